This is an optimization exercise on Yosys and OpenROAD, whose aim is a short achievable clock period and few clock cycles, not a production implementation.
RTL that was checked went through simulation tests only; none was proved equivalent to the original.
The runs stand in the order in which they began. Some may have run side by side, so a run need not build on the results above it, and the first need not be the original design.
Not every run is shown, and edits may drop behaviour that the tests do not exercise.
The RTL of runs 2 and 3 was laid out without a check of its function.
No activity file was given, so power comes from the tool's default toggle rates.

[flow/config.mk]
export PLATFORM = sky130hd
export DESIGN_NAME = dlx_core
export DESIGN_NICKNAME = dlx_core
export VERILOG_FILES = /design/flow/design.v
export SDC_FILE = /design/flow/constraint.sdc
export NUM_CORES = 4
export LEC_CHECK = 0
export CAP_MARGIN = 20
export CORE_MARGIN = 2
export CORE_UTILIZATION = 25
export PLACE_DENSITY = 0.4
export SLEW_MARGIN = 20
[flow/constraint.sdc]
create_clock -name core_clock -period 9.0 [get_ports {clk}]
set_input_delay 1.8000 -clock core_clock [delete_from_list [all_inputs] [get_ports {clk}]]
set_output_delay 1.8000 -clock core_clock [all_outputs]
set_load 0.01 [all_outputs]
[flow/design.v]
`default_nettype none
package dlx_isa_pkg;
   localparam int data_width     = 32;
   localparam int pc_width       = 20;
   localparam int reg_addr_width = 5;
   localparam int imm_width      = 16;
   localparam int opcode_width   = 6;
   localparam int func_width     = 6;
   localparam int alu_op_width   = 3;
   localparam int opcode_lsb = 26;
   localparam int rs1_lsb    = 21;
   localparam int rs2_lsb    = 16;
   localparam int rd_lsb     = 11;
   typedef logic [data_width-1:0]     data_t;
   typedef logic [pc_width-1:0]       pc_t;
   typedef logic [reg_addr_width-1:0] reg_addr_t;
   localparam pc_t pc_reset = '0;
   typedef enum logic [opcode_width-1:0] {
      op_rtype = 6'h00,
      op_beqz  = 6'h04,
      op_bnez  = 6'h05,
      op_addi  = 6'h08,
      op_lw    = 6'h23,
      op_sw    = 6'h2b
   } opcode_e;
   typedef enum logic [func_width-1:0] {
      fn_add = 6'h20,
      fn_sub = 6'h22,
      fn_and = 6'h24,
      fn_or  = 6'h25,
      fn_xor = 6'h26,
      fn_slt = 6'h2a
   } func_e;
   typedef enum logic [alu_op_width-1:0] {
      alu_add,
      alu_sub,
      alu_and,
      alu_or,
      alu_xor,
      alu_slt
   } alu_op_e;
endpackage
`default_nettype wire
`default_nettype none
package dlx_pipe_pkg;
   typedef enum logic [1:0] {
      fwd_none,
      fwd_ex_mem,
      fwd_mem_wb
   } fwd_sel_e;
   typedef struct packed {
      logic      valid;
      logic [2:0] alu_op;
      logic      use_imm;
      logic [31:0] imm;
      logic [31:0] a;
      logic [31:0] b;
      logic [4:0] rs1;
      logic [4:0] rs2;
      logic [4:0] rd;
      logic      reg_wr_en;
      logic      mem_rd_en;
      logic      mem_wr_en;
      logic      is_branch;
      logic      branch_on_zero;
      logic [19:0] next_pc;
   } id_ex_t;
   typedef struct packed {
      logic [31:0] alu_data;
      logic [31:0] store_data;
      logic [4:0] rd;
      logic      reg_wr_en;
      logic      mem_rd_en;
      logic      mem_wr_en;
   } ex_mem_t;
   typedef struct packed {
      logic [31:0] alu_data;
      logic [4:0] rd;
      logic      reg_wr_en;
      logic      mem_to_reg;
   } mem_wb_t;
   typedef struct packed {
      logic [4:0] rd;
      logic      wr_en;
      logic [31:0] data;
   } wb_t;
   typedef struct packed {
      logic take;
      logic [19:0]target;
   } redirect_t;
endpackage
`default_nettype wire
`timescale 1ns/1ns
`default_nettype none
import dlx_isa_pkg::*;
import dlx_pipe_pkg::*;
module fetch_stage (
   input  logic      clk,
   input  logic      arst_n,
   input  logic      stall,
   input  logic      flush,
   input  dlx_pipe_pkg::redirect_t redirect,
   input  dlx_isa_pkg::data_t     instruction,
   output logic      instr_rd_en,
   output dlx_isa_pkg::pc_t       instr_addr,
   output dlx_isa_pkg::data_t     if_instr,
   output dlx_isa_pkg::pc_t       if_next_pc,
   output logic      if_valid
);
   dlx_isa_pkg::pc_t  pc_q;
   dlx_isa_pkg::pc_t  fetch_pc_q;
   logic fetch_valid_q;
   logic rd_en_q;
   dlx_isa_pkg::pc_t  fetch_addr;
   always_comb begin
      if (redirect.take) begin
         fetch_addr = redirect.target;
      end else if (stall) begin
         fetch_addr = fetch_pc_q;
      end else begin
         fetch_addr = pc_q;
      end
   end
   assign instr_addr  = fetch_addr;
   assign instr_rd_en = rd_en_q;
   always_ff @(posedge clk or negedge arst_n) begin
      if (!arst_n) begin
         rd_en_q       <= 1'b0;
         fetch_valid_q <= 1'b0;
         pc_q          <= pc_reset;
         fetch_pc_q    <= pc_reset;
      end else begin
         rd_en_q       <= 1'b1;
         fetch_valid_q <= rd_en_q;
         if (rd_en_q) begin
            pc_q       <= fetch_addr + dlx_isa_pkg::pc_t'(4);
            fetch_pc_q <= fetch_addr;
         end
      end
   end
   always_ff @(posedge clk or negedge arst_n) begin
      if (!arst_n) begin
         if_valid <= 1'b0;
      end else if (flush) begin
         if_valid <= 1'b0;
      end else if (!stall) begin
         if_valid <= fetch_valid_q;
      end
   end
   always_ff @(posedge clk) begin
      if (!stall) begin
         if_instr   <= instruction;
         if_next_pc <= fetch_pc_q + dlx_isa_pkg::pc_t'(4);
      end
   end
endmodule
`default_nettype wire
`timescale 1ns/1ns
`default_nettype none
import dlx_isa_pkg::*;
import dlx_pipe_pkg::*;
module reg_file (
   input  logic      clk,
   input  logic      arst_n,
   input  dlx_isa_pkg::reg_addr_t rd_addr_a,
   input  dlx_isa_pkg::reg_addr_t rd_addr_b,
   output dlx_isa_pkg::data_t     rd_data_a,
   output dlx_isa_pkg::data_t     rd_data_b,
   input  dlx_pipe_pkg::wb_t       wb
);
   dlx_isa_pkg::data_t regs [2**reg_addr_width];
   logic  wr_hit;
   assign wr_hit = wb.wr_en && (wb.rd != '0);
   always_ff @(posedge clk or negedge arst_n) begin
      if (!arst_n) begin
         for (int i = 0; i < 2**reg_addr_width; i++) begin
            regs[i] <= '0;
         end
      end else if (wr_hit) begin
         regs[wb.rd] <= wb.data;
      end
   end
   assign rd_data_a = (wr_hit && wb.rd == rd_addr_a) ? wb.data : regs[rd_addr_a];
   assign rd_data_b = (wr_hit && wb.rd == rd_addr_b) ? wb.data : regs[rd_addr_b];
endmodule
`default_nettype wire
`timescale 1ns/1ns
`default_nettype none
import dlx_isa_pkg::*;
import dlx_pipe_pkg::*;
module decode_stage (
   input  logic      clk,
   input  logic      arst_n,
   input  dlx_isa_pkg::data_t     if_instr,
   input  dlx_isa_pkg::pc_t       if_next_pc,
   input  logic      if_valid,
   input  logic      stall,
   input  logic      flush,
   output dlx_isa_pkg::reg_addr_t rs1,
   output dlx_isa_pkg::reg_addr_t rs2,
   input  dlx_isa_pkg::data_t     rd_data_a,
   input  dlx_isa_pkg::data_t     rd_data_b,
   output dlx_pipe_pkg::id_ex_t    id_ex
);
   dlx_isa_pkg::opcode_e opcode;
   dlx_isa_pkg::func_e   func;
   dlx_isa_pkg::data_t   imm_ext;
   logic    known;
   dlx_pipe_pkg::id_ex_t  id_next;
   assign opcode = dlx_isa_pkg::opcode_e'(if_instr[opcode_lsb +: opcode_width]);
   assign func   = dlx_isa_pkg::func_e'(if_instr[func_width-1:0]);
   assign rs1    = if_instr[rs1_lsb +: reg_addr_width];
   assign rs2    = if_instr[rs2_lsb +: reg_addr_width];
   assign imm_ext = {{(data_width-imm_width){if_instr[imm_width-1]}},
                     if_instr[imm_width-1:0]};
   always_comb begin
      id_next         = '0;
      id_next.alu_op  = alu_add;
      id_next.imm     = imm_ext;
      id_next.a       = rd_data_a;
      id_next.b       = rd_data_b;
      id_next.rs1     = rs1;
      id_next.rs2     = rs2;
      id_next.rd      = rs2;
      id_next.next_pc = if_next_pc;
      known           = 1'b1;
      case (opcode)
         op_rtype: begin
            id_next.rd        = if_instr[rd_lsb +: reg_addr_width];
            id_next.reg_wr_en = 1'b1;
            case (func)
               fn_add:  id_next.alu_op = alu_add;
               fn_sub:  id_next.alu_op = alu_sub;
               fn_and:  id_next.alu_op = alu_and;
               fn_or:   id_next.alu_op = alu_or;
               fn_xor:  id_next.alu_op = alu_xor;
               fn_slt:  id_next.alu_op = alu_slt;
               default: known = 1'b0;
            endcase
         end
         op_addi: begin
            id_next.use_imm   = 1'b1;
            id_next.reg_wr_en = 1'b1;
         end
         op_lw: begin
            id_next.use_imm   = 1'b1;
            id_next.reg_wr_en = 1'b1;
            id_next.mem_rd_en = 1'b1;
         end
         op_sw: begin
            id_next.use_imm   = 1'b1;
            id_next.mem_wr_en = 1'b1;
         end
         op_beqz: begin
            id_next.is_branch      = 1'b1;
            id_next.branch_on_zero = 1'b1;
         end
         op_bnez: begin
            id_next.is_branch = 1'b1;
         end
         default: known = 1'b0;
      endcase
      id_next.valid = if_valid && known;
      if (!id_next.valid) begin
         id_next.reg_wr_en = 1'b0;
         id_next.mem_rd_en = 1'b0;
         id_next.mem_wr_en = 1'b0;
         id_next.is_branch = 1'b0;
      end
   end
   always_ff @(posedge clk or negedge arst_n) begin
      if (!arst_n) begin
         id_ex <= '0;
      end else if (stall || flush) begin
         id_ex <= '0;
      end else begin
         id_ex <= id_next;
      end
   end
endmodule
`default_nettype wire
`timescale 1ns/1ns
`default_nettype none
import dlx_isa_pkg::*;
import dlx_pipe_pkg::*;
module hazard_unit (
   input  dlx_isa_pkg::reg_addr_t rs1,
   input  dlx_isa_pkg::reg_addr_t rs2,
   input  dlx_pipe_pkg::id_ex_t    id_ex,
   input  dlx_pipe_pkg::ex_mem_t   ex_mem,
   input  dlx_pipe_pkg::mem_wb_t   mem_wb,
   input  dlx_pipe_pkg::redirect_t redirect,
   output logic      stall,
   output logic      flush,
   output dlx_pipe_pkg::fwd_sel_e  fwd_a,
   output dlx_pipe_pkg::fwd_sel_e  fwd_b
);
   function automatic logic [1:0] pick_fwd(dlx_isa_pkg::reg_addr_t src,
                                                       logic em_wr, dlx_isa_pkg::reg_addr_t em_rd,
                                                       logic mw_wr, dlx_isa_pkg::reg_addr_t mw_rd);
      logic [1:0] sel;
      sel = fwd_none;
      if (mw_wr && mw_rd != '0 && mw_rd == src) begin
         sel = fwd_mem_wb;
      end
      if (em_wr && em_rd != '0 && em_rd == src) begin
         sel = fwd_ex_mem;
      end
      pick_fwd = sel;
   endfunction
   assign stall = id_ex.valid && id_ex.mem_rd_en && (id_ex.rd != '0) &&
                  (id_ex.rd == rs1 || id_ex.rd == rs2);
   assign flush = redirect.take;
   always_comb begin
      fwd_a = dlx_pipe_pkg::fwd_sel_e'(pick_fwd(id_ex.rs1, ex_mem.reg_wr_en, ex_mem.rd, mem_wb.reg_wr_en, mem_wb.rd));
      fwd_b = dlx_pipe_pkg::fwd_sel_e'(pick_fwd(id_ex.rs2, ex_mem.reg_wr_en, ex_mem.rd, mem_wb.reg_wr_en, mem_wb.rd));
   end
endmodule
`default_nettype wire
`timescale 1ns/1ns
`default_nettype none
import dlx_isa_pkg::*;
import dlx_pipe_pkg::*;
module execute_stage (
   input  logic      clk,
   input  logic      arst_n,
   input  dlx_pipe_pkg::id_ex_t    id_ex,
   input  dlx_pipe_pkg::fwd_sel_e  fwd_a,
   input  dlx_pipe_pkg::fwd_sel_e  fwd_b,
   input  dlx_pipe_pkg::wb_t       wb,
   output dlx_pipe_pkg::ex_mem_t   ex_mem,
   output dlx_pipe_pkg::redirect_t redirect
);
   dlx_isa_pkg::data_t op_a;
   dlx_isa_pkg::data_t op_b;
   dlx_isa_pkg::data_t alu_b;
   dlx_isa_pkg::data_t alu_res;
   function automatic logic [31:0] fwd_pick(logic [1:0] sel, dlx_isa_pkg::data_t own, dlx_isa_pkg::data_t em, dlx_isa_pkg::data_t wbd);
      logic [31:0] val;
      case (sel)
         fwd_ex_mem: val = em;
         fwd_mem_wb: val = wbd;
         default:    val = own;
      endcase
      fwd_pick = val;
   endfunction
   assign op_a  = fwd_pick(fwd_a, id_ex.a, ex_mem.alu_data, wb.data);
   assign op_b  = fwd_pick(fwd_b, id_ex.b, ex_mem.alu_data, wb.data);
   assign alu_b = id_ex.use_imm ? id_ex.imm : op_b;
   always_comb begin
      case (id_ex.alu_op)
         alu_sub: alu_res = op_a - alu_b;
         alu_and: alu_res = op_a & alu_b;
         alu_or:  alu_res = op_a | alu_b;
         alu_xor: alu_res = op_a ^ alu_b;
         alu_slt: alu_res = dlx_isa_pkg::data_t'($signed(op_a) < $signed(alu_b));
         default: alu_res = op_a + alu_b;
      endcase
   end
   always_comb begin
      redirect.take   = id_ex.valid && id_ex.is_branch &&
                        ((op_a == '0) == id_ex.branch_on_zero);
      redirect.target = id_ex.next_pc + id_ex.imm[pc_width-1:0];
   end
   always_ff @(posedge clk or negedge arst_n) begin
      if (!arst_n) begin
         ex_mem <= '0;
      end else begin
         ex_mem.alu_data   <= alu_res;
         ex_mem.store_data <= op_b;
         ex_mem.rd         <= id_ex.rd;
         ex_mem.reg_wr_en  <= id_ex.reg_wr_en;
         ex_mem.mem_rd_en  <= id_ex.mem_rd_en;
         ex_mem.mem_wr_en  <= id_ex.mem_wr_en;
      end
   end
endmodule
`default_nettype wire
`timescale 1ns/1ns
`default_nettype none
import dlx_isa_pkg::*;
import dlx_pipe_pkg::*;
module write_back_stage (
   input  logic    clk,
   input  logic    arst_n,
   input  dlx_pipe_pkg::ex_mem_t ex_mem,
   input  dlx_isa_pkg::data_t   data_read,
   output dlx_pipe_pkg::mem_wb_t mem_wb,
   output dlx_pipe_pkg::wb_t     wb
);
   always_ff @(posedge clk or negedge arst_n) begin
      if (!arst_n) begin
         mem_wb <= '0;
      end else begin
         mem_wb.alu_data   <= ex_mem.alu_data;
         mem_wb.rd         <= ex_mem.rd;
         mem_wb.reg_wr_en  <= ex_mem.reg_wr_en;
         mem_wb.mem_to_reg <= ex_mem.mem_rd_en;
      end
   end
   always_comb begin
      wb.rd    = mem_wb.rd;
      wb.wr_en = mem_wb.reg_wr_en;
      wb.data  = mem_wb.mem_to_reg ? data_read : mem_wb.alu_data;
   end
endmodule
`default_nettype wire
`timescale 1ns/1ns
`default_nettype none
import dlx_isa_pkg::*;
import dlx_pipe_pkg::*;
module dlx_core (
   input  logic  clk,
   input  logic  arst_n,
   output logic  instr_rd_en,
   output dlx_isa_pkg::pc_t   instr_addr,
   input  dlx_isa_pkg::data_t instruction,
   output logic  data_rd_en,
   output logic  data_wr_en,
   output dlx_isa_pkg::data_t data_addr,
   input  dlx_isa_pkg::data_t data_read,
   output dlx_isa_pkg::data_t data_write
);
   dlx_isa_pkg::data_t     if_instr;
   dlx_isa_pkg::pc_t       if_next_pc;
   logic      if_valid;
   dlx_isa_pkg::reg_addr_t rs1;
   dlx_isa_pkg::reg_addr_t rs2;
   dlx_isa_pkg::data_t     rd_data_a;
   dlx_isa_pkg::data_t     rd_data_b;
   dlx_pipe_pkg::id_ex_t    id_ex;
   dlx_pipe_pkg::ex_mem_t   ex_mem;
   dlx_pipe_pkg::mem_wb_t   mem_wb;
   dlx_pipe_pkg::wb_t       wb;
   logic      stall;
   logic      flush;
   dlx_pipe_pkg::fwd_sel_e  fwd_a;
   dlx_pipe_pkg::fwd_sel_e  fwd_b;
   dlx_pipe_pkg::redirect_t redirect;
   fetch_stage fetch_i (.*);
   reg_file reg_file_i (
      .rd_addr_a (rs1),
      .rd_addr_b (rs2),
      .*
   );
   decode_stage decode_i (.*);
   hazard_unit hazard_i (.*);
   execute_stage execute_i (.*);
   write_back_stage write_back_i (.*);
   assign data_rd_en = ex_mem.mem_rd_en;
   assign data_wr_en = ex_mem.mem_wr_en;
   assign data_addr  = ex_mem.alu_data;
   assign data_write = ex_mem.store_data;
endmodule
`default_nettype wire
[flow/run.sh]
#!/bin/bash
# synth_recipe.tcl (not shown) runs the flow's synth.tcl, then flattens the netlist and writes it again
# the make line also repeats each setting of config.mk as NAME=value (left out here)
make -C /OpenROAD-flow-scripts/flow DESIGN_CONFIG=/design/flow/config.mk WORK_HOME=/design/flow/orfs CLKGATE_MAP_FILE= SYNTH_SCRIPT=/design/flow/synth_recipe.tcl finish
==> results of run 1 <==
==> worst paths after layout <==
kind	start	endpoint	slack [ps]	depth (start not counted)
setup reg to reg	write_back_i.mem_wb[0]	execute_i.ex_mem[71]	2680	19
min in group asynchronous	arst_n	reg_file_i.regs[8][3]	930	1
setup / recovery	data_read[21]	instr_addr[10]	1440	11
hold / removal	decode_i.id_ex[24]	execute_i.ex_mem[2]	350	0
max in group asynchronous	arst_n	decode_i.id_ex[59]	6150	3
hold reg to reg	decode_i.id_ex[24]	execute_i.ex_mem[2]	350	0
==> per-stage QoR <==
step / power [mW] / instances / hold slack, ps
final: 18.8 / 10800 / 349
after global routing: 19.5 / 10800 / 354
after CTS: 18.8 / 10800 / 348
after detailed placement: 11.6 / 10500 / 336
after global placement: 11.6 / 10500 / 337
after floorplan: 9.52 / 7254 / 331
==> cell type report <==
type,count,area [µm²]
fillers,28300,191000
flip-flops and latches,1353,34100
multi-input cells,5049,31600
clock buffers,247,5020
well taps,3570,4470
repair buffers,384,3530
clock inverters,50,639
inverters,120,450
diodes,12,30.0
==> logic make-up (layout without fill, tap and decap cells) <==
family | Yosys count | in the layout
other | 1 | 13
muxes | 168 | 168
xor gates and xnor gates | 95 | 95
adders and majority gates | 118 | 118
AOI/OAI and AO/OA | 2698 | 2698
DFF | 1353 | 1353
and+or+nand+nor | 1969 | 1969
buffers and inverters | 852 | 801
==> sequential cells by signal (all words and copies together) (netlist names) <==
name / count
reg_file_i.regs: 1024
fetch_i.if_instr: 32
write_back_i.mem_wb: 39
fetch_i.pc_q: 18
fetch_i.fetch_pc_q: 20
fetch_i.fetch_valid_q: 1
fetch_i.rd_en_q: 1
decode_i.id_ex: 125
fetch_i.if_valid: 1
execute_i.ex_mem: 72
fetch_i.if_next_pc: 20
==> power by group through the flow <==
stage | combinational (mW) | clock, mW | sequential, mW
6_report | 4.54 | 7.18 | 7.06
5_1_grt | 4.82 | 7.52 | 7.11
4_1_cts | 4.48 | 7.29 | 7.07
3_5_place_dp | 4.46 | 0 | 7.17
3_3_place_gp | 4.47 | 0 | 7.18
2_1_floorplan | 2.69 | 0 | 6.83
==> layer usage <==
metal / up-vias / global-route usage (%)
li1: 26100 / -
met1: 32100 / 37.1
met2: 4150 / 38.2
met3: 1081 / 7.20
met4: 26 / 14.0
met5: - / 0
==> worst register-to-register path, cell delays in order (launching register included) <==
cell and delay, ps:
dfrtp_4 940, buf_4 560, mux2i_4 300, buf_4 410
nand2_1 130, o21ai_0 100, o21ai_0 120, mux2i_1 370
ha_1 400, o211ai_1 210, a21oi_1 110, o2111a_1 270
nor2_1 210, a32oi_1 320, a21oi_1 670, o31ai_1 170
a21o_1 240, a21boi_0 390, o31ai_1 120, o21ai_0 200
==> placed cells by master (no fill, tap or decap), types with 97 or more instances in the layout <==
cell	synthesis	final
dfrtp_1	1301	1296
a21oi_1	866	865
nor2_1	895	818
nand2_1	587	576
o21ai_0	575	575
a22oi_1	329	329
a22o_1	323	323
a221oi_1	320	320
buf_4	64	212
clkbuf_16	0	172
clkdlybuf4s50_1	0	151
nand4_1	143	143
inv_1	120	120
ha_1	115	115
nand3_1	102	101
mux2_2	97	97
==> flow_summary.ini, run 1 <==
[power_and_ir_drop]
p_per_area_mw_per_mm2 = 235
p_int_mw = 12.3
seqPwrFrac_pct = 37.6
peakVddDrop_uv = 154
clockPowerShare_pct = 38.2
sw_frac_of_total_pct = 34.5
leakage_nw = 30.4
p_sw_mw = 6.49
p_comb_share_pct = 24.2

[clock_network]
h-tree-depth = 4
cts_buffers = 169
cts_sinks = 1353
cts-resized-gates = 0
clock_path_buffers = 4
root_buffer = clkbuf_16
cts_tree = done
post_cts_buffers = 0
cts_hold_buf = 0
path_clk_slew_ps = 60
clk_latency_ps = 870

[logic_synthesis]
synth_xor_area_share_pct = 1.22
syn_area_mm2 = 0.0680
yosysWarnings = 7
avgSynthCellArea_um2 = 9.37
synthCells = 7254
synthArstFlopShare_pct = 96.2
synth_enable_flop_cells = 52
synth_seq_area_share_pct = 50.2
synth.most_common_cell = dfrtp_1
synth_cell_type_count = 90
synthAdderAreaFrac_pct = 2.21
synth_flop_cell = dfrtp_1
synth-simple-area-share_pct = 12.5
synthTopCellsByArea = dfrtp_1, a21oi_1, nor2_1, o21ai_0, a22o_1
synth_compound_area_share_pct = 26.0
synthMuxAreaShare_pct = 2.70
yosysTopAreaCellShare_pct = 47.9
ys_ff_latch = 1353
yosysTopAreaCell = dfrtp_1
synth_comb_area_leader = compound AO/OA/AOI/OAI gates
synth_common_cells = dfrtp_1, nor2_1, a21oi_1, clkbuf_1, nand2_1

[global_routing]
grt-ovfl-total = 0
antenna_found_initial = 28
grt_max_degree = 156
track_usage_pct = 26.9
grt_pass1_vias = 60600
grt_pass1_wl_um = 522000

[finish]
fin_nets = 7261
fin_area_mm2 = 0.0799
drive_gt1_share_pct = 10.9
post-route-util_pct = 29.5
area_growth_pct = 17.5

[placement]
dpl_cell_area_mm2 = 0.0741
numPortBuffers = 152
dpl_worst_slack_ps = 1410
gp_congestion = 0.887
hpwl_um = 224000

[sta]
worst_slack_ps = 1440
period_needed_ps = 7560
rsz0062_at_grt = false
slew_headroom_pct = 21.1
setup_tns_ps = 0
finalMaxSlewViolations = 0
skew_ps = 49.4
fmax_mhz = 132
min_period_over_period_pct = 83.9
timing_hold_violations_final = 0
finalSetupViolations = 0
worst_pin_slew_ps = 1180

[routing]
routedWlPerCell_um = 35.5
via_per_inst = 5.88
finalWirelength_um = 383000
drc = 0
wl_met1_um = 164000
vias = 63400
top_layer_used = met5
ant_nets = 0
drt_iter0_markers = 9655
dr.pass1.iters = 7
met3WireLength_um = 38700
route.met2.wl_um = 156000

[critical_path]
cp.required_ps = 7200
cp.arrival_ps = 5760
cp-start-kind = input pin
critPathTopFamily = buffers and inverters
cpMaxStageDelayCell = mux2i_1
crit_chain = clkdlybuf4s50_1, nor4_1, mux2i_1, nor3_1, and3_1, o31ai_4, mux2i_4, buf_12, nor2_1, a21oi_1, clkdlybuf4s50_1
crit_type = input pin to output port
crit_path_end_kind = output port
crit_top_cell = clkdlybuf4s50_1
critPathMaxFanout = 53
slowest_delay_ps = 840
cp.buffers_inverters = 3

[min_path]
min_path_type = flip-flop to flip-flop

[die]
ios = 153
floorplan.initialDensity_pct = 25.1
die_area_mm2 = 0.276
die_w_um = 525
die_h_um = 525
row_count = 191
core_area_mm2 = 0.271

[flow_run]
cap_viol_max_count = 0

[run_status]
status = timing/DRC/antenna clean
Testbench counts, summed over its fixed seeds: cycles 24,950.
==> inputs of run 2 (changes only) <==
==> flow/design.v (replaced) <==
`default_nettype none
package dlx_isa_pkg;
   localparam int data_width     = 32;
   localparam int pc_width       = 20;
   localparam int reg_addr_width = 5;
   localparam int imm_width      = 16;
   localparam int opcode_width   = 6;
   localparam int func_width     = 6;
   localparam int alu_op_width   = 3;
   localparam int opcode_lsb = 26;
   localparam int rs1_lsb    = 21;
   localparam int rs2_lsb    = 16;
   localparam int rd_lsb     = 11;
   typedef logic [data_width-1:0]     data_t;
   typedef logic [pc_width-1:0]       pc_t;
   typedef logic [reg_addr_width-1:0] reg_addr_t;
   localparam pc_t pc_reset = '0;
   typedef enum logic [opcode_width-1:0] {
      op_rtype = 6'h00,
      op_beqz  = 6'h04,
      op_bnez  = 6'h05,
      op_addi  = 6'h08,
      op_lw    = 6'h23,
      op_sw    = 6'h2b
   } opcode_e;
   typedef enum logic [func_width-1:0] {
      fn_add = 6'h20,
      fn_sub = 6'h22,
      fn_and = 6'h24,
      fn_or  = 6'h25,
      fn_xor = 6'h26,
      fn_slt = 6'h2a
   } func_e;
   typedef enum logic [alu_op_width-1:0] {
      alu_add,
      alu_sub,
      alu_and,
      alu_or,
      alu_xor,
      alu_slt
   } alu_op_e;
endpackage
`default_nettype wire
`default_nettype none
package dlx_pipe_pkg;
   typedef enum logic [1:0] {
      fwd_none,
      fwd_ex_mem,
      fwd_mem_wb
   } fwd_sel_e;
   typedef struct packed {
      logic      valid;
      logic [2:0] alu_op;
      logic      use_imm;
      logic [31:0] imm;
      logic [31:0] a;
      logic [31:0] b;
      logic [4:0] rs1;
      logic [4:0] rs2;
      logic [4:0] rd;
      logic      reg_wr_en;
      logic      mem_rd_en;
      logic      mem_wr_en;
      logic      is_branch;
      logic      branch_on_zero;
      logic [19:0] next_pc;
   } id_ex_t;
   typedef struct packed {
      logic [31:0] alu_data;
      logic [31:0] store_data;
      logic [4:0] rd;
      logic      reg_wr_en;
      logic      mem_rd_en;
      logic      mem_wr_en;
   } ex_mem_t;
   typedef struct packed {
      logic [31:0] alu_data;
      logic [4:0] rd;
      logic      reg_wr_en;
      logic      mem_to_reg;
   } mem_wb_t;
   typedef struct packed {
      logic [4:0] rd;
      logic      wr_en;
      logic [31:0] data;
   } wb_t;
   typedef struct packed {
      logic take;
      logic [19:0]target;
   } redirect_t;
endpackage
`default_nettype wire
`default_nettype none
module reg_file (
   input  wire        clk,
   input  wire        arst_n,
   input  wire [4:0]  rd_addr_a,
   input  wire [4:0]  rd_addr_b,
   output wire [31:0] rd_data_a,
   output wire [31:0] rd_data_b,
   input  wire        wr_en,
   input  wire [4:0]  wr_addr,
   input  wire [31:0] wr_data
);
   reg [31:0] regs [1:31];
   reg [31:1] written;
   genvar i;
   generate
      for (i = 1; i < 32; i = i + 1) begin : g_reg
         always @(posedge clk) begin
            if (wr_en && wr_addr == i) regs[i] <= wr_data;
         end
      end
   endgenerate
   always @(posedge clk or negedge arst_n) begin
      if (!arst_n) begin
         written <= '0;
      end else if (wr_en && wr_addr != 5'd0) begin
         written[wr_addr] <= 1'b1;
      end
   end
   wire [31:0] val [0:31];
   assign val[0] = 32'd0;
   generate
      for (i = 1; i < 32; i = i + 1) begin : g_val
         assign val[i] = written[i] ? regs[i] : 32'd0;
      end
   endgenerate
   assign rd_data_a = val[rd_addr_a];
   assign rd_data_b = val[rd_addr_b];
endmodule
`default_nettype wire
`timescale 1ns/1ns
`default_nettype none
module dlx_core (
   input  wire        clk,
   input  wire        arst_n,
   output wire        instr_rd_en,
   output wire [19:0] instr_addr,
   input  wire [31:0] instruction,
   output wire        data_rd_en,
   output wire        data_wr_en,
   output wire [31:0] data_addr,
   input  wire [31:0] data_read,
   output wire [31:0] data_write
);
   reg        rd_en_q;       
   reg [19:0] pc_f;          
   reg [19:0] pc_d;          
   reg        fv_q;          
   reg        hold_v;
   reg [31:0] hold_w;
   reg [19:0] hold_pc;
   reg        e_wr, e_load, e_store, e_br, e_beqz, e_pred;
   reg [4:0]  e_rd;
   reg [19:0] e_alt;
   reg [31:0] e_a, e_b, e_imm;
   reg        e_use_imm;
   reg        e_sub, e_and, e_or, e_xor, e_slt;
   reg        e_a_m, e_a_w, e_b_m, e_b_w;
   reg        m_wr, m_load, m_store;
   reg [4:0]  m_rd;
   reg [31:0] m_res, m_sd;
   reg        w_wr, w_load;
   reg [4:0]  w_rd;
   reg [31:0] w_res;
   wire [31:0] w_data = w_load ? data_read : w_res;
   wire [31:0] d_w   = hold_v ? hold_w  : instruction;
   wire [19:0] d_pc  = hold_v ? hold_pc : pc_d;
   wire        d_v   = hold_v | fv_q;
   wire [5:0]  d_op   = d_w[31:26];
   wire [5:0]  d_fn   = d_w[5:0];
   wire [4:0]  d_rs1  = d_w[25:21];
   wire [4:0]  d_rs2  = d_w[20:16];
   wire [4:0]  d_rdr  = d_w[15:11];
   wire [31:0] d_imm  = {{16{d_w[15]}}, d_w[15:0]};
   wire d_rtype = (d_op == 6'h00);
   wire d_f_add = (d_fn == 6'h20);
   wire d_f_sub = (d_fn == 6'h22);
   wire d_f_and = (d_fn == 6'h24);
   wire d_f_or  = (d_fn == 6'h25);
   wire d_f_xor = (d_fn == 6'h26);
   wire d_f_slt = (d_fn == 6'h2a);
   wire d_alur  = d_rtype & (d_f_add | d_f_sub | d_f_and | d_f_or | d_f_xor | d_f_slt);
   wire d_addi  = (d_op == 6'h08);
   wire d_lw    = (d_op == 6'h23);
   wire d_sw    = (d_op == 6'h2b);
   wire d_beqz  = (d_op == 6'h04);
   wire d_bnez  = (d_op == 6'h05);
   wire d_br    = (d_beqz | d_bnez) & (d_w[15:0] != 16'd0);
   wire [4:0] d_rd = d_rtype ? d_rdr : d_rs2;
   wire d_wr    = (d_alur | d_addi | d_lw) & (d_rd != 5'd0);
   wire d_use1  = (d_alur | d_addi | d_lw | d_sw | d_br) & (d_rs1 != 5'd0);
   wire d_use2  = (d_alur | d_sw) & (d_rs2 != 5'd0);
   wire d_haz1 = (e_load & (e_rd == d_rs1)) | (m_load & (m_rd == d_rs1));
   wire d_haz2 = (e_load & (e_rd == d_rs2)) | (m_load & (m_rd == d_rs2));
   wire stall  = d_v & ((d_use1 & d_haz1) | (d_use2 & d_haz2));
   wire d_pred = (d_rs1 == 5'd0) ? d_beqz : d_bnez;
   wire [19:0] d_seq    = d_pc + 20'd4;
   wire [19:0] d_target = d_seq + d_imm[19:0];
   wire [31:0] rf_a, rf_b;
   wire        rf_we = w_wr;
   reg_file reg_file_i (
      .clk       (clk),
      .arst_n    (arst_n),
      .rd_addr_a (d_rs1),
      .rd_addr_b (d_rs2),
      .rd_data_a (rf_a),
      .rd_data_b (rf_b),
      .wr_en     (rf_we),
      .wr_addr   (w_rd),
      .wr_data   (w_data)
   );
   wire [31:0] d_a = (rf_we & (w_rd == d_rs1)) ? w_data : rf_a;
   wire [31:0] d_b = (rf_we & (w_rd == d_rs2)) ? w_data : rf_b;
   wire [31:0] x_a = e_a_m ? m_res : (e_a_w ? w_res : e_a);
   wire [31:0] x_b = e_b_m ? m_res : (e_b_w ? w_res : e_b);
   wire [31:0] x_ob = e_use_imm ? e_imm : x_b;
   wire [31:0] x_sum  = x_a + x_ob;
   wire [31:0] x_diff = x_a - x_ob;
   wire        x_lt   = ($signed(x_a) < $signed(x_ob));
   reg  [31:0] x_res;
   always @* begin
      if (e_sub)      x_res = x_diff;
      else if (e_and) x_res = x_a & x_ob;
      else if (e_or)  x_res = x_a | x_ob;
      else if (e_xor) x_res = x_a ^ x_ob;
      else if (e_slt) x_res = {31'd0, x_lt};
      else            x_res = x_sum;
   end
   wire x_taken = (x_a == 32'd0) == e_beqz;
   wire mispred = e_br & (x_taken != e_pred);
   wire d_go     = d_v & ~stall & ~mispred;
   wire d_redir  = d_go & d_br & d_pred;
   always @(posedge clk or negedge arst_n) begin
      if (!arst_n) begin
         rd_en_q <= 1'b0;
         pc_f    <= 20'd0;
         pc_d    <= 20'd0;
         fv_q    <= 1'b0;
         hold_v  <= 1'b0;
      end else begin
         rd_en_q <= 1'b1;
         if (rd_en_q) begin
            pc_d <= pc_f;
            if (mispred)     pc_f <= e_alt;
            else if (stall)  pc_f <= pc_f;
            else if (d_redir) pc_f <= d_target;
            else             pc_f <= pc_f + 20'd4;
         end
         fv_q   <= rd_en_q & ~mispred & ~d_redir;
         hold_v <= stall & ~mispred;
      end
   end
   always @(posedge clk) begin
      if (stall) begin
         hold_w  <= d_w;
         hold_pc <= d_pc;
      end
   end
   always @(posedge clk or negedge arst_n) begin
      if (!arst_n) begin
         e_wr    <= 1'b0;
         e_load  <= 1'b0;
         e_store <= 1'b0;
         e_br    <= 1'b0;
      end else begin
         e_wr    <= d_go & d_wr;
         e_load  <= d_go & d_lw;
         e_store <= d_go & d_sw;
         e_br    <= d_go & d_br;
      end
   end
   always @(posedge clk) begin
      e_rd      <= d_rd;
      e_beqz    <= d_beqz;
      e_pred    <= d_pred;
      e_alt     <= d_pred ? d_seq : d_target;
      e_a       <= d_a;
      e_b       <= d_b;
      e_imm     <= d_imm;
      e_use_imm <= ~d_rtype;
      e_sub     <= d_rtype & d_f_sub;
      e_and     <= d_rtype & d_f_and;
      e_or      <= d_rtype & d_f_or;
      e_xor     <= d_rtype & d_f_xor;
      e_slt     <= d_rtype & d_f_slt;
      e_a_m     <= e_wr & (e_rd == d_rs1);
      e_a_w     <= m_wr & (m_rd == d_rs1);
      e_b_m     <= e_wr & (e_rd == d_rs2);
      e_b_w     <= m_wr & (m_rd == d_rs2);
   end
   always @(posedge clk or negedge arst_n) begin
      if (!arst_n) begin
         m_wr    <= 1'b0;
         m_load  <= 1'b0;
         m_store <= 1'b0;
         w_wr    <= 1'b0;
         w_load  <= 1'b0;
      end else begin
         m_wr    <= e_wr;
         m_load  <= e_load;
         m_store <= e_store;
         w_wr    <= m_wr;
         w_load  <= m_load;
      end
   end
   always @(posedge clk) begin
      m_rd  <= e_rd;
      m_res <= x_res;
      m_sd  <= x_b;
      w_rd  <= m_rd;
      w_res <= m_res;
   end
   assign instr_rd_en = rd_en_q;
   assign instr_addr  = pc_f;
   assign data_rd_en  = m_load;
   assign data_wr_en  = m_store;
   assign data_addr   = m_res;
   assign data_write  = m_sd;
endmodule
`default_nettype wire
--- a/flow/config.mk
+++ b/flow/config.mk
@@ -6,7 +6,10 @@
 export NUM_CORES = 4
 export LEC_CHECK = 0
+export ABC_CLOCK_PERIOD_IN_PS = 2500
 export CAP_MARGIN = 20
 export CORE_MARGIN = 2
 export CORE_UTILIZATION = 25
 export PLACE_DENSITY = 0.4
+export SETUP_SLACK_MARGIN = 5
 export SLEW_MARGIN = 20
+export TNS_END_PERCENT = 100
==> flow_summary.ini, run 2 <==
[critical_path]
cp.arrival_ps = 4910
cp-start-kind = flip-flop
critPathMaxFanout = 6
slowest_delay_ps = 540
crit_chain = buf_12, mux2_4, ha_4, nand2_4, or3_4, or3_4, nor2_4, nand2_2, xnor2_4, ha_4, buf_4, and3_1, a211o_1, a31o_4, a21oi_4, xnor2_2, xnor2_1, a311oi_2
crit_type = flip-flop to flip-flop
cp.required_ps = 9720
crit_path_end_kind = flip-flop
cpMaxStageDelayCell = dfrtp_4

[power_and_ir_drop]
sw_frac_of_total_pct = 27.2
p_comb_share_pct = 12.0
p_per_area_mw_per_mm2 = 193
p_int_mw = 11.7
p_sw_mw = 4.35
seqPwrFrac_pct = 44.4
leakage_nw = 28.9
peakVddDrop_uv = 215
clockPowerShare_pct = 43.6

[clock_network]
clk_latency_ps = 880
root_buffer = clkbuf_16
cts_buffers = 165
h-tree-depth = 4
cts_sinks = 1350
clock_path_buffers = 3
path_clk_slew_ps = 60
cts_hold_buf = 0
cts_tree = done

[sta]
skew_ps = 55.6
worst_pin_slew_ps = 1280
finalSetupViolations = 0
timing_hold_violations_final = 0
whs_ps = 347
slew_headroom_pct = 14.6
period_needed_ps = 4190
min_period_over_period_pct = 46.6
finalMaxSlewViolations = 0
fmax_mhz = 239
setup_tns_ps = 0
worst_slack_ps = 4810
rsz0062_at_grt = true

[routing]
route.met2.wl_um = 169000
met3WireLength_um = 57900
ant_nets = 0
drt_iter0_markers = 12500
vias = 64900
via_per_inst = 6.24
top_layer_used = met5
wl_met1_um = 156000
drc = 0
dr.pass1.iters = 13
finalWirelength_um = 414000
routedWlPerCell_um = 39.8

[die]
die_area_mm2 = 0.273
die_h_um = 523
row_count = 190
floorplan.initialDensity_pct = 25.1
ios = 153
die_w_um = 523
core_area_mm2 = 0.268

[logic_synthesis]
avgSynthCellArea_um2 = 10.3
yosysTopAreaCellShare_pct = 46.6
synth_seq_area_share_pct = 56.4
synth_common_cells = nand3_1, edfxtp_1, clkbuf_1, nand4_1, nand2_1
yosysWarnings = 3
synth_cell_type_count = 95
ys_ff_latch = 1350
synth_flop_cell = edfxtp_1
synth.most_common_cell = nand3_1
yosysTopAreaCell = edfxtp_1
syn_area_mm2 = 0.0672
synthTopCellsByArea = edfxtp_1, nand3_1, dfxtp_1, nand4_1, dfrtp_1
synthCells = 6506
synthArstFlopShare_pct = 6.15
synth_enable_flop_cells = 1044

[finish]
area_growth_pct = 23.5
drive_gt1_share_pct = 17.0
fill_cells = 27400
final_common_cell = nand3_1
largest_reg_flops = 992
regMostFlops = reg_file_i.regs
fin_nets = 6900
final_cell_mix = nand3_1, edfxtp_1, nand4_1

[global_routing]
track_usage_pct = 29.2
grt_pass1_vias = 60400
grt_pass1_wl_um = 541000
antenna_found_initial = 40
grt-ovfl-total = 0
grt_max_degree = 65

[placement]
numPortBuffers = 152
dpl_worst_slack_ps = 2740
gp_congestion = 0.992
hpwl_um = 243000

[run_status]
status = timing/DRC/antenna clean

[flow_run]
cap_viol_max_count = 0

[min_path]
min_path_type = flip-flop to flip-flop
-- run 2: cell types whose count changed in the layout (fill, tap and decap cells not counted), sizes merged, moves of 223 or more --
cell    previous run  this run
dfrtp           1301        83
dfxtp              0       223
edfxtp            52      1044
o21ai            581        80
a21oi            866       221
nor2             896       263
nand2            587       287
nand3            102      1811
nand4            143       389
a22o             323         8
a221oi           322        14
a22oi            329         4
-- run 2: timing repair --
item	in CTS	in global routing
setup endpoints to repair	205	169
gates cloned	8	5
gates resized for setup	304	145
pin swaps	74	72
setup buffers	120	52
-- run 2: cell families (layout without fill, tap and decap cells) --
kind of cell | Yosys count | count (layout) | synth area share [%]
simple gates | 3171 | 3178 | 24.2
flops | 1350 | 1350 | 56.4
compound gates | 752 | 752 | 7.31
buf+inv | 745 | 1068 | 4.37
mux | 236 | 236 | 3.68
fa+ha+maj | 132 | 132 | 2.49
xor+xnor | 119 | 119 | 1.55
other cells | 1 | 25 | 0.00558
-- run 2: critical path: cells and delay by family, from the launching register on --
family / cells / cell delay, ps
buf+inv: 2 / 300
flops: 1 / 540
mux: 1 / 210
simple gates: 6 / 1270
xor+xnor: 3 / 500
fa+ha+maj: 2 / 370
compound gates: 4 / 830
-- run 2: area by class of cell --
class / count / area (µm²) / area share (%)
flip-flops and latches: 1350 / 38000 / 45.8
multi-input cells: 4418 / 28800 / 34.7
repair buffers: 556 / 5350 / 6.44
clock buffers: 218 / 4550 / 5.48
well taps: 3552 / 4440 / 5.35
clock inverters: 83 / 982 / 1.18
inverters: 210 / 795 / 0.957
diodes: 24 / 60.1 / 0.0723
repair inverters: 1 / 7.51 / 0.00904
-- run 2: through the flow --
stage / power (mW) / instances / util [%] / instance area, µm²
after floorplan: 8.14 / 6506 / - / 67300
after global placement: 8.87 / 9895 / 27.5 / 73600
after detailed placement: 8.88 / 9901 / 27.5 / 73700
after CTS: 15.9 / 10300 / 30.6 / 81800
after global routing: 16.4 / 10400 / 31.0 / 83000
final: 16.0 / 10400 / 31.0 / 83100
-- run 2: path summary, 6_finish.rpt --
kind                          from                     end  slack (ps)  cells past startpoint
max reg2reg                 hold_v                pc_f[19]        4810                     18
max in group asynchronous   arst_n  reg_file_i.written[18]        6830                      2
min in group asynchronous   arst_n                 pc_d[6]         850                      1
min reg2reg                e_store                 m_store         350                      0
max                         hold_v                pc_f[19]        4810                     18
min                        e_store                 m_store         350                      0
-- run 2: per-layer routing --
layer	track usage, %	vias up
li1	-	25200
met1	36.7	32200
met2	42.1	5924
met3	11.2	1632
met4	17.2	32
met5	0.772	-
-- run 2: power by group through the flow --
stage	sequential, mW	clock [mW]	combinational [mW]
3_5_place_dp	7.23	0	1.65
6_report	7.11	6.97	1.92
2_1_floorplan	7.14	0	1.01
4_1_cts	7.10	7.02	1.79
3_3_place_gp	7.23	0	1.64
5_1_grt	7.12	7.26	2.05
==> inputs of run 3 (changes only) <==
--- a/flow/config.mk
+++ b/flow/config.mk
@@ -6,10 +6,7 @@
 export NUM_CORES = 4
 export LEC_CHECK = 0
-export ABC_CLOCK_PERIOD_IN_PS = 2500
 export CAP_MARGIN = 20
 export CORE_MARGIN = 2
 export CORE_UTILIZATION = 25
 export PLACE_DENSITY = 0.4
-export SETUP_SLACK_MARGIN = 5
 export SLEW_MARGIN = 20
-export TNS_END_PERCENT = 100
==> flow_summary.ini, run 3 <==
[sta]
finalMaxSlewViolations = 0
rsz0062_at_grt = false
skew_ps = 46.3
finalSetupViolations = 0
worst_pin_slew_ps = 1340
slew_headroom_pct = 7.84
timing_hold_violations_final = 0
whs_ps = 353
fmax_mhz = 173
setup_tns_ps = 0
worst_slack_ps = 3210
period_needed_ps = 5790
min_period_over_period_pct = 64.3

[placement]
dpl_cell_area_mm2 = 0.0737
gp_congestion = 0.988
dpl_worst_slack_ps = 2790
placedCellCount = 9918
numPortBuffers = 152
hpwl_um = 248000

[routing]
dr.pass1.iters = 9
via_per_inst = 6.23
finalWirelength_um = 406000
wl_met1_um = 154000
vias = 63700
routedWlPerCell_um = 39.6
drc = 0
ant_nets = 0
top_layer_used = met5
route.met2.wl_um = 165000
drt_iter0_markers = 11700
met3WireLength_um = 56600

[clock_network]
path_clk_slew_ps = 60
root_buffer = clkbuf_16
cts_tree = done
cts_hold_buf = 0
cts-resized-gates = 0
h-tree-depth = 4
cts_buffers = 160
clk_latency_ps = 890
clock_path_buffers = 3
post_cts_buffers = 0
cts_sinks = 1350

[power_and_ir_drop]
leakage_nw = 27.4
p_int_mw = 11.4
seqPwrFrac_pct = 45.2
sw_frac_of_total_pct = 27.1
p_per_area_mw_per_mm2 = 198
clockPowerShare_pct = 44.0
p_comb_share_pct = 10.8
p_sw_mw = 4.27
peakVddDrop_uv = 216

[die]
die_area_mm2 = 0.273
ios = 153
die_h_um = 523
floorplan.initialDensity_pct = 25.1
die_w_um = 523
core_area_mm2 = 0.268
row_count = 190

[global_routing]
grt_max_degree = 66
grt_pass1_wl_um = 532000
grt_pass1_vias = 59200
track_usage_pct = 28.7
antenna_found_initial = 27
grt-ovfl-total = 0

[logic_synthesis]
synth_flop_cell = edfxtp_1
synth_enable_flop_cells = 1044
yosysTopAreaCell = edfxtp_1
synthTopCellsByArea = edfxtp_1, nand3_1, dfxtp_1, nand4_1, dfrtp_1
synth_common_cells = nand3_1, edfxtp_1, clkbuf_1, nand4_1, nand2_1
yosysTopAreaCellShare_pct = 46.6
avgSynthCellArea_um2 = 10.3
synthArstFlopShare_pct = 6.15
synth_seq_area_share_pct = 56.4
synth.most_common_cell = nand3_1
synth_cell_type_count = 95
synthCells = 6506
syn_area_mm2 = 0.0672
ys_ff_latch = 1350
yosysWarnings = 3

[finish]
drive_gt1_share_pct = 11.0
fill_cells = 27800
final_common_cell = nand3_1
final_cells = 10200
fin_area_mm2 = 0.0793
fin_nets = 6728
regMostFlops = reg_file_i.regs
area_growth_pct = 17.9
final_cell_mix = nand3_1, edfxtp_1, nand4_1
largest_reg_flops = 992

[min_path]
min_path_type = flip-flop to flip-flop

[critical_path]
cp.required_ps = 9780
crit_type = flip-flop to flip-flop
cp.arrival_ps = 6570
critPathMaxFanout = 54
crit_path_end_kind = flip-flop
cp-start-kind = flip-flop

[run_status]
status = timing/DRC/antenna clean

[flow_run]
cap_viol_max_count = 0
==> run 3: cell counts after synthesis <==
Identical to the previous run, type by type.
==> run 3: power groups by stage <==
stage	Combinational, mW	Clock (mW)	Sequential, mW
floorplan	0.988	0	7.14
global placement	1.65	0	7.22
detailed placement	1.65	0	7.23
CTS	1.66	6.97	7.10
global route	1.81	7.16	7.12
finish	1.70	6.92	7.10
==> run 3: kinds of logic after synthesis <==
group / share of synthesized area [%]
buf+inv: 4.37
compound gates: 7.31
other cells: 0.00558
xor+xnor: 1.55
simple gates: 24.2
fa+ha+maj: 2.49
mux: 3.68
flops: 56.4
==> run 3: stage by stage <==
stage,total power [mW],utilization [%]
after floorplan,8.12,-
after CTS,15.7,29.6
final,15.7,29.6
after global placement,8.87,27.5
after detailed placement,8.88,27.6
after global routing,16.1,29.6
==> run 3: layout make-up <==
type	instances	area, µm²	area share (%)
Clock inverter	80	1020	1.29
Tap cell	3552	4440	5.61
Timing Repair Buffer	397	3440	4.34
Inverter	210	788	0.994
Antenna cell	19	47.5	0.0600
Multi-Input combinational cell	4411	27100	34.2
Sequential cell	1350	38000	47.9
Clock buffer	218	4400	5.55
==> run 3: final timing paths <==
check	cells after the start	slack [ps]	start	endpoint
worst min-delay path	0	350	e_store	m_store
worst min register to register	0	350	e_store	m_store
worst max-delay path	11	3210	hold_v	e_a[4]
max in group asynchronous	2	6900	arst_n	reg_file_i.written[22]
min in group asynchronous	1	920	arst_n	pc_f[19]
worst max register to register	11	3210	hold_v	e_a[4]
==> run 3: critical path, cell delays in order, from the launching register on <==
cell	delay (ps)
dfrtp_4	840
buf_4	670
mux2i_1	660
nand2_2	740
buf_4	520
nor2_4	860
buf_4	670
nand3_1	180
nand3_1	130
or4_1	130
nor3_1	60
a21oi_1	190
==> run 3: layer usage <==
layer	vias up	track usage, %
li1	24800	-
met1	31800	36.5
met2	5632	40.9
met3	1503	10.9
met4	24	17.2
met5	-	0.456
==> inputs of run 4 (changes only) <==
--- a/flow/design.v
+++ b/flow/design.v
@@ -131,4 +131,33 @@
 endmodule
 `default_nettype wire
+`default_nettype none
+module ks_add32 (
+   input  wire [31:0] a,
+   input  wire [31:0] b,
+   input  wire        ci,
+   output wire [31:0] s
+);
+   wire [31:0] p0 = a ^ b;
+   wire [31:0] g [0:5];
+   wire [31:0] p [0:5];
+   assign g[0] = {a[31:1] & b[31:1], (a[0] & b[0]) | (p0[0] & ci)};
+   assign p[0] = p0;
+   genvar l, i;
+   generate
+      for (l = 0; l < 5; l = l + 1) begin : g_lvl
+         for (i = 0; i < 32; i = i + 1) begin : g_bit
+            if (i >= (1 << l)) begin : g_op
+               assign g[l+1][i] = g[l][i] | (p[l][i] & g[l][i - (1 << l)]);
+               assign p[l+1][i] = p[l][i] & p[l][i - (1 << l)];
+            end else begin : g_pass
+               assign g[l+1][i] = g[l][i];
+               assign p[l+1][i] = p[l][i];
+            end
+         end
+      end
+   endgenerate
+   assign s = p0 ^ {g[5][30:0], ci};
+endmodule
+`default_nettype wire
 `timescale 1ns/1ns
 `default_nettype none
@@ -148,15 +177,25 @@
    reg [19:0] pc_f;          
    reg [19:0] pc_d;          
+   reg [19:0] pc_d4;         
    reg        fv_q;          
-   reg        hold_v;
-   reg [31:0] hold_w;
-   reg [19:0] hold_pc;
-   reg        e_wr, e_load, e_store, e_br, e_beqz, e_pred;
+   reg        fp_q;          
+   reg [15:0] fp_imm;        
+   reg [3:0]  bt_v;
+   reg [19:0] bt_pc  [0:3];
+   reg [19:0] bt_tgt [0:3];
+   reg [15:0] bt_imm [0:3];
+   reg [1:0]  bt_ptr;
+   reg        al_q;
+   reg [19:0] al_pc, al_tgt;
+   reg [15:0] al_imm;
+   reg        e_wr, e_load, e_store;
    reg [4:0]  e_rd;
-   reg [19:0] e_alt;
-   reg [31:0] e_a, e_b, e_imm;
-   reg        e_use_imm;
-   reg        e_sub, e_and, e_or, e_xor, e_slt;
-   reg        e_a_m, e_a_w, e_b_m, e_b_w;
+   reg [31:0] e_a;           
+   reg [31:0] e_ob;          
+   reg [31:0] e_sd;          
+   reg [31:0] e_imm;
+   reg        e_addi;
+   reg        e_sel_add, e_sel_sub, e_sel_and, e_sel_or, e_sel_xor, e_sel_slt;
+   reg        e_a_m, e_ob_m, e_sd_m;    
    reg        m_wr, m_load, m_store;
    reg [4:0]  m_rd;
@@ -165,8 +204,12 @@
    reg [4:0]  w_rd;
    reg [31:0] w_res;
+   reg        w_rz;          
    wire [31:0] w_data = w_load ? data_read : w_res;
-   wire [31:0] d_w   = hold_v ? hold_w  : instruction;
-   wire [19:0] d_pc  = hold_v ? hold_pc : pc_d;
-   wire        d_v   = hold_v | fv_q;
+   wire [31:0] d_w     = instruction;
+   wire [19:0] d_pc    = pc_d;
+   wire [19:0] d_pc4   = pc_d4;
+   wire        d_v     = fv_q;
+   wire        d_fp    = fp_q;
+   wire [15:0] d_fpimm = fp_imm;
    wire [5:0]  d_op   = d_w[31:26];
    wire [5:0]  d_fn   = d_w[5:0];
@@ -193,12 +236,16 @@
    wire d_use1  = (d_alur | d_addi | d_lw | d_sw | d_br) & (d_rs1 != 5'd0);
    wire d_use2  = (d_alur | d_sw) & (d_rs2 != 5'd0);
-   wire d_haz1 = (e_load & (e_rd == d_rs1)) | (m_load & (m_rd == d_rs1));
-   wire d_haz2 = (e_load & (e_rd == d_rs2)) | (m_load & (m_rd == d_rs2));
-   wire stall  = d_v & ((d_use1 & d_haz1) | (d_use2 & d_haz2));
-   wire d_pred = (d_rs1 == 5'd0) ? d_beqz : d_bnez;
-   wire [19:0] d_seq    = d_pc + 20'd4;
-   wire [19:0] d_target = d_seq + d_imm[19:0];
+   wire d_e1 = e_wr & (e_rd == d_rs1);
+   wire d_m1 = m_wr & (m_rd == d_rs1);
+   wire d_w1 = w_wr & (w_rd == d_rs1);
+   wire d_e2 = e_wr & (e_rd == d_rs2);
+   wire d_m2 = m_wr & (m_rd == d_rs2);
+   wire d_w2 = w_wr & (w_rd == d_rs2);
+   wire d_haz1 = (e_load & d_e1) | (m_load & d_m1);
+   wire d_haz2 = (e_load & d_e2) | (m_load & d_m2);
+   wire d_bhaz = (d_e1 & ~e_addi) | (w_load & d_w1);
+   wire stall  = d_v & ((d_use1 & d_haz1) | (d_use2 & d_haz2) | (d_br & d_bhaz));
+   wire [19:0] d_target = d_pc4 + d_imm[19:0];
    wire [31:0] rf_a, rf_b;
-   wire        rf_we = w_wr;
    reg_file reg_file_i (
       .clk       (clk),
@@ -208,54 +255,108 @@
       .rd_data_a (rf_a),
       .rd_data_b (rf_b),
-      .wr_en     (rf_we),
+      .wr_en     (w_wr),
       .wr_addr   (w_rd),
       .wr_data   (w_data)
    );
-   wire [31:0] d_a = (rf_we & (w_rd == d_rs1)) ? w_data : rf_a;
-   wire [31:0] d_b = (rf_we & (w_rd == d_rs2)) ? w_data : rf_b;
-   wire [31:0] x_a = e_a_m ? m_res : (e_a_w ? w_res : e_a);
-   wire [31:0] x_b = e_b_m ? m_res : (e_b_w ? w_res : e_b);
-   wire [31:0] x_ob = e_use_imm ? e_imm : x_b;
-   wire [31:0] x_sum  = x_a + x_ob;
-   wire [31:0] x_diff = x_a - x_ob;
-   wire        x_lt   = ($signed(x_a) < $signed(x_ob));
-   reg  [31:0] x_res;
-   always @* begin
-      if (e_sub)      x_res = x_diff;
-      else if (e_and) x_res = x_a & x_ob;
-      else if (e_or)  x_res = x_a | x_ob;
-      else if (e_xor) x_res = x_a ^ x_ob;
-      else if (e_slt) x_res = {31'd0, x_lt};
-      else            x_res = x_sum;
-   end
-   wire x_taken = (x_a == 32'd0) == e_beqz;
-   wire mispred = e_br & (x_taken != e_pred);
-   wire d_go     = d_v & ~stall & ~mispred;
-   wire d_redir  = d_go & d_br & d_pred;
+   wire [31:0] d_byp_a = d_m1 ? m_res : w_data;
+   wire [31:0] d_byp_b = d_m2 ? m_res : w_data;
+   wire [31:0] d_a = (d_m1 | d_w1) ? d_byp_a : rf_a;
+   wire [31:0] d_b = (d_m2 | d_w2) ? d_byp_b : rf_b;
+   reg  [31:1] zflag;
+   always @(posedge clk or negedge arst_n) begin
+      if (!arst_n) begin
+         zflag <= {31{1'b1}};
+      end else if (w_wr) begin
+         zflag[w_rd] <= w_load ? (data_read == 32'd0) : w_rz;
+      end
+   end
+   wire [31:0] zvec = {zflag, 1'b1};
+   wire [31:0] x_a  = e_a_m  ? m_res : e_a;
+   wire [31:0] x_ob = e_ob_m ? m_res : e_ob;
+   wire [31:0] x_sd = e_sd_m ? m_res : e_sd;
+   wire [31:0] x_sum, x_diff;
+   ks_add32 add_i (.a(x_a), .b(x_ob),  .ci(1'b0), .s(x_sum));
+   ks_add32 sub_i (.a(x_a), .b(~x_ob), .ci(1'b1), .s(x_diff));
+   wire        x_lt   = (x_a[31] != x_ob[31]) ? x_a[31] : x_diff[31];
+   wire [31:0] x_res  = ({32{e_sel_add}} & x_sum) |
+                        ({32{e_sel_sub}} & x_diff) |
+                        ({32{e_sel_and}} & (x_a & x_ob)) |
+                        ({32{e_sel_or}}  & (x_a | x_ob)) |
+                        ({32{e_sel_xor}} & (x_a ^ x_ob)) |
+                        {31'd0, e_sel_slt & x_lt};
+   wire x_zero_m = ((m_res ^ e_imm) == {m_res[30:0] | e_imm[30:0], 1'b0});
+   wire x_zero_d = ((e_a   ^ e_imm) == {e_a[30:0]   | e_imm[30:0], 1'b0});
+   wire x_zero   = e_a_m ? x_zero_m : x_zero_d;
+   wire m_zero     = (m_res == 32'd0);
+   wire d_zero_o = d_m1 ? m_zero : (d_w1 ? w_rz : zvec[d_rs1]);
+   wire d_zero   = d_e1 ? x_zero : d_zero_o;
+   wire d_go      = d_v & ~stall;
+   wire d_imm_ok  = (d_w[15:0] == d_fpimm);
+   wire d_tk1     = d_br & d_beqz;      
+   wire d_tk0     = d_br & d_bnez;      
+   wire d_redir1  = d_go & (d_fp ? ~(d_tk1 & d_imm_ok) : d_tk1);
+   wire d_redir0  = d_go & (d_fp ? ~(d_tk0 & d_imm_ok) : d_tk0);
+   wire d_alloc1  = d_go & d_tk1 & ~d_fp;
+   wire d_alloc0  = d_go & d_tk0 & ~d_fp;
+   wire [3:0] bt_hit;
+   genvar gi;
+   generate
+      for (gi = 0; gi < 4; gi = gi + 1) begin : g_bt
+         assign bt_hit[gi] = bt_v[gi] & (bt_pc[gi] == pc_f);
+      end
+   endgenerate
+   wire        bp_hit = |bt_hit;
+   wire [19:0] bp_tgt = ({20{bt_hit[0]}} & bt_tgt[0]) | ({20{bt_hit[1]}} & bt_tgt[1]) |
+                        ({20{bt_hit[2]}} & bt_tgt[2]) | ({20{bt_hit[3]}} & bt_tgt[3]);
+   wire [15:0] bp_imm = ({16{bt_hit[0]}} & bt_imm[0]) | ({16{bt_hit[1]}} & bt_imm[1]) |
+                        ({16{bt_hit[2]}} & bt_imm[2]) | ({16{bt_hit[3]}} & bt_imm[3]);
+   wire [19:0] pc_f4 = pc_f + 20'd4;
+   wire [19:0] pc_nored = stall ? d_pc : (bp_hit ? bp_tgt : pc_f4);
+   wire [19:0] pc_next1 = d_redir1 ? (d_tk1 ? d_target : d_pc4) : pc_nored;
+   wire [19:0] pc_next0 = d_redir0 ? (d_tk0 ? d_target : d_pc4) : pc_nored;
+   always @(posedge clk or negedge arst_n) begin
+      if (!arst_n) begin
+         bt_v   <= 4'd0;
+         bt_ptr <= 2'd0;
+      end else if (al_q) begin
+         bt_v[bt_ptr] <= 1'b1;
+         bt_ptr       <= bt_ptr + 2'd1;
+      end
+   end
+   always @(posedge clk or negedge arst_n) begin
+      if (!arst_n) begin
+         al_q <= 1'b0;
+      end else begin
+         al_q <= d_zero ? d_alloc1 : d_alloc0;
+      end
+   end
+   always @(posedge clk) begin
+      al_pc  <= d_pc;
+      al_tgt <= d_target;
+      al_imm <= d_w[15:0];
+      if (al_q) begin
+         bt_pc[bt_ptr]  <= al_pc;
+         bt_tgt[bt_ptr] <= al_tgt;
+         bt_imm[bt_ptr] <= al_imm;
+      end
+   end
    always @(posedge clk or negedge arst_n) begin
       if (!arst_n) begin
          rd_en_q <= 1'b0;
-         pc_f    <= 20'd0;
-         pc_d    <= 20'd0;
          fv_q    <= 1'b0;
-         hold_v  <= 1'b0;
       end else begin
          rd_en_q <= 1'b1;
-         if (rd_en_q) begin
-            pc_d <= pc_f;
-            if (mispred)     pc_f <= e_alt;
-            else if (stall)  pc_f <= pc_f;
-            else if (d_redir) pc_f <= d_target;
-            else             pc_f <= pc_f + 20'd4;
-         end
-         fv_q   <= rd_en_q & ~mispred & ~d_redir;
-         hold_v <= stall & ~mispred;
+         fv_q    <= rd_en_q & ~stall & ~(d_zero ? d_redir1 : d_redir0);
       end
    end
    always @(posedge clk) begin
-      if (stall) begin
-         hold_w  <= d_w;
-         hold_pc <= d_pc;
-      end
+      pc_d  <= pc_f;
+      pc_d4 <= pc_f4;
+      if (!rd_en_q) pc_f <= 20'd0;
+      else          pc_f <= d_zero ? pc_next1 : pc_next0;
+   end
+   always @(posedge clk) begin
+      fp_q   <= bp_hit;
+      fp_imm <= bp_imm;
    end
    always @(posedge clk or negedge arst_n) begin
@@ -264,30 +365,26 @@
          e_load  <= 1'b0;
          e_store <= 1'b0;
-         e_br    <= 1'b0;
       end else begin
          e_wr    <= d_go & d_wr;
          e_load  <= d_go & d_lw;
          e_store <= d_go & d_sw;
-         e_br    <= d_go & d_br;
       end
    end
    always @(posedge clk) begin
       e_rd      <= d_rd;
-      e_beqz    <= d_beqz;
-      e_pred    <= d_pred;
-      e_alt     <= d_pred ? d_seq : d_target;
       e_a       <= d_a;
-      e_b       <= d_b;
+      e_ob      <= d_rtype ? d_b : d_imm;
+      e_sd      <= d_b;
       e_imm     <= d_imm;
-      e_use_imm <= ~d_rtype;
-      e_sub     <= d_rtype & d_f_sub;
-      e_and     <= d_rtype & d_f_and;
-      e_or      <= d_rtype & d_f_or;
-      e_xor     <= d_rtype & d_f_xor;
-      e_slt     <= d_rtype & d_f_slt;
-      e_a_m     <= e_wr & (e_rd == d_rs1);
-      e_a_w     <= m_wr & (m_rd == d_rs1);
-      e_b_m     <= e_wr & (e_rd == d_rs2);
-      e_b_w     <= m_wr & (m_rd == d_rs2);
+      e_addi    <= d_addi;
+      e_sel_add <= ~d_rtype | d_f_add;
+      e_sel_sub <= d_rtype & d_f_sub;
+      e_sel_and <= d_rtype & d_f_and;
+      e_sel_or  <= d_rtype & d_f_or;
+      e_sel_xor <= d_rtype & d_f_xor;
+      e_sel_slt <= d_rtype & d_f_slt;
+      e_a_m     <= d_e1;
+      e_ob_m    <= d_rtype & d_e2;
+      e_sd_m    <= d_e2;
    end
    always @(posedge clk or negedge arst_n) begin
@@ -309,7 +406,8 @@
       m_rd  <= e_rd;
       m_res <= x_res;
-      m_sd  <= x_b;
+      m_sd  <= x_sd;
       w_rd  <= m_rd;
       w_res <= m_res;
+      w_rz  <= m_zero;
    end
    assign instr_rd_en = rd_en_q;
==> flow/flow/run.sh (new file) <==
#!/bin/bash
set -euo pipefail
bash standard.sh SETUP_SLACK_MARGIN=6.3 finish > flow_make.log 2>&1
==> flow/standard.sh (new file) <==
#!/bin/bash
# synth_recipe.tcl (not shown) runs the flow's synth.tcl, then flattens the netlist and writes it again
# the make line also repeats each setting of config.mk as NAME=value (left out here)
make -C /OpenROAD-flow-scripts/flow DESIGN_CONFIG=/design/flow/config.mk WORK_HOME=/design/flow/orfs CLKGATE_MAP_FILE= SYNTH_SCRIPT=/design/flow/synth_recipe.tcl "${@:-finish}"
--- a/flow/config.mk
+++ b/flow/config.mk
@@ -6,7 +6,11 @@
 export NUM_CORES = 4
 export LEC_CHECK = 0
+export ABC_CLOCK_PERIOD_IN_PS = 2500
 export CAP_MARGIN = 20
 export CORE_MARGIN = 2
-export CORE_UTILIZATION = 25
-export PLACE_DENSITY = 0.4
+export CORE_UTILIZATION = 40
+export PLACE_DENSITY = 0.55
 export SLEW_MARGIN = 20
+export SYNTH_HIERARCHICAL = 1
+export SYNTH_MINIMUM_KEEP_SIZE = 0
+export TNS_END_PERCENT = 100
removed: flow/run.sh
==> flow_summary.ini, run 4 <==
[logic_synthesis]
yosysTopAreaCell = edfxtp_1
yosysTopAreaCellShare_pct = 44.6
synth_cell_type_count = 101
synth_enable_flop_cells = 1216
avgSynthCellArea_um2 = 10.7
synth_common_cells = edfxtp_1, nand2_1, nor3_1, a31oi_1, clkbuf_1
synth.most_common_cell = edfxtp_1
synth_seq_area_share_pct = 55.6
yosysWarnings = 10
synthTopCellsByArea = edfxtp_1, dfxtp_1, nor3_1, nand2_1, ha_1
synthCells = 7682
ys_ff_latch = 1644
synth_flop_cell = edfxtp_1
syn_area_mm2 = 0.0819
synthArstFlopShare_pct = 4.81

[die]
row_count = 166
die_w_um = 456
die_h_um = 456
ios = 153
floorplan.initialDensity_pct = 40.1

[clock_network]
root_buffer = clkbuf_16
clock_path_buffers = 3
cts_hold_buf = 0
h-tree-depth = 4
cts_sinks = 1644
cts_buffers = 182

[global_routing]
grt_max_degree = 65
track_usage_pct = 52.3
grt-ovfl-total = 6

[placement]
dpl_worst_slack_ps = 2430
hpwl_um = 270000
numPortBuffers = 152
gp_congestion = 1.05

[run_status]
error_line = [ERROR GRT-0232] Routing congestion too high. Check the congestion heatmap in the GUI.
status = did not finish
stop_stage = 5_1_grt
## run 4: timing repair
action / 4_1_cts
gates resized for setup: 2139
pin swaps: 519
setup endpoints to repair: 1484
setup buffers: 813
cloned: 134
## run 4: through the flow
| stage | area, µm² | power, mW | hold WS (ps) | std cells |
|---|---|---|---|---|
| after floorplan | 84600 | 9.18 | 325 | 7683 |
| after global placement | 87600 | 9.78 | 338 | 10100 |
| after detailed placement | 87600 | 9.79 | 340 | 10100 |
| after CTS | 111000 | 18.1 | 351 | 11400 |
## run 4: routing by layer
| layer | GRT overflow | global-route usage [%] |
|---|---|---|
| met5 | 0 | 24.8 |
| met4 | 0 | 43.3 |
| met3 | 0 | 37.2 |
| met1 | 4 | 56.2 |
| met2 | 2 | 66.2 |
## run 4: worst max-delay path by stage
stage | start | endpoint | slack [ps] | cells past startpoint
after CTS | instruction[16] | e_ob[21] | 5290 | 10
after detailed placement | instruction[21] | pc_f[18] | 2430 | 11
after global placement | instruction[21] | pc_f[18] | 2390 | 11
after floorplan | instruction[3] | pc_f[7] | 4840 | 10
## run 4: power groups by stage
stage | registers, mW | logic (mW) | clock network [mW]
3_5_place_dp | 8.54 | 1.25 | 0
2_1_floorplan | 8.45 | 0.727 | 0
3_3_place_gp | 8.54 | 1.24 | 0
4_1_cts | 8.34 | 2.07 | 7.68
## run 4: logic make-up after synthesis
kind of cell | Yosys count | synth area share (%)
simple gates | 3195 | 19.2
flops | 1644 | 55.6
compound gates | 1273 | 11.2
buf+inv | 809 | 4.12
xor+xnor | 295 | 3.16
fa+ha+maj | 240 | 3.71
mux | 224 | 3.03
other cells | 2 | 0.00917
## run 4: modules after synthesis (local to each module, per instance)
module | area, µm² | flip-flops and latches | copies in the design | cells inside
reg_file | 50000 | 1023 | 1 | 4701
dlx_core | 28600 | 621 | 1 | 2553
ks_add32 | 1660 | 0 | 2 | 214
Testbench counts for the RTL of run 4, summed over its fixed seeds: cycles 21,625.
==> inputs of run 5 (changes only) <==
--- a/flow/design.v
+++ b/flow/design.v
@@ -103,26 +103,15 @@
    input  wire [31:0] wr_data
 );
-   reg [31:0] regs [1:31];
-   reg [31:1] written;
+   reg  [31:0] regs [1:31];
+   wire [31:0] val  [0:31];
+   assign val[0] = 32'd0;
    genvar i;
    generate
       for (i = 1; i < 32; i = i + 1) begin : g_reg
          always @(posedge clk) begin
-            if (wr_en && wr_addr == i) regs[i] <= wr_data;
+            if (!arst_n)                        regs[i] <= 32'd0;
+            else if (wr_en && wr_addr == i)     regs[i] <= wr_data;
          end
-      end
-   endgenerate
-   always @(posedge clk or negedge arst_n) begin
-      if (!arst_n) begin
-         written <= '0;
-      end else if (wr_en && wr_addr != 5'd0) begin
-         written[wr_addr] <= 1'b1;
-      end
-   end
-   wire [31:0] val [0:31];
-   assign val[0] = 32'd0;
-   generate
-      for (i = 1; i < 32; i = i + 1) begin : g_val
-         assign val[i] = written[i] ? regs[i] : 32'd0;
+         assign val[i] = regs[i];
       end
    endgenerate
@@ -196,5 +185,7 @@
    reg [31:0] e_imm;
    reg        e_addi;
-   reg        e_sel_add, e_sel_sub, e_sel_and, e_sel_or, e_sel_xor, e_sel_slt;
+   reg        e_sel_and, e_sel_or, e_sel_xor, e_sel_slt;
+   reg        e_s_add_d, e_s_add_am, e_s_add_bm, e_s_add_mm;
+   reg        e_s_sub_d, e_s_sub_am, e_s_sub_bm;
    reg        e_a_m, e_ob_m, e_sd_m;    
    reg        m_wr, m_load, m_store;
@@ -234,6 +225,4 @@
    wire [4:0] d_rd = d_rtype ? d_rdr : d_rs2;
    wire d_wr    = (d_alur | d_addi | d_lw) & (d_rd != 5'd0);
-   wire d_use1  = (d_alur | d_addi | d_lw | d_sw | d_br) & (d_rs1 != 5'd0);
-   wire d_use2  = (d_alur | d_sw) & (d_rs2 != 5'd0);
    wire d_e1 = e_wr & (e_rd == d_rs1);
    wire d_m1 = m_wr & (m_rd == d_rs1);
@@ -245,5 +234,7 @@
    wire d_haz2 = (e_load & d_e2) | (m_load & d_m2);
    wire d_bhaz = (d_e1 & ~e_addi) | (w_load & d_w1);
-   wire stall  = d_v & ((d_use1 & d_haz1) | (d_use2 & d_haz2) | (d_br & d_bhaz));
+   wire d_rd2   = d_rtype | d_sw;
+   wire d_rd1   = ~((d_beqz | d_bnez) & ~d_br);
+   wire stall  = d_v & ((d_rd1 & d_haz1) | (d_rd2 & d_haz2) | (d_br & d_bhaz));
    wire [19:0] d_target = d_pc4 + d_imm[19:0];
    wire [31:0] rf_a, rf_b;
@@ -275,14 +266,24 @@
    wire [31:0] x_ob = e_ob_m ? m_res : e_ob;
    wire [31:0] x_sd = e_sd_m ? m_res : e_sd;
-   wire [31:0] x_sum, x_diff;
-   ks_add32 add_i (.a(x_a), .b(x_ob),  .ci(1'b0), .s(x_sum));
-   ks_add32 sub_i (.a(x_a), .b(~x_ob), .ci(1'b1), .s(x_diff));
-   wire        x_lt   = (x_a[31] != x_ob[31]) ? x_a[31] : x_diff[31];
-   wire [31:0] x_res  = ({32{e_sel_add}} & x_sum) |
-                        ({32{e_sel_sub}} & x_diff) |
-                        ({32{e_sel_and}} & (x_a & x_ob)) |
-                        ({32{e_sel_or}}  & (x_a | x_ob)) |
-                        ({32{e_sel_xor}} & (x_a ^ x_ob)) |
-                        {31'd0, e_sel_slt & x_lt};
+   wire [31:0] sum_d, sum_am, sum_bm, dif_d, dif_am, dif_bm;
+   ks_add32 add_d  (.a(e_a),   .b(e_ob),   .ci(1'b0), .s(sum_d));
+   ks_add32 add_am (.a(m_res), .b(e_ob),   .ci(1'b0), .s(sum_am));
+   ks_add32 add_bm (.a(e_a),   .b(m_res),  .ci(1'b0), .s(sum_bm));
+   ks_add32 sub_d  (.a(e_a),   .b(~e_ob),  .ci(1'b1), .s(dif_d));
+   ks_add32 sub_am (.a(m_res), .b(~e_ob),  .ci(1'b1), .s(dif_am));
+   ks_add32 sub_bm (.a(e_a),   .b(~m_res), .ci(1'b1), .s(dif_bm));
+   wire        x_dif31 = e_a_m ? (~e_ob_m & dif_am[31]) : (e_ob_m ? dif_bm[31] : dif_d[31]);
+   wire        x_lt    = (x_a[31] != x_ob[31]) ? x_a[31] : x_dif31;
+   wire [31:0] x_res   = ({32{e_s_add_d}}  & sum_d)  |
+                         ({32{e_s_add_am}} & sum_am) |
+                         ({32{e_s_add_bm}} & sum_bm) |
+                         ({32{e_s_add_mm}} & {m_res[30:0], 1'b0}) |
+                         ({32{e_s_sub_d}}  & dif_d)  |
+                         ({32{e_s_sub_am}} & dif_am) |
+                         ({32{e_s_sub_bm}} & dif_bm) |
+                         ({32{e_sel_and}} & (x_a & x_ob)) |
+                         ({32{e_sel_or}}  & (x_a | x_ob)) |
+                         ({32{e_sel_xor}} & (x_a ^ x_ob)) |
+                         {31'd0, e_sel_slt & x_lt};
    wire x_zero_m = ((m_res ^ e_imm) == {m_res[30:0] | e_imm[30:0], 1'b0});
    wire x_zero_d = ((e_a   ^ e_imm) == {e_a[30:0]   | e_imm[30:0], 1'b0});
@@ -295,8 +296,8 @@
    wire d_tk1     = d_br & d_beqz;      
    wire d_tk0     = d_br & d_bnez;      
-   wire d_redir1  = d_go & (d_fp ? ~(d_tk1 & d_imm_ok) : d_tk1);
-   wire d_redir0  = d_go & (d_fp ? ~(d_tk0 & d_imm_ok) : d_tk0);
-   wire d_alloc1  = d_go & d_tk1 & ~d_fp;
-   wire d_alloc0  = d_go & d_tk0 & ~d_fp;
+   wire d_redir1  = d_v & (d_fp ? ~(d_tk1 & d_imm_ok) : d_tk1);
+   wire d_redir0  = d_v & (d_fp ? ~(d_tk0 & d_imm_ok) : d_tk0);
+   wire d_alloc1  = d_v & d_tk1 & ~d_fp;
+   wire d_alloc0  = d_v & d_tk0 & ~d_fp;
    wire [3:0] bt_hit;
    genvar gi;
@@ -312,7 +313,7 @@
                         ({16{bt_hit[2]}} & bt_imm[2]) | ({16{bt_hit[3]}} & bt_imm[3]);
    wire [19:0] pc_f4 = pc_f + 20'd4;
-   wire [19:0] pc_nored = stall ? d_pc : (bp_hit ? bp_tgt : pc_f4);
-   wire [19:0] pc_next1 = d_redir1 ? (d_tk1 ? d_target : d_pc4) : pc_nored;
-   wire [19:0] pc_next0 = d_redir0 ? (d_tk0 ? d_target : d_pc4) : pc_nored;
+   wire [19:0] pc_seq   = bp_hit ? bp_tgt : pc_f4;
+   wire [19:0] pc_next1 = d_redir1 ? (d_tk1 ? d_target : d_pc4) : pc_seq;
+   wire [19:0] pc_next0 = d_redir0 ? (d_tk0 ? d_target : d_pc4) : pc_seq;
    always @(posedge clk or negedge arst_n) begin
       if (!arst_n) begin
@@ -328,5 +329,5 @@
          al_q <= 1'b0;
       end else begin
-         al_q <= d_zero ? d_alloc1 : d_alloc0;
+         al_q <= ~stall & (d_zero ? d_alloc1 : d_alloc0);
       end
    end
@@ -353,6 +354,7 @@
       pc_d  <= pc_f;
       pc_d4 <= pc_f4;
-      if (!rd_en_q) pc_f <= 20'd0;
-      else          pc_f <= d_zero ? pc_next1 : pc_next0;
+      if (!rd_en_q)   pc_f <= 20'd0;
+      else if (stall) pc_f <= d_pc;
+      else            pc_f <= d_zero ? pc_next1 : pc_next0;
    end
    always @(posedge clk) begin
@@ -378,6 +380,11 @@
       e_imm     <= d_imm;
       e_addi    <= d_addi;
-      e_sel_add <= ~d_rtype | d_f_add;
-      e_sel_sub <= d_rtype & d_f_sub;
+      e_s_add_d  <= (~d_rtype | d_f_add) & ~d_e1 & ~(d_rtype & d_e2);
+      e_s_add_am <= (~d_rtype | d_f_add) & d_e1 & ~(d_rtype & d_e2);
+      e_s_add_bm <= (~d_rtype | d_f_add) & ~d_e1 & (d_rtype & d_e2);
+      e_s_add_mm <= d_rtype & d_f_add & d_e1 & d_e2;
+      e_s_sub_d  <= d_rtype & d_f_sub & ~d_e1 & ~d_e2;
+      e_s_sub_am <= d_rtype & d_f_sub & d_e1 & ~d_e2;
+      e_s_sub_bm <= d_rtype & d_f_sub & ~d_e1 & d_e2;
       e_sel_and <= d_rtype & d_f_and;
       e_sel_or  <= d_rtype & d_f_or;
--- a/flow/config.mk
+++ b/flow/config.mk
@@ -9,6 +9,6 @@
 export CAP_MARGIN = 20
 export CORE_MARGIN = 2
-export CORE_UTILIZATION = 40
-export PLACE_DENSITY = 0.55
+export CORE_UTILIZATION = 30
+export PLACE_DENSITY = 0.45
 export SLEW_MARGIN = 20
 export SYNTH_HIERARCHICAL = 1
==> flow_summary.ini, run 5 <==
[run_status]
status = timing/DRC/antenna clean

[critical_path]
cp-endpoint = e_a[23]
crit_top_cell = buf_16
cpMaxStageDelayCell = o21ai_4
critPathMaxFanout = 6
timing.rr.start = m_res[12]
cp.required_ps = 9800
worstReg2RegEnd = pc_f[15]
cp_num_cells = 11
cp-startpoint = instruction[23]
cp-start-kind = input pin
crit_chain = buf_16, buf_16, and3_4, buf_16, and2_4, buf_12, a22o_1, a221oi_2, nand4_1, o21ai_4, o21ai_2
reg2regPathDepth = 13
slowest_delay_ps = 580
reg2reg_setup_slack_ps = 5520
critPathTopFamily = compound AO/OA/AOI/OAI gates
crit_path_end_kind = flip-flop
crit_type = input pin to flip-flop
cp.arrival_ps = 4450
cp.buffers_inverters = 4

[placement]
numPortBuffers = 152
gp_congestion = 0.977
placedCellCount = 14200
hpwl_um = 330000

[die]
die_w_um = 551
die_area_mm2 = 0.304
die_h_um = 551
ios = 153
row_count = 201
floorplan.initialDensity_pct = 30.1
core_area_mm2 = 0.299

[logic_synthesis]
synth-simple-area-share_pct = 19.4
synthMuxAreaShare_pct = 3.53
synth_seq_area_share_pct = 38.8
synth_compound_area_share_pct = 24.4
synth_enable_flop_cells = 224
synth_xor_area_share_pct = 3.81
yosysTopAreaCellShare_pct = 30.0
synthAdderAreaFrac_pct = 5.06
synth_cell_type_count = 105
yosysWarnings = 10
synthCells = 10700
synthTopCellsByArea = dfxtp_1, nand2_1, a21boi_0, edfxtp_1, ha_1
synth_common_cells = nand2_1, dfxtp_1, a21boi_0, clkbuf_1, a22oi_1
synth_flop_cell = dfxtp_1
ys_ff_latch = 1618
yosysTopAreaCell = dfxtp_1
syn_area_mm2 = 0.0899
synthArstFlopShare_pct = 2.97
avgSynthCellArea_um2 = 8.41
synth.most_common_cell = nand2_1
synth_comb_area_leader = compound AO/OA/AOI/OAI gates

[finish]
final_cell_mix = nand2_1, dfxtp_1, a21boi_0
largest_reg_flops = 992
fin_nets = 11800
regMostFlops = reg_file_i.regs
fill_cells = 29100
final_cells = 15500
area_growth_pct = 36.4
final_common_cell = nand2_1
reg_top3 = reg_file_i.regs (992), bt_pc (80), bt_tgt (80)
drive_gt1_share_pct = 26.8

[clock_network]
clk_latency_ps = 950
cts_buffers = 194
cts_sinks = 1618
path_clk_slew_ps = 60
h-tree-depth = 4
cts_tree = done
cts_hold_buf = 0
root_buffer = clkbuf_16
clock_path_buffers = 4

[global_routing]
grt-ovfl-total = 0
grt_pass1_wl_um = 772000
antenna_found_initial = 51
grt_max_degree = 186
track_usage_pct = 36.6
grt_pass1_vias = 89400

[sta]
period_needed_ps = 3660
whs_ps = 347
skew_ps = 80.9
timing_hold_violations_final = 0
setup_tns_ps = 0
finalMaxSlewViolations = 0
fmax_mhz = 273
finalSetupViolations = 0
worst_pin_slew_ps = 1100
rsz0062_at_grt = true
slew_headroom_pct = 26.8
min_period_over_period_pct = 40.6

[flow_run]
cap_viol_max_count = 0

[power_and_ir_drop]
p_per_area_mw_per_mm2 = 154
leakage_nw = 44.8
peakVddDrop_uv = 173

[routing]
ant_nets = 0
finalWirelength_um = 583000
vias = 96600
drt_iter0_markers = 14100
dr.pass1.iters = 10
drc = 0
via_per_inst = 6.24
routedWlPerCell_um = 37.6

[min_path]
min_path_type = flip-flop to flip-flop
-- run 5: changes by cell type after synthesis, sizes merged, moves of 156 or more --
cell,before,now
a31oi,380,29
nand2,997,2543
a21boi,3,998
and3,34,241
a21oi,96,252
clkbuf,361,703
dfxtp,349,1346
a22oi,102,561
edfxtp,1216,224
nor3,994,71
-- run 5: through the flow --
step	setup slack [ps]	power [mW]	area, µm²	utilization (%)
2_1_floorplan	4980	8.76	92700	-
3_3_place_gp	2530	9.53	97300	32.5
3_5_place_dp	2520	9.54	97300	32.5
4_1_cts	5480	18.7	119000	39.7
5_1_grt	5390	19.3	123000	41.0
6_report	5340	18.9	123000	41.0
-- run 5: per-layer routing --
metal / global-route usage (%) / wire (µm)
met1: 45.3 / 222000
met4: 25.4 / 50300
met2: 53.2 / 238000
met5: 0 / 169
met3: 12.6 / 72100
-- run 5: area by class of cell --
| class | instances | area [µm²] | share of cell area (%) |
|---|---|---|---|
| multi-input combinational | 7982 | 59200 | 48.3 |
| timing repair inverter | 18 | 133 | 0.108 |
| inverter | 272 | 1200 | 0.979 |
| antenna | 27 | 67.6 | 0.0551 |
| timing repair buffer | 1263 | 15200 | 12.4 |
| clock buffer | 279 | 5730 | 4.67 |
| clock inverter | 71 | 973 | 0.794 |
| tap | 3958 | 4950 | 4.04 |
| sequential | 1618 | 35200 | 28.7 |
-- run 5: worst min-delay path by stage --
stage,to,cells after the start,startpoint,slack (ps)
2_1_floorplan,al_pc[13],0,pc_d[13],320
3_3_place_gp,al_pc[13],0,pc_d[13],330
3_5_place_dp,al_pc[13],0,pc_d[13],340
4_1_cts,w_rd[1],0,m_rd[1],320
5_1_grt,w_rd[1],0,m_rd[1],340
6_report,w_rd[1],0,m_rd[1],350
-- run 5: logic make-up after synthesis --
family          count (synthesis)
compound gates               2970
xor+xnor                      391
simple gates                 3933
other cells                     2
buf+inv                      1124
mux                           295
flops                        1618
fa+ha+maj                     356
-- run 5: Yosys stat by module (local to each module, per instance) --
module | cells inside | area [µm²] | times used | flip-flops and latches
dlx_core | 2855 | 29900 | 1 | 626
ks_add32 | 222 | 1630 | 6 | 0
reg_file | 6502 | 50200 | 1 | 992
-- run 5: report_power, final --
group	internal, mW	switching (mW)	total (mW)
Clock	4.96	3.57	8.52
Sequential	7.41	0.111	7.52
Combinational	1.10	1.75	2.85
-- run 5: repair_timing --
action,4_1_cts,5_1_grt
cloned,107,14
setup buffers,658,144
gates resized for setup,2145,487
hold endpoints to repair,0,0
pin swaps,450,335
setup endpoints to repair,1354,974
Testbench counts for the RTL of run 5, summed over its fixed seeds: cycles 21,625.
==> inputs of run 6 (changes only) <==
==> flow/run.sh (new file) <==
#!/bin/bash
# synth_recipe.tcl (not shown) runs the flow's synth.tcl, then flattens the netlist and writes it again
# the make line also repeats each setting of config.mk as NAME=value (left out here)
make -C /OpenROAD-flow-scripts/flow DESIGN_CONFIG=/design/flow/config.mk WORK_HOME=/design/flow/orfs CLKGATE_MAP_FILE= SYNTH_SCRIPT=/design/flow/synth_recipe.tcl finish
--- a/flow/config.mk
+++ b/flow/config.mk
@@ -11,4 +11,5 @@
 export CORE_UTILIZATION = 30
 export PLACE_DENSITY = 0.45
+export SETUP_SLACK_MARGIN = 5
 export SLEW_MARGIN = 20
 export SYNTH_HIERARCHICAL = 1
removed: flow/flow/run.sh
removed: flow/standard.sh
==> flow_summary.ini, run 6 <==
[run_status]
status = timing/DRC/antenna clean

[die]
ios = 153
die_area_mm2 = 0.304
floorplan.initialDensity_pct = 30.1
die_h_um = 551
die_w_um = 551
core_area_mm2 = 0.299
row_count = 201

[sta]
setup_tns_ps = 0
finalSetupViolations = 0
slew_headroom_pct = 16.4
period_needed_ps = 4230
min_period_over_period_pct = 47.0
skew_ps = 99.9
rsz0062_at_grt = true
fmax_mhz = 236
finalMaxSlewViolations = 0
timing_hold_violations_final = 0
worst_pin_slew_ps = 1250

[placement]
gp_congestion = 0.991
dpl_cell_area_mm2 = 0.0956
numPortBuffers = 152
hpwl_um = 323000

[logic_synthesis]
synthTopCellsByArea = dfxtp_1, nand2_1, a21boi_0, edfxtp_1, ha_1
avgSynthCellArea_um2 = 8.41
yosysWarnings = 10
synth_enable_flop_cells = 224
synth_seq_area_share_pct = 38.8
synth.most_common_cell = nand2_1
synthArstFlopShare_pct = 2.97
synth_flop_cell = dfxtp_1
synth_cell_type_count = 105
yosysTopAreaCell = dfxtp_1
yosysTopAreaCellShare_pct = 30.0
synth_common_cells = nand2_1, dfxtp_1, a21boi_0, clkbuf_1, a22oi_1
ys_ff_latch = 1618
syn_area_mm2 = 0.0899
synthCells = 10700

[clock_network]
clock_path_buffers = 4
cts_sinks = 1618
cts_tree = done
clk_latency_ps = 930
cts_buffers = 196
path_clk_slew_ps = 60
root_buffer = clkbuf_16
h-tree-depth = 4

[power_and_ir_drop]
p_per_area_mw_per_mm2 = 171
leakage_nw = 38.9
peakVddDrop_uv = 143

[flow_run]
cap_viol_max_count = 0

[finish]
largest_reg_flops = 992
fin_area_mm2 = 0.106
drive_gt1_share_pct = 12.5
fill_cells = 30500
multiInputGateArea_mm2 = 0.0523
fin_nets = 11100
regMostFlops = reg_file_i.regs
final_common_cell = nand2_1
area_growth_pct = 18.3
final_cell_mix = nand2_1, dfxtp_1, a21boi_0
reg_top3 = reg_file_i.regs (992), bt_pc (80), bt_tgt (80)
seq_area_mm2 = 0.0350

[global_routing]
antenna_found_initial = 44
grt_pass1_vias = 84200
grt_pass1_wl_um = 699000
grt-ovfl-total = 0
grt_max_degree = 206
track_usage_pct = 32.8

[critical_path]
worstReg2RegEnd = m_res[0]
critPathMaxFanout = 17
cp-start-kind = input pin
crit_chain = buf_12, nor2b_4, buf_12, and2_4, buf_12, a222oi_1, nand4_1, or4_4, o211ai_1, o21ai_2, o21a_1
cp.buffers_inverters = 3
crit_top_cell = buf_12
cp.arrival_ps = 5010
reg2reg_setup_slack_ps = 5040
timing.rr.start = e_ob[14]
cpMaxStageDelayCell = o211ai_1
cp.required_ps = 9780
slowest_delay_ps = 980
crit_path_end_kind = flip-flop
reg2regPathDepth = 13
crit_type = input pin to flip-flop
critPathTopFamily = compound AO/OA/AOI/OAI gates

[routing]
via_per_inst = 6.10
drt_iter0_markers = 12800
drc = 0
finalWirelength_um = 522000
dr.pass1.iters = 9
vias = 90100
routedWlPerCell_um = 35.3
ant_nets = 0

[min_path]
min_path_type = flip-flop to flip-flop
hold_depth = 0
holdCritStartpoint = e_store
hold_end = m_store
[run 6: cell types whose count changed in the layout (fill, tap and decap cells not counted), sizes merged, moves of 22 or more]
cell           before  now
clkinv             37   59
clkdlybuf4s50       6  134
buf              1203  420
clkinvlp           63   18
clkbuf            299  264
inv               243  274
[run 6: layout make-up]
cell class | count | share of cell area (%)
clock inverters | 103 | 1.21
repair buffers | 576 | 5.88
flip-flops and latches | 1618 | 32.9
repair inverters | 1 | 0.00706
clock buffers | 260 | 5.16
diodes | 25 | 0.0588
inverters | 272 | 0.984
multi-input cells | 7963 | 49.2
well taps | 3958 | 4.65
[run 6: worst max path at each step]
stage                    start       end  slack, ps  cells after the start
5_1_grt         instruction[3]  pc_f[12]       4880                     12
3_5_place_dp   instruction[16]  e_ob[29]       2310                     12
2_1_floorplan   instruction[1]  pc_f[19]       4980                     10
4_1_cts        instruction[18]  e_ob[29]       4920                     11
6_report       instruction[19]  e_ob[30]       4770                     11
3_3_place_gp   instruction[18]  e_ob[29]       2320                     12
[run 6: per-stage QoR]
stage	utilization, %	setup WS (ps)	hold slack, ps	std cells	power, mW
3_3_place_gp	32.0	2320	336	14200	9.45
5_1_grt	35.6	4880	354	14800	18.6
6_report	35.6	4770	351	14800	18.2
2_1_floorplan	-	4980	323	10700	8.71
3_5_place_dp	32.0	2310	338	14200	9.47
4_1_cts	35.1	4920	352	14700	18.1
[run 6: Yosys stat by module (local to each module, per instance)]
module / area [µm²] / cells / flops+latches
reg_file: 50200 / 6502 / 992
dlx_core: 29900 / 2855 / 626
ks_add32: 1630 / 222 / 0
[run 6: timing repair]
action | 4_1_cts | 5_1_grt
pin swaps | 48 | 40
setup buffers | 107 | 48
gates cloned | 24 | 9
hold buffers | 0 | 0
endpoints found under the setup margin | 160 | 152
gates resized for setup | 362 | 179
[run 6: kinds of logic (layout without fill, tap and decap cells)]
logic type / Yosys count / after routing / share of synthesized area [%]
muxes: 295 / 295 / 3.53
other: 2 / 32 / 0.00835
xor gates and xnor gates: 391 / 391 / 3.81
adders and majority gates: 356 / 356 / 5.06
DFF: 1618 / 1618 / 38.8
and+or+nand+nor: 3933 / 3943 / 19.4
buffers and inverters: 1124 / 1212 / 4.92
AOI/OAI and AO/OA: 2970 / 2971 / 24.4
[run 6: layer usage]
metal  up-vias  share of wire, %  track usage [%]
li1      38100                 -                -
met1     44200                39             41.6
met2      6013                42             49.3
met3      1738                10             8.59
met4        20               7.6             20.7
met5         -             0.025                0
[run 6: power by group]
group          internal, mW  leakage (nW)  switching [mW]
clock network          5.02          3.34            3.57
logic                 0.682          22.1            1.37
registers              7.42          13.5           0.114
==> inputs of run 7 (changes only) <==
--- a/flow/design.v
+++ b/flow/design.v
@@ -125,5 +125,6 @@
    input  wire [31:0] b,
    input  wire        ci,
-   output wire [31:0] s
+   output wire [31:0] s,
+   output wire        c31           
 );
    wire [31:0] p0 = a ^ b;
@@ -147,4 +148,5 @@
    endgenerate
    assign s = p0 ^ {g[5][30:0], ci};
+   assign c31 = g[5][30];
 endmodule
 `default_nettype wire
@@ -170,4 +172,14 @@
    reg        fp_q;          
    reg [15:0] fp_imm;        
+   reg        sk_v;
+   reg [31:0] sk_w;
+   reg [19:0] sk_pc, sk_pc4;
+   reg        sk_fp;
+   reg [15:0] sk_fpimm;
+   reg        ir_v;
+   reg [31:0] ir_w;
+   reg [19:0] ir_pc, ir_pc4;
+   reg        ir_fp;
+   reg [15:0] ir_fpimm;
    reg [3:0]  bt_v;
    reg [19:0] bt_pc  [0:3];
@@ -185,5 +197,6 @@
    reg [31:0] e_imm;
    reg        e_addi;
-   reg        e_sel_and, e_sel_or, e_sel_xor, e_sel_slt;
+   reg        e_sel_and, e_sel_or, e_sel_xor;
+   reg        e_s_slt_d, e_s_slt_am, e_s_slt_bm;
    reg        e_s_add_d, e_s_add_am, e_s_add_bm, e_s_add_mm;
    reg        e_s_sub_d, e_s_sub_am, e_s_sub_bm;
@@ -197,10 +210,16 @@
    reg        w_rz;          
    wire [31:0] w_data = w_load ? data_read : w_res;
-   wire [31:0] d_w     = instruction;
-   wire [19:0] d_pc    = pc_d;
-   wire [19:0] d_pc4   = pc_d4;
-   wire        d_v     = fv_q;
-   wire        d_fp    = fp_q;
-   wire [15:0] d_fpimm = fp_imm;
+   wire        i_v     = sk_v | fv_q;
+   wire [31:0] i_w     = sk_v ? sk_w     : instruction;
+   wire [19:0] i_pc    = sk_v ? sk_pc    : pc_d;
+   wire [19:0] i_pc4   = sk_v ? sk_pc4   : pc_d4;
+   wire        i_fp    = sk_v ? sk_fp    : fp_q;
+   wire [15:0] i_fpimm = sk_v ? sk_fpimm : fp_imm;
+   wire [31:0] d_w     = ir_w;
+   wire [19:0] d_pc    = ir_pc;
+   wire [19:0] d_pc4   = ir_pc4;
+   wire        d_v     = ir_v;
+   wire        d_fp    = ir_fp;
+   wire [15:0] d_fpimm = ir_fpimm;
    wire [5:0]  d_op   = d_w[31:26];
    wire [5:0]  d_fn   = d_w[5:0];
@@ -267,12 +286,15 @@
    wire [31:0] x_sd = e_sd_m ? m_res : e_sd;
    wire [31:0] sum_d, sum_am, sum_bm, dif_d, dif_am, dif_bm;
-   ks_add32 add_d  (.a(e_a),   .b(e_ob),   .ci(1'b0), .s(sum_d));
-   ks_add32 add_am (.a(m_res), .b(e_ob),   .ci(1'b0), .s(sum_am));
-   ks_add32 add_bm (.a(e_a),   .b(m_res),  .ci(1'b0), .s(sum_bm));
-   ks_add32 sub_d  (.a(e_a),   .b(~e_ob),  .ci(1'b1), .s(dif_d));
-   ks_add32 sub_am (.a(m_res), .b(~e_ob),  .ci(1'b1), .s(dif_am));
-   ks_add32 sub_bm (.a(e_a),   .b(~m_res), .ci(1'b1), .s(dif_bm));
-   wire        x_dif31 = e_a_m ? (~e_ob_m & dif_am[31]) : (e_ob_m ? dif_bm[31] : dif_d[31]);
-   wire        x_lt    = (x_a[31] != x_ob[31]) ? x_a[31] : x_dif31;
+   ks_add32 add_d  (.a(e_a),   .b(e_ob),   .ci(1'b0), .s(sum_d),  .c31());
+   ks_add32 add_am (.a(m_res), .b(e_ob),   .ci(1'b0), .s(sum_am), .c31());
+   ks_add32 add_bm (.a(e_a),   .b(m_res),  .ci(1'b0), .s(sum_bm), .c31());
+   wire        c31_d, c31_am, c31_bm;
+   ks_add32 sub_d  (.a(e_a),   .b(~e_ob),  .ci(1'b1), .s(dif_d),  .c31(c31_d));
+   ks_add32 sub_am (.a(m_res), .b(~e_ob),  .ci(1'b1), .s(dif_am), .c31(c31_am));
+   ks_add32 sub_bm (.a(e_a),   .b(~m_res), .ci(1'b1), .s(dif_bm), .c31(c31_bm));
+   wire lt_d  = (e_a[31]   != e_ob[31])  ? e_a[31]   : ~c31_d;
+   wire lt_am = (m_res[31] != e_ob[31])  ? m_res[31] : ~c31_am;
+   wire lt_bm = (e_a[31]   != m_res[31]) ? e_a[31]   : ~c31_bm;
+   wire x_lt  = (e_s_slt_d & lt_d) | (e_s_slt_am & lt_am) | (e_s_slt_bm & lt_bm);
    wire [31:0] x_res   = ({32{e_s_add_d}}  & sum_d)  |
                          ({32{e_s_add_am}} & sum_am) |
@@ -285,5 +307,5 @@
                          ({32{e_sel_or}}  & (x_a | x_ob)) |
                          ({32{e_sel_xor}} & (x_a ^ x_ob)) |
-                         {31'd0, e_sel_slt & x_lt};
+                         {31'd0, x_lt};
    wire x_zero_m = ((m_res ^ e_imm) == {m_res[30:0] | e_imm[30:0], 1'b0});
    wire x_zero_d = ((e_a   ^ e_imm) == {e_a[30:0]   | e_imm[30:0], 1'b0});
@@ -346,7 +368,11 @@
          rd_en_q <= 1'b0;
          fv_q    <= 1'b0;
+         sk_v    <= 1'b0;
+         ir_v    <= 1'b0;
       end else begin
          rd_en_q <= 1'b1;
          fv_q    <= rd_en_q & ~stall & ~(d_zero ? d_redir1 : d_redir0);
+         sk_v    <= stall & i_v;
+         if (!stall) ir_v <= i_v & ~(d_zero ? d_redir1 : d_redir0);
       end
    end
@@ -355,8 +381,21 @@
       pc_d4 <= pc_f4;
       if (!rd_en_q)   pc_f <= 20'd0;
-      else if (stall) pc_f <= d_pc;
+      else if (stall) pc_f <= pc_f;
       else            pc_f <= d_zero ? pc_next1 : pc_next0;
    end
    always @(posedge clk) begin
+      if (stall) begin
+         sk_w     <= i_w;
+         sk_pc    <= i_pc;
+         sk_pc4   <= i_pc4;
+         sk_fp    <= i_fp;
+         sk_fpimm <= i_fpimm;
+      end else begin
+         ir_w     <= i_w;
+         ir_pc    <= i_pc;
+         ir_pc4   <= i_pc4;
+         ir_fp    <= i_fp;
+         ir_fpimm <= i_fpimm;
+      end
       fp_q   <= bp_hit;
       fp_imm <= bp_imm;
@@ -387,8 +426,10 @@
       e_s_sub_am <= d_rtype & d_f_sub & d_e1 & ~d_e2;
       e_s_sub_bm <= d_rtype & d_f_sub & ~d_e1 & d_e2;
+      e_s_slt_d  <= d_rtype & d_f_slt & ~d_e1 & ~d_e2;
+      e_s_slt_am <= d_rtype & d_f_slt & d_e1 & ~d_e2;
+      e_s_slt_bm <= d_rtype & d_f_slt & ~d_e1 & d_e2;
       e_sel_and <= d_rtype & d_f_and;
       e_sel_or  <= d_rtype & d_f_or;
       e_sel_xor <= d_rtype & d_f_xor;
-      e_sel_slt <= d_rtype & d_f_slt;
       e_a_m     <= d_e1;
       e_ob_m    <= d_rtype & d_e2;
==> flow/flow/run.sh (new file) <==
#!/bin/bash
set -euo pipefail
bash standard.sh SETUP_SLACK_MARGIN=6.3 finish > flow_make.log 2>&1
==> flow/standard.sh (new file) <==
#!/bin/bash
# synth_recipe.tcl (not shown) runs the flow's synth.tcl, then flattens the netlist and writes it again
# the make line also repeats each setting of config.mk as NAME=value (left out here)
make -C /OpenROAD-flow-scripts/flow DESIGN_CONFIG=/design/flow/config.mk WORK_HOME=/design/flow/orfs CLKGATE_MAP_FILE= SYNTH_SCRIPT=/design/flow/synth_recipe.tcl "${@:-finish}"
--- a/flow/config.mk
+++ b/flow/config.mk
@@ -11,5 +11,4 @@
 export CORE_UTILIZATION = 30
 export PLACE_DENSITY = 0.45
-export SETUP_SLACK_MARGIN = 5
 export SLEW_MARGIN = 20
 export SYNTH_HIERARCHICAL = 1
removed: flow/run.sh
==> flow_summary.ini, run 7 <==
[run_status]
status = timing/DRC/antenna clean

[placement]
dpl_worst_slack_ps = 3700
gp_congestion = 0.960
hpwl_um = 342000
dpl_cell_area_mm2 = 0.105
numPortBuffers = 152
placedCellCount = 15200

[sta]
setup_tns_ps = 0
min_period_over_period_pct = 39.2
whs_ps = 333
timing_hold_violations_final = 0
skew_ps = 98.0
worst_slack_ps = 5470
finalSetupViolations = 0
period_needed_ps = 3530
rsz0062_at_grt = true
finalMaxSlewViolations = 0
slew_headroom_pct = 22.7
fmax_mhz = 283
worst_pin_slew_ps = 1160

[logic_synthesis]
yosysWarnings = 10
synthCells = 11400
syn_area_mm2 = 0.0988
avgSynthCellArea_um2 = 8.68

[routing]
vias = 102000
finalWirelength_um = 616000
dr.pass1.iters = 12
drc = 0
routedWlPerCell_um = 37.1
via_per_inst = 6.13
ant_nets = 0
drt_iter0_markers = 14100

[finish]
reg_top3 = reg_file_i.regs (992), bt_pc (80), bt_tgt (80)
multiInputGateArea_mm2 = 0.0609
final_common_cell = nand2_1
largest_reg_flops = 992
fin_area_mm2 = 0.133
final_cell_mix = nand2_1, dfxtp_1, a21boi_0
regMostFlops = reg_file_i.regs
final_cells = 16600
fill_cells = 32000
drive_gt1_share_pct = 26.8
seq_area_mm2 = 0.0406
area_growth_pct = 34.5
fin_nets = 12500

[critical_path]
crit_type = flip-flop to output port
crit_path_end_kind = output port
cp.arrival_ps = 1730
crit_chain = buf_4, buf_12, buf_2
reg2reg_setup_slack_ps = 5470
slowest_delay_ps = 390
cp-start-kind = flip-flop
cpMaxStageDelayCell = dfxtp_4
critPathTopFamily = buffers and inverters
cp.buffers_inverters = 3
critPathMaxFanout = 2
cp.required_ps = 7200

[clock_network]
cts_buffers = 215
cts_sinks = 1800
clk_latency_ps = 980
clock_path_buffers = 4
cts_tree = done
h-tree-depth = 4
root_buffer = clkbuf_16
path_clk_slew_ps = 60

[global_routing]
grt_max_degree = 242
grt-ovfl-total = 0
grt_pass1_vias = 94900
antenna_found_initial = 53
track_usage_pct = 35.0
grt_pass1_wl_um = 812000

[die]
die_area_mm2 = 0.334
row_count = 210
die_w_um = 578
die_h_um = 578
core_area_mm2 = 0.328
ios = 153
floorplan.initialDensity_pct = 30.2

[flow_run]
cap_viol_max_count = 0

[power_and_ir_drop]
peakVddDrop_uv = 157
leakage_nw = 48.9
p_per_area_mw_per_mm2 = 155

[min_path]
min_path_type = flip-flop to flip-flop
run 7: final timing paths:
path / startpoint / end / depth (start not counted)
worst min-delay path: ir_pc[2] / al_pc[2] / 0
min in group asynchronous: arst_n / ir_v / 3
worst min register to register: ir_pc[2] / al_pc[2] / 0
worst max-delay path: m_res[0] / data_addr[0] / 3
worst max register to register: m_res[0] / m_res[17] / 16
max in group asynchronous: arst_n / zflag[2] / 3
run 7: area by class of cell:
class / instances / area share (%)
flip-flops and latches: 1800 / 30.6
diodes: 43 / 0.0810
multi-input cells: 8370 / 45.8
well taps: 4346 / 4.09
clock buffers: 302 / 4.63
clock inverters: 93 / 0.893
repair buffers: 1326 / 12.7
inverters: 297 / 0.971
repair inverters: 32 / 0.242
run 7: where the power goes:
part,total (mW),internal [mW],switching (mW)
logic,2.81,1.05,1.76
registers,8.43,8.33,0.105
clock network,9.32,5.34,3.98
total,20.6,14.7,5.84
run 7: layer usage:
metal	vias up	routed length, µm	GRT usage [%]
met2	7094	257000	52.0
li1	42100	-	-
met5	-	765	0.539
met4	46	53600	24.3
met1	50200	232000	42.9
met3	2281	72800	11.3
run 7: repair_timing:
item / in CTS / in global routing
hold buffers: 0 / 0
endpoints found under the hold margin: 0 / 0
resized for setup: 2175 / 512
endpoints found under the setup margin: 1475 / 1105
gates cloned: 124 / 23
setup buffers: 661 / 166
pin swaps: 408 / 306
run 7: through the flow:
step	util [%]	power (mW)
floorplan	-	9.73
global placement	32.1	10.5
detailed placement	32.2	10.5
CTS	39.1	20.3
global route	40.5	21.0
finish	40.6	20.6
Testbench counts for the RTL of run 7, summed over its fixed seeds: cycles 22,465.
==> inputs of run 8 (changes only) <==
--- a/flow/design.v
+++ b/flow/design.v
@@ -172,4 +172,6 @@
    reg        fp_q;          
    reg [15:0] fp_imm;        
+   reg        fh_q;          
+   reg [3:0]  fidx_q;        
    reg        sk_v;
    reg [31:0] sk_w;
@@ -177,9 +179,13 @@
    reg        sk_fp;
    reg [15:0] sk_fpimm;
+   reg        sk_fh;
+   reg [3:0]  sk_fidx;
    reg        ir_v;
    reg [31:0] ir_w;
    reg [19:0] ir_pc, ir_pc4;
-   reg        ir_fp;
-   reg [15:0] ir_fpimm;
+   reg        ir_fp;         
+   reg [15:0] ir_fpimm;      
+   reg        ir_bt;         
+   reg [3:0]  ir_fidx;       
    reg [3:0]  bt_v;
    reg [19:0] bt_pc  [0:3];
@@ -187,4 +193,9 @@
    reg [15:0] bt_imm [0:3];
    reg [1:0]  bt_ptr;
+   reg [7:0]  bt_cnt [0:3];
+   reg [7:0]  bt_lim [0:3];
+   reg [3:0]  bt_lv;
+   reg        up_v, up_tk;
+   reg [3:0]  up_idx;
    reg        al_q;
    reg [19:0] al_pc, al_tgt;
@@ -196,4 +207,5 @@
    reg [31:0] e_sd;          
    reg [31:0] e_imm;
+   reg [31:0] e_za, e_zimm;   
    reg        e_addi;
    reg        e_sel_and, e_sel_or, e_sel_xor;
@@ -216,4 +228,11 @@
    wire        i_fp    = sk_v ? sk_fp    : fp_q;
    wire [15:0] i_fpimm = sk_v ? sk_fpimm : fp_imm;
+   wire        i_fh    = sk_v ? sk_fh    : fh_q;
+   wire [3:0]  i_fidx  = sk_v ? sk_fidx  : fidx_q;
+   wire [5:0]  in_op   = instruction[31:26];
+   wire        i_ptk   = ((in_op == 6'h04) | (in_op == 6'h05)) & (instruction[15:0] != 16'd0) &
+                         ((instruction[25:21] == 5'd0) ? (in_op == 6'h04) : (in_op == 6'h05));
+   wire        i_spred = ~sk_v & fv_q & ~fh_q & i_ptk;
+   wire [19:0] i_target = pc_d4 + {{4{instruction[15]}}, instruction[15:0]};
    wire [31:0] d_w     = ir_w;
    wire [19:0] d_pc    = ir_pc;
@@ -252,5 +271,5 @@
    wire d_haz1 = (e_load & d_e1) | (m_load & d_m1);
    wire d_haz2 = (e_load & d_e2) | (m_load & d_m2);
-   wire d_bhaz = (d_e1 & ~e_addi) | (w_load & d_w1);
+   wire d_bhaz = (d_e1 & (~e_addi | e_a_m)) | (w_load & d_w1);
    wire d_rd2   = d_rtype | d_sw;
    wire d_rd1   = ~((d_beqz | d_bnez) & ~d_br);
@@ -274,11 +293,14 @@
    wire [31:0] d_b = (d_m2 | d_w2) ? d_byp_b : rf_b;
    reg  [31:1] zflag;
-   always @(posedge clk or negedge arst_n) begin
-      if (!arst_n) begin
-         zflag <= {31{1'b1}};
-      end else if (w_wr) begin
-         zflag[w_rd] <= w_load ? (data_read == 32'd0) : w_rz;
+   wire        w_zero = w_load ? (data_read == 32'd0) : w_rz;
+   genvar zi;
+   generate
+      for (zi = 1; zi < 32; zi = zi + 1) begin : g_zf
+         always @(posedge clk or negedge arst_n) begin
+            if (!arst_n)                     zflag[zi] <= 1'b1;
+            else if (w_wr && w_rd == zi)     zflag[zi] <= w_zero;
+         end
       end
-   end
+   endgenerate
    wire [31:0] zvec = {zflag, 1'b1};
    wire [31:0] x_a  = e_a_m  ? m_res : e_a;
@@ -308,7 +330,5 @@
                          ({32{e_sel_xor}} & (x_a ^ x_ob)) |
                          {31'd0, x_lt};
-   wire x_zero_m = ((m_res ^ e_imm) == {m_res[30:0] | e_imm[30:0], 1'b0});
-   wire x_zero_d = ((e_a   ^ e_imm) == {e_a[30:0]   | e_imm[30:0], 1'b0});
-   wire x_zero   = e_a_m ? x_zero_m : x_zero_d;
+   wire x_zero = ((e_za ^ e_zimm) == {e_za[30:0] | e_zimm[30:0], 1'b0});
    wire m_zero     = (m_res == 32'd0);
    wire d_zero_o = d_m1 ? m_zero : (d_w1 ? w_rz : zvec[d_rs1]);
@@ -320,6 +340,6 @@
    wire d_redir1  = d_v & (d_fp ? ~(d_tk1 & d_imm_ok) : d_tk1);
    wire d_redir0  = d_v & (d_fp ? ~(d_tk0 & d_imm_ok) : d_tk0);
-   wire d_alloc1  = d_v & d_tk1 & ~d_fp;
-   wire d_alloc0  = d_v & d_tk0 & ~d_fp;
+   wire d_alloc1  = d_v & d_tk1 & ~ir_bt;
+   wire d_alloc0  = d_v & d_tk0 & ~ir_bt;
    wire [3:0] bt_hit;
    genvar gi;
@@ -330,4 +350,11 @@
    endgenerate
    wire        bp_hit = |bt_hit;
+   wire [3:0]  bt_exit;
+   generate
+      for (gi = 0; gi < 4; gi = gi + 1) begin : g_ex
+         assign bt_exit[gi] = bt_lv[gi] & (bt_cnt[gi] == bt_lim[gi]);
+      end
+   endgenerate
+   wire        bp_take = |(bt_hit & ~bt_exit);
    wire [19:0] bp_tgt = ({20{bt_hit[0]}} & bt_tgt[0]) | ({20{bt_hit[1]}} & bt_tgt[1]) |
                         ({20{bt_hit[2]}} & bt_tgt[2]) | ({20{bt_hit[3]}} & bt_tgt[3]);
@@ -335,16 +362,50 @@
                         ({16{bt_hit[2]}} & bt_imm[2]) | ({16{bt_hit[3]}} & bt_imm[3]);
    wire [19:0] pc_f4 = pc_f + 20'd4;
-   wire [19:0] pc_seq   = bp_hit ? bp_tgt : pc_f4;
+   wire [19:0] pc_seq   = i_spred ? i_target : (bp_take ? bp_tgt : pc_f4);
    wire [19:0] pc_next1 = d_redir1 ? (d_tk1 ? d_target : d_pc4) : pc_seq;
    wire [19:0] pc_next0 = d_redir0 ? (d_tk0 ? d_target : d_pc4) : pc_seq;
    always @(posedge clk or negedge arst_n) begin
       if (!arst_n) begin
-         bt_v   <= 4'd0;
          bt_ptr <= 2'd0;
-      end else if (al_q) begin
-         bt_v[bt_ptr] <= 1'b1;
-         bt_ptr       <= bt_ptr + 2'd1;
+         up_v   <= 1'b0;
+      end else begin
+         if (al_q) bt_ptr <= bt_ptr + 2'd1;
+         up_v <= ~stall & d_v & d_br & ir_bt;
       end
    end
+   always @(posedge clk) begin
+      up_tk  <= d_zero ? d_tk1 : d_tk0;
+      up_idx <= ir_fidx;
+   end
+   generate
+      for (gi = 0; gi < 4; gi = gi + 1) begin : g_bw
+         wire al_here = al_q && (bt_ptr == gi);
+         always @(posedge clk or negedge arst_n) begin
+            if (!arst_n) begin
+               bt_v[gi]  <= 1'b0;
+               bt_lv[gi] <= 1'b0;
+            end else begin
+               if (al_here) bt_v[gi] <= 1'b1;
+               if (al_here)                           bt_lv[gi] <= 1'b0;
+               else if (up_v && up_idx[gi] && !up_tk) bt_lv[gi] <= 1'b1;
+            end
+         end
+         always @(posedge clk) begin
+            if (al_here) begin
+               bt_pc[gi]  <= al_pc;
+               bt_tgt[gi] <= al_tgt;
+               bt_imm[gi] <= al_imm;
+               bt_cnt[gi] <= 8'd1;
+            end else if (up_v && up_idx[gi]) begin
+               if (up_tk) begin
+                  if (bt_cnt[gi] != 8'hff) bt_cnt[gi] <= bt_cnt[gi] + 8'd1;
+               end else begin
+                  bt_lim[gi] <= bt_cnt[gi];
+                  bt_cnt[gi] <= 8'd0;
+               end
+            end
+         end
+      end
+   endgenerate
    always @(posedge clk or negedge arst_n) begin
       if (!arst_n) begin
@@ -358,9 +419,4 @@
       al_tgt <= d_target;
       al_imm <= d_w[15:0];
-      if (al_q) begin
-         bt_pc[bt_ptr]  <= al_pc;
-         bt_tgt[bt_ptr] <= al_tgt;
-         bt_imm[bt_ptr] <= al_imm;
-      end
    end
    always @(posedge clk or negedge arst_n) begin
@@ -372,5 +428,5 @@
       end else begin
          rd_en_q <= 1'b1;
-         fv_q    <= rd_en_q & ~stall & ~(d_zero ? d_redir1 : d_redir0);
+         fv_q    <= rd_en_q & ~stall & ~i_spred & ~(d_zero ? d_redir1 : d_redir0);
          sk_v    <= stall & i_v;
          if (!stall) ir_v <= i_v & ~(d_zero ? d_redir1 : d_redir0);
@@ -391,13 +447,19 @@
          sk_fp    <= i_fp;
          sk_fpimm <= i_fpimm;
+         sk_fh    <= i_fh;
+         sk_fidx  <= i_fidx;
       end else begin
          ir_w     <= i_w;
          ir_pc    <= i_pc;
          ir_pc4   <= i_pc4;
-         ir_fp    <= i_fp;
-         ir_fpimm <= i_fpimm;
+         ir_fp    <= i_fp | i_spred;
+         ir_fpimm <= i_fp ? i_fpimm : i_w[15:0];
+         ir_bt    <= i_fh;
+         ir_fidx  <= i_fidx;
       end
-      fp_q   <= bp_hit;
+      fp_q   <= bp_take;
       fp_imm <= bp_imm;
+      fh_q   <= bp_hit;
+      fidx_q <= bt_hit;
    end
    always @(posedge clk or negedge arst_n) begin
@@ -418,4 +480,6 @@
       e_sd      <= d_b;
       e_imm     <= d_imm;
+      e_za      <= {32{d_addi}} & d_a;
+      e_zimm    <= {32{d_addi}} & d_imm;
       e_addi    <= d_addi;
       e_s_add_d  <= (~d_rtype | d_f_add) & ~d_e1 & ~(d_rtype & d_e2);
==> flow_summary.ini, run 8 <==
[finish]
fin_nets = 12700
regMostFlops = reg_file_i.regs
drive_gt1_share_pct = 24.6
reg_top3 = reg_file_i.regs (992), bt_pc (80), bt_tgt (80)
area_growth_pct = 31.4
final_cell_mix = nand2_1, dfxtp_1, a21boi_0
final_common_cell = nand2_1
largest_reg_flops = 992

[critical_path]
cpMaxStageDelayCell = or4_4
slowest_delay_ps = 540
cp.required_ps = 9860
reg2regPathDepth = 12
cp.arrival_ps = 4480
worstReg2RegEnd = e_za[21]
cp.buffers_inverters = 4
timing.rr.start = ir_w[25]
crit_chain = buf_12, and2_4, buf_12, and3_4, buf_16, buf_6, a2111oi_4, nand3_1, or4_4, o21ai_4, o21ai_4, and2_1
cp-start-kind = flip-flop
reg2reg_setup_slack_ps = 5390
crit_type = flip-flop to flip-flop
critPathMaxFanout = 34
crit_path_end_kind = flip-flop
cp-startpoint = ir_w[25]
cp_num_cells = 12
critPathTopFamily = simple AND/OR/NAND/NOR gates
cp-endpoint = e_za[21]

[routing]
drc = 0
ant_nets = 0
dr.pass1.iters = 10
via_per_inst = 6.06
finalWirelength_um = 599000
vias = 104000
drt_iter0_markers = 16500
routedWlPerCell_um = 35.0

[global_routing]
grt_pass1_wl_um = 799000
antenna_found_initial = 47
grt_max_degree = 231
track_usage_pct = 32.6
grt-ovfl-total = 0
grt_pass1_vias = 96800

[power_and_ir_drop]
leakage_nw = 49.7
p_sw_mw = 6.00
clockPowerShare_pct = 46.0
p_comb_share_pct = 12.1
p_per_area_mw_per_mm2 = 160
peakVddDrop_uv = 164
p_int_mw = 15.7
sw_frac_of_total_pct = 27.6
seqPwrFrac_pct = 41.9

[clock_network]
h-tree-depth = 4
root_buffer = clkbuf_16
clk_latency_ps = 980
cts_tree = done
clock_path_buffers = 4
path_clk_slew_ps = 60
cts_hold_buf = 0
cts_buffers = 228
cts_sinks = 1937

[sta]
timing_hold_violations_final = 0
skew_ps = 97.8
finalMaxSlewViolations = 0
min_period_over_period_pct = 40.2
finalSetupViolations = 0
slew_headroom_pct = 10.1
worst_pin_slew_ps = 1340
setup_tns_ps = 0
worst_slack_ps = 5390
rsz0062_at_grt = true
period_needed_ps = 3610
fmax_mhz = 277

[placement]
numPortBuffers = 152
hpwl_um = 339000
gp_congestion = 0.982
dpl_worst_slack_ps = 3660

[die]
die_w_um = 591
floorplan.initialDensity_pct = 30.1
die_h_um = 591
ios = 153
row_count = 215
core_area_mm2 = 0.343
die_area_mm2 = 0.349

[flow_run]
cap_viol_max_count = 0

[logic_synthesis]
avgSynthCellArea_um2 = 8.81
synthCells = 11700
yosysWarnings = 15
syn_area_mm2 = 0.103

[run_status]
status = timing/DRC/antenna clean

[min_path]
min_path_type = flip-flop to flip-flop
-- run 8: timing repair --
item                        CTS  global route
pin swaps                   400           320
gates cloned                 98            22
resized for setup          2085           455
setup buffers               555           203
setup endpoints to repair  1501          1209
-- run 8: metal layers --
layer	vias up	part of all wire [%]	global-route usage (%)
met4	26	7.6	19.2
met5	-	0.097	0.852
met1	51000	40	43.1
met2	7322	40	46.6
li1	43300	-	-
met3	1954	12	9.54
-- run 8: area by class of cell --
class | instances | area (µm²)
Sequential cell | 1937 | 43800
Clock inverter | 97 | 1180
Antenna cell | 26 | 65.1
Multi-Input combinational cell | 8589 | 62000
Fill cell | 33800 | 207000
Inverter | 313 | 1310
Tap cell | 4557 | 5700
Timing Repair Buffer | 1231 | 14700
Clock buffer | 329 | 6680
Timing Repair inverter | 33 | 463
-- run 8: worst min path at each step --
stage,depth (start not counted),startpoint,slack (ps),end
floorplan,0,ir_pc[0],320,al_pc[0]
global route,0,ir_pc[1],350,al_pc[1]
finish,0,ir_pc[6],340,al_pc[6]
detailed placement,0,ir_pc[3],330,al_pc[3]
CTS,0,ir_pc[9],340,al_pc[9]
global placement,0,ir_pc[19],320,al_pc[19]
-- run 8: power by group through the flow --
stage	Sequential (mW)	Clock [mW]	Combinational, mW
6_report	9.11	10.0	2.62
5_1_grt	9.11	10.4	2.67
4_1_cts	9.11	10.1	2.39
3_5_place_dp	9.34	0	1.80
3_3_place_gp	9.34	0	1.79
2_1_floorplan	9.26	0	1.11
-- run 8: metrics by stage --
step           instances  hold WS, ps  instance area (µm²)  total power, mW  utilization [%]
2_1_floorplan      11700          323               104000             10.4                -
3_3_place_gp       15800          324               110000             11.1             32.1
3_5_place_dp       15800          327               110000             11.1             32.1
4_1_cts            16900          340               131000             21.6             38.3
5_1_grt            17100          352               136000             22.2             39.6
6_report           17100          340               136000             21.7             39.6
Testbench counts for the RTL of run 8, summed over its fixed seeds: cycles 22,041.
==> inputs of run 9 (changes only) <==
==> flow/flow/run.sh (replaced) <==
#!/bin/bash
set -euo pipefail
bash standard.sh SETUP_SLACK_MARGIN=7 finish > flow_make.log 2>&1
==> flow_summary.ini, run 9 <==
[run_status]
status = did not finish
stop_stage = 5_1_grt
error_line = [ERROR GRT-0232] Routing congestion too high. Check the congestion heatmap in the GUI.

[clock_network]
h-tree-depth = 4
root_buffer = clkbuf_16
cts_buffers = 227
clock_path_buffers = 4
cts_sinks = 1937

[die]
die_w_um = 591
die_h_um = 591
ios = 153
floorplan.initialDensity_pct = 30.1
row_count = 215

[logic_synthesis]
yosysWarnings = 15
synthCells = 11700
syn_area_mm2 = 0.103
avgSynthCellArea_um2 = 8.81

[placement]
hpwl_um = 353000
gp_congestion = 1.01
placedCellCount = 15700
dpl_worst_slack_ps = 3820
numPortBuffers = 152

[global_routing]
grt-ovfl-total = 5
track_usage_pct = 42.1
grt_max_degree = 119
## run 9: power by group through the flow
stage	sequential, mW	combinational, mW	clock [mW]
CTS	9.12	2.71	9.82
detailed placement	9.41	1.83	0
global placement	9.41	1.81	0
floorplan	9.27	1.32	0
## run 9: metal layers
metal  GRT overflow  global-route usage (%)
met1              4                    48.1
met2              0                    54.3
met3              1                    27.3
met4              0                    30.5
met5              0                    13.7
## run 9: timing repair
action	4_1_cts
pin swaps	1272
setup buffers	934
hold buffers	0
setup endpoints to repair	1931
cloned	248
resized for setup	3457
## run 9: metrics by stage
step           instance area [µm²]  utilization [%]  hold WS, ps
4_1_cts                     145000             42.3          333
3_5_place_dp                113000             32.8          327
2_1_floorplan               110000                -          323
3_3_place_gp                113000             32.8          324
## run 9: how the worst min path moves through the flow
| stage | endpoint | startpoint | slack [ps] |
|---|---|---|---|
| CTS | up_idx[3] | ir_fidx[3] | 330 |
| global placement | al_pc[14] | ir_pc[14] | 320 |
| floorplan | al_pc[0] | ir_pc[0] | 320 |
| detailed placement | al_pc[13] | ir_pc[13] | 330 |

==> re-timing with driven ports <==
The flow's constraints put no driver on any port. The routed layouts listed below were extracted and timed again, unchanged, in two steps.
Step 1 (the two cells are an assumption about what drives the block):
set clk [get_ports {clk}]
set_driving_cell -lib_cell sky130_fd_sc_hd__clkbuf_16 $clk
set_driving_cell -lib_cell sky130_fd_sc_hd__buf_2 [delete_from_list [all_inputs] $clk]
Step 2 times the ports against the registers' clock, not the clock port: input delays grow and output delays shrink by t, the midpoint of the rising clock arrivals with the driver on.
a / b / c = no drivers / after step 1 / after step 2; a / b = the first two.
run | t (ns) | setup WS [ns] | worst setup path at the end | worst data-port slew with drivers (ns) | pins driven straight from the clock port
run 1 | 0.932 | 1.445 / 1.416 / 1.416 | input to output | 0.12 | 1
run 2 | 0.959 | 4.807 / 4.807 / 3.998 | input to register | 0.14 | 1
run 3 | 0.944 | 3.214 / 3.214 / 2.462 | input to register | 0.16 | 1
run 5 | 1.014 | 5.343 / 5.088 / 4.075 | input to register | 0.56 | 1
run 6 | 0.992 | 4.770 / 4.646 / 3.654 | input to register | 0.40 | 1
run 7 | 1.031 | 5.468 / 5.360 / 4.500 | input to register | 0.07 | 1
run 8 | 1.044 | 5.386 / 5.386 / 4.770 | input to register | 0.24 | 1
After both steps setup and hold are still met in every run listed. For run 5, which loses most, drivers alone change the setup slack by -0.255 ns; drivers and shift together by -1.268 ns.
